This design comes from an exercise in tuning for small area on the open sky130 flow, not from production work.
Only simulation tests tie the RTL to the original design; equivalence was not proved.
Order is by start time. A run may have started before the one above it ended, and the first run may already hold edits.
The series may have gaps, and a smaller design here may also do less where the tests do not look.
The flow treats the clock pin as an ideal source, which a real chip does not have.
Power is estimated from default activity; no workload was simulated.

## run.sh

```bash
#!/bin/bash
# synth_recipe.tcl (not shown) runs the flow's synth.tcl, then flattens the netlist and writes it again
# the make line also repeats each setting of config.mk as NAME=value (left out here)
make -C /OpenROAD-flow-scripts/flow DESIGN_CONFIG=/design/flow/config.mk WORK_HOME=/design/flow/orfs CLKGATE_MAP_FILE= SYNTH_SCRIPT=/design/flow/synth_recipe.tcl finish
```

## config.mk

```make
export PLATFORM = sky130hd
export DESIGN_NAME = regfile_top
export DESIGN_NICKNAME = regfile_top
export VERILOG_FILES = /design/flow/design.v
export SDC_FILE = /design/flow/constraint.sdc
export NUM_CORES = 8
export LEC_CHECK = 0
export CAP_MARGIN = 20
export CORE_MARGIN = 2
export CORE_UTILIZATION = 40
export SLEW_MARGIN = 20
```

## constraint.sdc

```tcl
create_clock -name core_clock -period 4.0 [get_ports {clk_i}]
set_input_delay 0.8000 -clock core_clock [delete_from_list [all_inputs] [get_ports {clk_i}]]
set_output_delay 0.8000 -clock core_clock [all_outputs]
set_load 0.01 [all_outputs]
```

## design.v

```verilog
package regfile_mp_pkg;
    localparam int RF_DATA_W = 32;
    localparam int RF_ADDR_W = 5;
    localparam logic [RF_DATA_W-1:0] RF_ZERO_WORD = '0;
    localparam int RF_PAR_W = 0;
    typedef enum logic {
        RF_IDLE  = 1'b0,
        RF_CLEAR = 1'b1
    } rf_state_e;
endpackage
module regfile_rd_port
#(
    parameter int DATA_W   = regfile_mp_pkg::RF_DATA_W,
    parameter int ADDR_W   = regfile_mp_pkg::RF_ADDR_W,
    parameter int N_WR     = 1,
    parameter int ZERO_REG = 1,
    parameter int ENTRY_W  = DATA_W + regfile_mp_pkg::RF_PAR_W
) (
    input  logic                     clk_i,
    input  logic                     rst_ni,
    input  logic [ADDR_W-1:0]        raddr_i,
    input  logic [ENTRY_W-1:0]       entry_i,
    input  logic [N_WR-1:0]          we_acc_i,
    input  logic [N_WR*ADDR_W-1:0]   waddr_i,
    input  logic [N_WR*DATA_W-1:0]   wdata_i,
    output logic [DATA_W-1:0]        rdata_o
);
    logic [DATA_W-1:0] rdata_d, rdata_q;
    always_comb begin
        rdata_d = entry_i[DATA_W-1:0];
        for (int k = 0; k < N_WR; k++) begin
            if (we_acc_i[k] && (waddr_i[k*ADDR_W +: ADDR_W] == raddr_i)) begin
                rdata_d = wdata_i[k*DATA_W +: DATA_W];
            end
        end
        if ((ZERO_REG != 0) && (raddr_i == '0)) begin
            rdata_d = DATA_W'(regfile_mp_pkg::RF_ZERO_WORD);
        end
    end
    always_ff @(posedge clk_i or negedge rst_ni) begin
        if (!rst_ni) begin
            rdata_q <= '0;
        end else begin
            rdata_q <= rdata_d;
        end
    end
    assign rdata_o = rdata_q;
endmodule
module regfile_mp
#(
    parameter int DATA_W   = regfile_mp_pkg::RF_DATA_W,
    parameter int ADDR_W   = regfile_mp_pkg::RF_ADDR_W,
    parameter int N_RD     = 2,
    parameter int N_WR     = 1,
    parameter int ZERO_REG = 1
) (
    input  logic                     clk_i,
    input  logic                     rst_ni,
    input  logic [N_WR-1:0]          we_i,
    input  logic [N_WR*ADDR_W-1:0]   waddr_i,
    input  logic [N_WR*DATA_W-1:0]   wdata_i,
    input  logic [N_RD*ADDR_W-1:0]   raddr_i,
    input  logic                     clr_i,
    output logic                     busy_o,
    output logic [N_RD*DATA_W-1:0]   rdata_o
);
    localparam int DEPTH   = 2**ADDR_W;
    localparam int ENTRY_W = DATA_W + regfile_mp_pkg::RF_PAR_W;
    regfile_mp_pkg::rf_state_e          state_q, state_d;
    logic [ADDR_W-1:0]  ptr_q, ptr_d;
    logic [ENTRY_W-1:0] mem_q [DEPTH];
    logic [ENTRY_W-1:0] mem_d [DEPTH];
    logic [N_WR-1:0]    we_acc;
    always_comb begin
        we_acc = '0;
        for (int k = 0; k < N_WR; k++) begin
            we_acc[k] = we_i[k] && (state_q == regfile_mp_pkg::RF_IDLE) && !clr_i &&
                        !((ZERO_REG != 0) && (waddr_i[k*ADDR_W +: ADDR_W] == '0));
        end
    end
    always_ff @(posedge clk_i or negedge rst_ni) begin
        if (!rst_ni) begin
            state_q <= regfile_mp_pkg::RF_IDLE;
            ptr_q   <= '0;
        end else begin
            state_q <= state_d;
            ptr_q   <= ptr_d;
        end
    end
    always_comb begin
        state_d = state_q;
        ptr_d   = ptr_q;
        unique case (state_q)
            regfile_mp_pkg::RF_IDLE: begin
                if (clr_i) begin
                    state_d = regfile_mp_pkg::RF_CLEAR;
                    ptr_d   = '0;
                end
            end
            regfile_mp_pkg::RF_CLEAR: begin
                ptr_d = ptr_q + 1'b1;
                if (ptr_q == ADDR_W'(DEPTH-1)) begin
                    state_d = regfile_mp_pkg::RF_IDLE;
                    ptr_d   = '0;
                end
            end
            default: state_d = regfile_mp_pkg::RF_IDLE;
        endcase
    end
    always_comb begin
        busy_o = (state_q == regfile_mp_pkg::RF_CLEAR);
    end
    always_comb begin
        for (int i = 0; i < DEPTH; i++) begin
            mem_d[i] = mem_q[i];
        end
        if (state_q == regfile_mp_pkg::RF_CLEAR) begin
            mem_d[ptr_q] = '0;
        end else begin
            for (int k = 0; k < N_WR; k++) begin
                if (we_acc[k]) begin
                    mem_d[waddr_i[k*ADDR_W +: ADDR_W]] = wdata_i[k*DATA_W +: DATA_W];
                end
            end
        end
    end
    always_ff @(posedge clk_i or negedge rst_ni) begin
        if (!rst_ni) begin
            for (int i = 0; i < DEPTH; i++) begin
                mem_q[i] <= '0;
            end
        end else begin
            for (int i = 0; i < DEPTH; i++) begin
                mem_q[i] <= mem_d[i];
            end
        end
    end
    for (genvar j = 0; j < N_RD; j++) begin : g_rd
        regfile_rd_port #(
            .DATA_W   (DATA_W),
            .ADDR_W   (ADDR_W),
            .N_WR     (N_WR),
            .ZERO_REG (ZERO_REG),
            .ENTRY_W  (ENTRY_W)
        ) u_rd_port (
            .clk_i    (clk_i),
            .rst_ni   (rst_ni),
            .raddr_i  (raddr_i[j*ADDR_W +: ADDR_W]),
            .entry_i  (mem_q[raddr_i[j*ADDR_W +: ADDR_W]]),
            .we_acc_i (we_acc),
            .waddr_i  (waddr_i),
            .wdata_i  (wdata_i),
            .rdata_o  (rdata_o[j*DATA_W +: DATA_W])
        );
    end
endmodule
module regfile_top (
    input  logic         clk_i,
    input  logic         rst_ni,
    input  logic [1:0]   we_i,
    input  logic [9:0]   waddr_i,
    input  logic [63:0]  wdata_i,
    input  logic [9:0]   raddr_i,
    input  logic         clr_i,
    output logic         busy_o,
    output logic [63:0]  rdata_o
);
    regfile_mp #(
        .DATA_W   (32),
        .ADDR_W   (5),
        .N_RD     (2),
        .N_WR     (2),
        .ZERO_REG (1)
    ) u_rf (
        .clk_i   (clk_i),
        .rst_ni  (rst_ni),
        .we_i    (we_i),
        .waddr_i (waddr_i),
        .wdata_i (wdata_i),
        .raddr_i (raddr_i),
        .clr_i   (clr_i),
        .busy_o  (busy_o),
        .rdata_o (rdata_o)
    );
endmodule
```

==> flow_summary.json, run 1 <==
{
  "outcome": "complete, no violations",
  "reg2reg_slack_ns": 0.38,
  "die_h_um": 431,
  "fin_area_mm2": 0.0879,
  "grt_first_pass_wirelength_um": 751000,
  "arrival_ns": 4.41,
  "fmax_mhz": 276,
  "core_area_mm2": 0.181,
  "routedWlPerCell_um": 52.8,
  "avgSynthCellArea_um2": 8.67,
  "place_congestion": 1.06,
  "r2r_start": "u_rf.ptr_q[0]$_DFFE_PN0P_",
  "hold_ws_ns": 0.493,
  "htree_levels": 4,
  "core.rowCount": 156,
  "setup_tns_ns": 0,
  "portBuffers": 153,
  "drive_above_1_share_pct": 14.8,
  "maxSlewViolCount": 0,
  "slowest_delay_ns": 0.86,
  "power_density_mw_per_mm2": 553,
  "final_common_cell": "dfrtp_1",
  "synth-edff-count": 0,
  "start_util_pct": 40.3,
  "reg2regPathDepth": 10,
  "grt_overflow": 0,
  "io_pins": 154,
  "cts_root_buf": "clkbuf_16",
  "grt_setup_unrepaired": "false",
  "stdcell_count": 11000,
  "cts_setup_buffers": 0,
  "nNetsFinal": 8523,
  "ys_seq_area_share_pct": 36.4,
  "cts.sinks": 1062,
  "cts_buffers": 137,
  "cp.required_ns": 4.78,
  "synth_flop_cell": "dfrtp_1",
  "cp_num_cells": 10,
  "path_cells": "inv_1, ha_1, nor4_2, or3_1, buf_4, nand4_1, nor2_1, nor2_4, buf_12, a22o_1",
  "drv_cap": 0,
  "postCtsResizedCells": 0,
  "firstDrtPassIters": 14,
  "drtAntennaViolNets": 0,
  "ys_warn_count": 6,
  "min_period_over_period_pct": 90.6,
  "endpoint": "u_rf.mem_q[16][7]$_DFFE_PN0P_",
  "cp-end-kind": "register",
  "die_area_mm2": 0.186,
  "grt_pass1_vias": 79500,
  "drt-total-wl_um": 580000,
  "cp_num_buf_inv": 3,
  "crit_family": "simple AND/OR/NAND/NOR gates",
  "setup-violations-final": 0,
  "irDropWorstVdd_uv": 4850,
  "startpoint": "u_rf.ptr_q[0]$_DFFE_PN0P_",
  "detailed_place_hpwl_um": 359000,
  "final_cell_mix": "dfrtp_1, nor2_1, a21oi_1",
  "async_reset_ff_share_pct": 100,
  "finClkSkew_ns": 0.0466,
  "path_clk_slew_ns": 0.06,
  "startpoint_type": "register",
  "min_period_ns": 3.62,
  "worst_slew_pin_slew_ns": 1.38,
  "drc": 0,
  "post_drt_via_cell_ratio": 8.19,
  "syn_area_mm2": 0.0730,
  "track_usage_pct": 60.2,
  "crit_fanout": 15,
  "cpMaxStageDelayCell": "nor2_4",
  "holdBufCountCts": 0,
  "ys_ff_latch": 1062,
  "grt_max_degree": 158,
  "area_growth_pct": 20.4,
  "dp.cells": 10700,
  "fin_util_pct": 48.6,
  "hold_path_class": "in2async",
  "ys_types": 87,
  "slew_headroom_pct": 7.95,
  "clock_latency_ns": 0.90,
  "antenna_found_initial": 80,
  "vias": 90000,
  "netlist_instances": 8415,
  "hold_viol": 0,
  "die_x_um": 431,
  "timing.rr.end": "u_rf.mem_q[16][7]$_DFFE_PN0P_",
  "critical_path_class": "reg2reg",
  "drtIter0Drc": 19400,
  "post_dp_cell_area_mm2": 0.0832,
  "cts_tree": "done",
  "leakage_nw": 41.6,
  "syn_nets": 8510,
  "clockBufferDepth": 3
}
metrics by stage:
stage | setup WS [ns] | power (mW)
detailed placement | 0.161 | 33.1
global placement | 0.0166 | 33.0
finish | 0.376 | 48.6
global route | 0.343 | 47.0
floorplan | 0.841 | 17.1
CTS | 0.559 | 45.6
report_power, final:
group	switching, mW	internal [mW]	total (mW)
registers	0.148	10.8	11.0
clock network	5.73	7.19	12.9
logic	21.0	3.65	24.7
worst min-delay path by stage:
stage	end	cells after the start	from	slack, ns
2_1_floorplan	u_rf.mem_q[22][15]$_DFFE_PN0P_	1	u_rf.mem_q[22][15]$_DFFE_PN0P_	0.46
3_3_place_gp	u_rf.mem_q[22][19]$_DFFE_PN0P_	1	u_rf.mem_q[22][19]$_DFFE_PN0P_	0.50
3_5_place_dp	u_rf.mem_q[22][14]$_DFFE_PN0P_	1	u_rf.mem_q[22][14]$_DFFE_PN0P_	0.50
4_1_cts	u_rf.mem_q[24][30]$_DFFE_PN0P_	1	rst_ni	0.02
5_1_grt	u_rf.mem_q[22][21]$_DFFE_PN0P_	1	u_rf.mem_q[22][21]$_DFFE_PN0P_	0.54
6_report	u_rf.mem_q[24][29]$_DFFE_PN0P_	2	rst_ni	0.49
flip-flops by register name (all words and copies together), names as in the netlist:
signal                       flops
u_rf.state_q                     1
u_rf.g_rd.u_rd_port.rdata_q     64
u_rf.mem_q                     992
u_rf.ptr_q                       5
synth_stat cells (all sizes together) (10+ instances only):
cell type,number,area [um^2]
buf,201,943
nand2,432,1620
xnor2,11,96.3
nor3,39,220
a211oi,135,1010
nor4,41,284
a221oi,174,1520
nand2b,12,75.1
o21ai,112,561
clkbuf,844,3180
or3,12,75.1
or2,10,62.6
and3,173,1080
o31ai,34,255
a31o,59,517
mux2i,837,8380
dfrtp,1062,26600
a31oi,38,238
o31a,32,280
inv,12,45.0
a21o,128,961
a21oi,912,4560
a22o,872,7640
o2bb2ai,81,709
o211ai,22,165
nor3b,15,118
and2,18,113
nand3,133,671
mux2,10,113
a2111oi,48,420
and4,20,175
nand3b,16,120
a22oi,594,4460
nand4,101,632
nor2,1035,3890
nor2b,20,125
xor2,12,105
cell type report:
type / instances / area, um^2
diodes: 91 / 228
flip-flops and latches: 1062 / 26600
fillers: 17100 / 93000
repair buffers: 919 / 10100
well taps: 2370 / 2970
clock inverters: 43 / 455
inverters: 12 / 52.6
clock buffers: 199 / 3970
multi-input cells: 6296 / 43600
worst register-to-register path: stages, from the launching register on:
cell and delay, ns:
dfrtp_1 0.42, inv_1 0.13, ha_1 0.59, nor4_2 0.16, or3_1 0.37, buf_4 0.19, nand4_1 0.13, nor2_1 0.09
nor2_4 0.86, buf_12 0.36, a22o_1 0.26
metal layers:
| layer | vias up | part of all wire, % | GRT usage [%] |
|---|---|---|---|
| li1 | 32100 | - | - |
| met1 | 43900 | 34 | 69.5 |
| met2 | 10500 | 37 | 75.8 |
| met3 | 3520 | 17 | 36.0 |
| met4 | 46 | 11 | 54.5 |
| met5 | - | 0.12 | 3.28 |
logic make-up (layout without fill, tap and decap cells):
family,after synthesis,after routing,synth area share (%)
simple gates,2116,2116,13.2
fa+ha+maj,6,6,0.103
mux,847,847,11.6
compound gates,3304,3304,32.7
buf+inv,1057,1173,5.71
xor+xnor,23,23,0.276
flops,1062,1062,36.4
other cells,0,91,0
==> run 2: changes to the inputs <==
==> design.v (replaced) <==
package regfile_mp_pkg;
    localparam int RF_DATA_W = 32;
    localparam int RF_ADDR_W = 5;
endpackage
module regfile_inv (
    input  logic a,
    output logic y
);
    assign y = ~a;
endmodule
module regfile_nand2 (
    input  logic a, b,
    output logic y
);
    assign y = ~(a & b);
endmodule
module regfile_aoi222 (
    input  logic a1, a2, b1, b2, c1, c2,
    output logic y
);
    assign y = ~((a1 & a2) | (b1 & b2) | (c1 & c2));
endmodule
module regfile_nand_n #(
    parameter int N = 4
) (
    input  logic [N-1:0] a,
    output logic         y
);
    assign y = ~&a;
endmodule
module regfile_or_n #(
    parameter int N = 3
) (
    input  logic [N-1:0] a,
    output logic         y
);
    assign y = |a;
endmodule
module regfile_bit (
    input  logic clk_i,
    input  logic h1_i,
    input  logic h0_i,
    input  logic hold_i,
    input  logic wd1_i,
    input  logic wd0_i,
    output logic q_o
);
    logic d_n, d;
    regfile_aoi222 u_next (.a1(h1_i), .a2(wd1_i), .b1(h0_i), .b2(wd0_i), .c1(hold_i), .c2(q_o), .y(d_n));
    regfile_inv    u_inv  (.a(d_n), .y(d));
    always_ff @(posedge clk_i) begin
        q_o <= d;
    end
endmodule
module regfile_rd_bit (
    input  logic [30:0] sel_i,
    input  logic [30:0] d_i,
    output logic        q_o
);
    logic [10:0] part_n;    
    logic [2:0]  grp;       
    for (genvar g = 0; g < 10; g++) begin : g_aoi
        regfile_aoi222 u_aoi (
            .a1(sel_i[3*g]),   .a2(d_i[3*g]),
            .b1(sel_i[3*g+1]), .b2(d_i[3*g+1]),
            .c1(sel_i[3*g+2]), .c2(d_i[3*g+2]),
            .y (part_n[g])
        );
    end
    regfile_nand2 u_last (.a(sel_i[30]), .b(d_i[30]), .y(part_n[10]));
    regfile_nand_n #(.N(4)) u_g0 (.a(part_n[3:0]),  .y(grp[0]));
    regfile_nand_n #(.N(4)) u_g1 (.a(part_n[7:4]),  .y(grp[1]));
    regfile_nand_n #(.N(3)) u_g2 (.a(part_n[10:8]), .y(grp[2]));
    regfile_or_n   #(.N(3)) u_or (.a(grp), .y(q_o));
endmodule
module regfile_rd_port
#(
    parameter int DATA_W = regfile_mp_pkg::RF_DATA_W,
    parameter int DEPTH  = 32
) (
    input  logic [DEPTH-1:1]          sel_i,
    input  logic [DEPTH*DATA_W-1:0]   mem_i,
    output logic [DATA_W-1:0]         rdata_o
);
    for (genvar b = 0; b < DATA_W; b++) begin : g_bit
        logic [DEPTH-1:1] col;
        for (genvar e = 1; e < DEPTH; e++) begin : g_col
            assign col[e] = mem_i[e*DATA_W + b];
        end
        regfile_rd_bit u_bit (
            .sel_i (sel_i),
            .d_i   (col),
            .q_o   (rdata_o[b])
        );
    end
endmodule
module regfile_mp
#(
    parameter int DATA_W = regfile_mp_pkg::RF_DATA_W,
    parameter int ADDR_W = regfile_mp_pkg::RF_ADDR_W
) (
    input  logic                  clk_i,
    input  logic                  rst_ni,
    input  logic [1:0]            we_i,
    input  logic [2*ADDR_W-1:0]   waddr_i,
    input  logic [2*DATA_W-1:0]   wdata_i,
    input  logic [2*ADDR_W-1:0]   raddr_i,
    input  logic                  clr_i,
    output logic                  busy_o,
    output logic [2*DATA_W-1:0]   rdata_o
);
    localparam int DEPTH = 2**ADDR_W;
    logic              busy_q;
    logic [ADDR_W-1:0] ptr_q;
    logic [DEPTH-1:1]  valid_q;
    logic [DATA_W-1:0] mem_q [1:DEPTH-1];
    logic [ADDR_W-1:0] wa0, wa1;
    logic [DATA_W-1:0] wd0, wd1;
    logic              wr_ok;
    logic [DEPTH-1:1]  h0, h1, hold, clr_e;
    assign wa0 = waddr_i[0 +: ADDR_W];
    assign wa1 = waddr_i[ADDR_W +: ADDR_W];
    assign wd0 = wdata_i[0 +: DATA_W];
    assign wd1 = wdata_i[DATA_W +: DATA_W];
    assign wr_ok = !busy_q && !clr_i;
    always_comb begin
        for (int e = 1; e < DEPTH; e++) begin
            h1[e]    = we_i[1] && wr_ok && (wa1 == ADDR_W'(e));
            h0[e]    = we_i[0] && wr_ok && (wa0 == ADDR_W'(e)) && !h1[e];
            hold[e]  = !(h0[e] || h1[e]);
            clr_e[e] = busy_q && (ptr_q == ADDR_W'(e));
        end
    end
    always_ff @(posedge clk_i or negedge rst_ni) begin
        if (!rst_ni) begin
            busy_q <= 1'b0;
            ptr_q  <= '0;
        end else begin
            busy_q <= busy_q ? (ptr_q != ADDR_W'(DEPTH-1)) : clr_i;
            ptr_q  <= busy_q ? ptr_q + 1'b1 : '0;
        end
    end
    assign busy_o = busy_q;
    always_ff @(posedge clk_i or negedge rst_ni) begin
        if (!rst_ni) begin
            valid_q <= '0;
        end else begin
            valid_q <= (valid_q & ~clr_e) | h0 | h1;
        end
    end
    for (genvar e = 1; e < DEPTH; e++) begin : g_word
        for (genvar b = 0; b < DATA_W; b++) begin : g_bit
            regfile_bit u_bit (
                .clk_i  (clk_i),
                .h1_i   (h1[e]),
                .h0_i   (h0[e]),
                .hold_i (hold[e]),
                .wd1_i  (wd1[b]),
                .wd0_i  (wd0[b]),
                .q_o    (mem_q[e][b])
            );
        end
    end
    logic ptr_valid;
    always_comb begin
        ptr_valid = 1'b0;
        for (int e = 1; e < DEPTH; e++) begin
            if (ptr_q == ADDR_W'(e)) ptr_valid = valid_q[e];
        end
    end
    logic [DEPTH*DATA_W-1:0] mem_flat;
    always_comb begin
        mem_flat[0 +: DATA_W] = '0;
        for (int e = 1; e < DEPTH; e++) begin
            mem_flat[e*DATA_W +: DATA_W] = mem_q[e];
        end
    end
    for (genvar j = 0; j < 2; j++) begin : g_rd
        logic [ADDR_W-1:0] raddr_q;
        logic              keep_q;    
        logic [DEPTH-1:1]  sel;
        always_ff @(posedge clk_i or negedge rst_ni) begin
            if (!rst_ni) begin
                raddr_q <= '0;
                keep_q  <= 1'b0;
            end else begin
                raddr_q <= raddr_i[j*ADDR_W +: ADDR_W];
                keep_q  <= busy_q && ptr_valid && (raddr_i[j*ADDR_W +: ADDR_W] == ptr_q);
            end
        end
        always_comb begin
            for (int e = 1; e < DEPTH; e++) begin
                sel[e] = (raddr_q == ADDR_W'(e)) && (valid_q[e] || keep_q);
            end
        end
        regfile_rd_port #(
            .DATA_W (DATA_W),
            .DEPTH  (DEPTH)
        ) u_rd_port (
            .sel_i   (sel),
            .mem_i   (mem_flat),
            .rdata_o (rdata_o[j*DATA_W +: DATA_W])
        );
    end
endmodule
module regfile_top (
    input  logic         clk_i,
    input  logic         rst_ni,
    input  logic [1:0]   we_i,
    input  logic [9:0]   waddr_i,
    input  logic [63:0]  wdata_i,
    input  logic [9:0]   raddr_i,
    input  logic         clr_i,
    output logic         busy_o,
    output logic [63:0]  rdata_o
);
    regfile_mp #(
        .DATA_W   (32),
        .ADDR_W   (5)
    ) u_rf (
        .clk_i   (clk_i),
        .rst_ni  (rst_ni),
        .we_i    (we_i),
        .waddr_i (waddr_i),
        .wdata_i (wdata_i),
        .raddr_i (raddr_i),
        .clr_i   (clr_i),
        .busy_o  (busy_o),
        .rdata_o (rdata_o)
    );
endmodule
--- a/config.mk
+++ b/config.mk
@@ -10,2 +10,4 @@
 export CORE_UTILIZATION = 40
 export SLEW_MARGIN = 20
+export SYNTH_HIERARCHICAL = 1
+export SYNTH_MINIMUM_KEEP_SIZE = 0
==> run 2 against run 1 <==
Compared with the run above:
- now fails the layout checks on setup timing
- via count shrank 39%
- cell area decreased by 31%
- area after synthesis decreased by 37%
- sequential share of layout area increased by 4.3 points
- clock power is 13% lower
- clock skew down 0.0039 ns
- non-clock buffer count down 212
- utilization increased by 5.0 points
- largest cell class unchanged
- highest routed layer unchanged
==> flow_summary.json, run 2 <==
{
  "routedWlPerCell_um": 38.2,
  "crit_fanout": 16,
  "drtAntennaViolNets": 0,
  "largest-register": "u_rf.g_word.g_bit.u_bit.q_o",
  "arrival_ns": 3.54,
  "hold_viol": 0,
  "antenna_found_initial": 8,
  "post_drt_via_cell_ratio": 7.95,
  "cts_root_buf": "clkbuf_16",
  "dp.cells": 6572,
  "cp_num_buf_inv": 5,
  "cp_num_cells": 10,
  "cts.sinks": 1041,
  "cp.required_ns": 3.20,
  "fin_util_pct": 53.6,
  "hold_ws_ns": 0.163,
  "slew_headroom_pct": 17.9,
  "place_congestion": 1.01,
  "avgSynthCellArea_um2": 10.1,
  "top_regs": "u_rf.g_word.g_bit.u_bit.q_o: 992 flops, u_rf.valid_q: 31 flops, u_rf.g_rd.raddr_q: 10 flops",
  "fin_ws_ns": -0.344,
  "core.rowCount": 124,
  "htree_levels": 3,
  "min_period_over_period_pct": 109,
  "startpoint": "u_rf.g_rd[1].keep_q$_DFF_PN0_",
  "grt_setup_unrepaired": "true",
  "irDropWorstVdd_uv": 350,
  "hold_path_class": "in2async",
  "fmax_mhz": 230,
  "firstDrtPassIters": 28,
  "io_pins": 154,
  "drt-total-wl_um": 264000,
  "track_usage_pct": 41.7,
  "total_power_mw": 26.8,
  "cts_tree": "done",
  "path_cells": "buf_6, nor2_4, nor3_4, buf_12, buf_12, a222oi_1, nand4_1, buf_4, or3_4, buf_6",
  "cts_buffers": 111,
  "endpoint": "rdata_o[33]",
  "die_h_um": 342,
  "power_density_mw_per_mm2": 440,
  "drc": 0,
  "crit_family": "simple AND/OR/NAND/NOR gates",
  "vias": 55000,
  "setup-violations-final": 64,
  "clock_latency_ns": 0.76,
  "critical_path_class": "reg2out",
  "die_x_um": 342,
  "final_cell_mix": "a222oi_1, inv_1, dfxtp_1",
  "syn_nets": 4616,
  "cp-end-kind": "output port",
  "syn_area_mm2": 0.0457,
  "final_common_cell": "a222oi_1",
  "reg2reg_slack_ns": 0.95,
  "area_growth_pct": 33.5,
  "r2r_start": "u_rf.ptr_q[0]$_DFF_PN0_",
  "grt_pass1_vias": 49500,
  "netlist_instances": 4521,
  "timing.rr.end": "u_rf.g_rd[1].keep_q$_DFF_PN0_",
  "worst_slew_pin_slew_ns": 1.23,
  "drv_cap": 0,
  "grt_first_pass_wirelength_um": 361000,
  "post-place-ws_ns": -0.158,
  "cpMaxStageDelayCell": "a222oi_1",
  "stdcell_count": 6911,
  "grt_overflow": 0,
  "min_period_ns": 4.34,
  "path_clk_slew_ns": 0.06,
  "ys_warn_count": 9,
  "grt_max_degree": 34,
  "largest_reg_flops": 992,
  "start_util_pct": 40.1,
  "die_area_mm2": 0.117,
  "clockBufferDepth": 3,
  "reg2regPathDepth": 8,
  "core_area_mm2": 0.114,
  "slowest_delay_ns": 0.52,
  "startpoint_type": "register",
  "finClkSkew_ns": 0.0428,
  "maxSlewViolCount": 0,
  "check-failures": "setup timing",
  "drtIter0Drc": 22400,
  "detailed_place_hpwl_um": 151000,
  "portBuffers": 153,
  "outcome": "failed layout checks",
  "leakage_nw": 29.5,
  "drive_above_1_share_pct": 20.6,
  "nNetsFinal": 5396
}
run 2: metrics by stage:
stage | area, um^2 | setup TNS [ns]
2_1_floorplan | 45800 | 0
3_3_place_gp | 54100 | -7.89
3_5_place_dp | 54200 | -0.387
4_1_cts | 60000 | -2.87
5_1_grt | 61000 | -9.65
6_report | 61000 | -11.84
run 2: timing repair:
action / in CTS / in global routing
endpoints found under the hold margin: 0 / 0
setup endpoints to repair: 64 / 64
setup buffers: 50 / 47
gates cloned: 25 / 10
pin swaps: 305 / 180
hold buffers: 0 / 0
gates resized for setup: 499 / 96
run 2: how the worst min path moves through the flow:
stage / from / end / slack (ns) / depth (start not counted)
finish: rst_ni / u_rf.valid_q[16]$_DFF_PN0_ / 0.16 / 1
global route: rst_ni / u_rf.valid_q[18]$_DFF_PN0_ / 0.22 / 1
CTS: rst_ni / u_rf.valid_q[18]$_DFF_PN0_ / 0.19 / 1
detailed placement: u_rf.g_word[26].g_bit[13].u_bit.q_o$_DFF_P_ / u_rf.g_word[26].g_bit[13].u_bit.q_o$_DFF_P_ / 0.49 / 2
global placement: u_rf.g_word[4].g_bit[27].u_bit.q_o$_DFF_P_ / u_rf.g_word[4].g_bit[27].u_bit.q_o$_DFF_P_ / 0.48 / 2
floorplan: u_rf.g_word[10].g_bit[0].u_bit.q_o$_DFF_P_ / u_rf.g_word[10].g_bit[0].u_bit.q_o$_DFF_P_ / 0.47 / 2
run 2: power by group:
part | switching [mW] | total, mW | internal, mW
Clock | 4.73 | 11.2 | 6.46
Sequential | 0.906 | 12.1 | 11.2
Combinational | 2.16 | 3.55 | 1.39
Total | 7.80 | 26.8 | 19.0
run 2: cell type report:
cell class | count | area, um^2
inverters | 1001 | 3760
diodes | 6 | 15.0
clock inverters | 40 | 549
repair buffers | 707 | 7850
well taps | 1512 | 1890
clock buffers | 165 | 3390
flip-flops and latches | 1041 | 21100
multi-input cells | 2439 | 22500
fillers | 10200 | 52800
run 2: metal layers:
metal | global-route usage [%] | part of all wire (%) | vias to the layer above
met2 | 58.6 | 39 | 5978
met5 | 0 | 0.010 | -
met4 | 25.4 | 7.9 | 4
li1 | - | - | 21600
met1 | 54.1 | 34 | 26200
met3 | 15.0 | 19 | 1173
==> run 3: changes to the inputs <==
==> design.v (replaced) <==
package regfile_mp_pkg;
    localparam int RF_DATA_W = 32;
    localparam int RF_ADDR_W = 5;
endpackage
module regfile_oai221 (
    input  logic a1, a2, b1, b2, c1,
    output logic y
);
    assign y = ~((a1 | a2) & (b1 | b2) & c1);
endmodule
module regfile_oai22 (
    input  logic a1, a2, b1, b2,
    output logic y
);
    assign y = ~((a1 | a2) & (b1 | b2));
endmodule
module regfile_nand2 (
    input  logic a, b,
    output logic y
);
    assign y = ~(a & b);
endmodule
module regfile_nor2 (
    input  logic a, b,
    output logic y
);
    assign y = ~(a | b);
endmodule
module regfile_nand_n #(
    parameter int N = 4
) (
    input  logic [N-1:0] a,
    output logic         y
);
    assign y = ~&a;
endmodule
module regfile_nor_n #(
    parameter int N = 4
) (
    input  logic [N-1:0] a,
    output logic         y
);
    assign y = ~|a;
endmodule
module regfile_bit (
    input  logic clk_i,
    input  logic nh1_i,
    input  logic nh0_i,
    input  logic hold_i,
    input  logic wd1_i,
    input  logic wd0_i,
    output logic qn_o
);
    logic keep_n, d;
    regfile_nand2  u_keep (.a(hold_i), .b(qn_o), .y(keep_n));
    regfile_oai221 u_next (.a1(nh1_i), .a2(wd1_i), .b1(nh0_i), .b2(wd0_i), .c1(keep_n), .y(d));
    always_ff @(posedge clk_i) begin
        qn_o <= d;
    end
endmodule
module regfile_rd_bit (
    input  logic [30:0] nsel_i,
    input  logic [30:0] qn_i,
    output logic        q_o
);
    logic [15:0] part;      
    logic [3:0]  grp_n;     
    for (genvar g = 0; g < 15; g++) begin : g_oai
        regfile_oai22 u_oai (
            .a1(nsel_i[2*g]),   .a2(qn_i[2*g]),
            .b1(nsel_i[2*g+1]), .b2(qn_i[2*g+1]),
            .y (part[g])
        );
    end
    regfile_nor2 u_last (.a(nsel_i[30]), .b(qn_i[30]), .y(part[15]));
    for (genvar g = 0; g < 4; g++) begin : g_nor
        regfile_nor_n #(.N(4)) u_nor (.a(part[4*g +: 4]), .y(grp_n[g]));
    end
    regfile_nand_n #(.N(4)) u_out (.a(grp_n), .y(q_o));
endmodule
module regfile_rd_port
#(
    parameter int DATA_W = regfile_mp_pkg::RF_DATA_W,
    parameter int DEPTH  = 32
) (
    input  logic [DEPTH-1:1]          nsel_i,
    input  logic [DEPTH*DATA_W-1:0]   memn_i,
    output logic [DATA_W-1:0]         rdata_o
);
    for (genvar b = 0; b < DATA_W; b++) begin : g_bit
        logic [DEPTH-1:1] col;
        for (genvar e = 1; e < DEPTH; e++) begin : g_col
            assign col[e] = memn_i[e*DATA_W + b];
        end
        regfile_rd_bit u_bit (
            .nsel_i (nsel_i),
            .qn_i   (col),
            .q_o    (rdata_o[b])
        );
    end
endmodule
module regfile_mp
#(
    parameter int DATA_W = regfile_mp_pkg::RF_DATA_W,
    parameter int ADDR_W = regfile_mp_pkg::RF_ADDR_W
) (
    input  logic                  clk_i,
    input  logic                  rst_ni,
    input  logic [1:0]            we_i,
    input  logic [2*ADDR_W-1:0]   waddr_i,
    input  logic [2*DATA_W-1:0]   wdata_i,
    input  logic [2*ADDR_W-1:0]   raddr_i,
    input  logic                  clr_i,
    output logic                  busy_o,
    output logic [2*DATA_W-1:0]   rdata_o
);
    localparam int DEPTH = 2**ADDR_W;
    logic              busy_q;
    logic [ADDR_W-1:0] ptr_q;
    logic [DEPTH-1:1]  valid_q;
    logic [DATA_W-1:0] memn_q [1:DEPTH-1];    
    logic [ADDR_W-1:0] wa0, wa1;
    logic [DATA_W-1:0] wd0, wd1;
    logic              wr_ok;
    logic [DEPTH-1:1]  h0, h1, hold, clr_e;
    assign wa0 = waddr_i[0 +: ADDR_W];
    assign wa1 = waddr_i[ADDR_W +: ADDR_W];
    assign wd0 = wdata_i[0 +: DATA_W];
    assign wd1 = wdata_i[DATA_W +: DATA_W];
    assign wr_ok = !busy_q && !clr_i;
    always_comb begin
        for (int e = 1; e < DEPTH; e++) begin
            h1[e]    = we_i[1] && wr_ok && (wa1 == ADDR_W'(e));
            h0[e]    = we_i[0] && wr_ok && (wa0 == ADDR_W'(e)) && !h1[e];
            hold[e]  = !(h0[e] || h1[e]);
            clr_e[e] = busy_q && (ptr_q == ADDR_W'(e));
        end
    end
    always_ff @(posedge clk_i or negedge rst_ni) begin
        if (!rst_ni) begin
            busy_q <= 1'b0;
            ptr_q  <= '0;
        end else begin
            busy_q <= busy_q ? (ptr_q != ADDR_W'(DEPTH-1)) : clr_i;
            ptr_q  <= busy_q ? ptr_q + 1'b1 : '0;
        end
    end
    assign busy_o = busy_q;
    always_ff @(posedge clk_i or negedge rst_ni) begin
        if (!rst_ni) begin
            valid_q <= '0;
        end else begin
            valid_q <= (valid_q & ~clr_e) | h0 | h1;
        end
    end
    for (genvar e = 1; e < DEPTH; e++) begin : g_word
        for (genvar b = 0; b < DATA_W; b++) begin : g_bit
            regfile_bit u_bit (
                .clk_i  (clk_i),
                .nh1_i  (!h1[e]),
                .nh0_i  (!h0[e]),
                .hold_i (hold[e]),
                .wd1_i  (wd1[b]),
                .wd0_i  (wd0[b]),
                .qn_o   (memn_q[e][b])
            );
        end
    end
    logic [DEPTH*DATA_W-1:0] memn_flat;
    always_comb begin
        memn_flat[0 +: DATA_W] = '1;
        for (int e = 1; e < DEPTH; e++) begin
            memn_flat[e*DATA_W +: DATA_W] = memn_q[e];
        end
    end
    for (genvar j = 0; j < 2; j++) begin : g_rd
        logic [DEPTH-1:1] nsel_q;    
        always_ff @(posedge clk_i or negedge rst_ni) begin
            if (!rst_ni) begin
                nsel_q <= '1;
            end else begin
                for (int e = 1; e < DEPTH; e++) begin
                    nsel_q[e] <= !((raddr_i[j*ADDR_W +: ADDR_W] == ADDR_W'(e)) &&
                                   (valid_q[e] || h0[e] || h1[e]));
                end
            end
        end
        regfile_rd_port #(
            .DATA_W (DATA_W),
            .DEPTH  (DEPTH)
        ) u_rd_port (
            .nsel_i  (nsel_q),
            .memn_i  (memn_flat),
            .rdata_o (rdata_o[j*DATA_W +: DATA_W])
        );
    end
endmodule
module regfile_top (
    input  logic         clk_i,
    input  logic         rst_ni,
    input  logic [1:0]   we_i,
    input  logic [9:0]   waddr_i,
    input  logic [63:0]  wdata_i,
    input  logic [9:0]   raddr_i,
    input  logic         clr_i,
    output logic         busy_o,
    output logic [63:0]  rdata_o
);
    regfile_mp #(
        .DATA_W   (32),
        .ADDR_W   (5)
    ) u_rf (
        .clk_i   (clk_i),
        .rst_ni  (rst_ni),
        .we_i    (we_i),
        .waddr_i (waddr_i),
        .wdata_i (wdata_i),
        .raddr_i (raddr_i),
        .clr_i   (clr_i),
        .busy_o  (busy_o),
        .rdata_o (rdata_o)
    );
endmodule
==> flow/run.sh (new file) <==
#!/bin/bash
# Layout flow: the standard flow (standard.sh: unchanged synthesis, floorplan,
# power grid and tap cells, placement, routing), with these changes to how the
# layout is made:
#  - at the start of floorplan, gates that synthesis sized up are set back to
#    drive strength 1 (downsize.tcl); the resizer sizes up again where needed,
#  - port buffers are buf_2 cells instead of delay cells,
#  - the clock tree has no dummy loads and uses larger sink clusters.
set -euo pipefail
here=$(pwd)
export PRE_FLOORPLAN_TCL="$here/flow/downsize.tcl"
export BUFFER_PORTS_ARGS="-buffer_cell sky130_fd_sc_hd__buf_2"
export CTS_ARGS="-sink_clustering_enable -repair_clock_nets -dont_use_dummy_load -sink_clustering_size 40 -sink_clustering_max_diameter 60"
bash standard.sh synth > log_synth.txt 2>&1
bash standard.sh > log_layout.txt 2>&1
==> flow/downsize.tcl (new file) <==
# Set every combinational gate that synthesis sized up back to its smallest
# drive strength; the resizer sizes up again where timing or slew needs it.
set db [ord::get_db]
set n 0
foreach inst [[ord::get_db_block] getInsts] {
  set m [[$inst getMaster] getName]
  if {![regexp {^(sky130_fd_sc_hd__([a-z0-9]+))_([0-9]+)$} $m -> base kind size]} { continue }
  if {$size <= 1} { continue }
  if {![regexp {^(a[0-9bo]+i?|o[0-9ab]+i?|nand[0-9b]*|nor[0-9b]*|and[0-9b]*|or[0-9b]*|xor[0-9]|xnor[0-9]|mux2i?|mux4|inv|maj3)$} $kind]} { continue }
  set new [$db findMaster ${base}_1]
  if {$new eq "NULL" || $new eq ""} { continue }
  $inst swapMaster $new
  incr n
}
puts "downsize: $n instances set to drive strength 1"
==> standard.sh (new file) <==
#!/bin/bash
# synth_recipe.tcl (not shown) runs the flow's synth.tcl, then flattens the netlist and writes it again
# the make line also repeats each setting of config.mk as NAME=value (left out here)
make -C /OpenROAD-flow-scripts/flow DESIGN_CONFIG=/design/flow/config.mk WORK_HOME=/design/flow/orfs CLKGATE_MAP_FILE= SYNTH_SCRIPT=/design/flow/synth_recipe.tcl "${@:-finish}"
--- a/config.mk
+++ b/config.mk
@@ -8,5 +8,6 @@
 export CAP_MARGIN = 20
 export CORE_MARGIN = 2
-export CORE_UTILIZATION = 40
+export CORE_UTILIZATION = 45
+export PLACE_DENSITY = 0.47
 export SLEW_MARGIN = 20
 export SYNTH_HIERARCHICAL = 1
removed: run.sh
==> run 3 against run 2 <==
Compared with the run above:
- the layout still fails its checks (setup timing)
- cell area fell by 12%
- routed wire length rose by 13%
- via count rose by 3.6%
- area after synthesis fell by 0.81%
- die area fell by 12%
- power fell by 12%
- utilization rose by 0.13 points
- largest cell class unchanged
==> flow_summary.json, run 3 <==
{
  "outcome": "failed layout checks",
  "check-failures": "setup timing",
  "area_growth_pct": 18.5,
  "cp-end-kind": "output port",
  "crit_top_cell": "buf_4",
  "die_area_mm2": 0.103,
  "path_cells": "buf_4, o22ai_1, nor4_2, buf_4, nand4_1, buf_2",
  "worst_slew_pin_slew_ns": 1.20,
  "netlist_instances": 4778,
  "fin_ws_ns": -0.156,
  "power_density_mw_per_mm2": 439,
  "routedWlPerCell_um": 44.7,
  "cpMaxStageDelayCell": "dfstp_2",
  "die_x_um": 321,
  "cts_tree": "done",
  "startpoint_type": "register",
  "cp_num_buf_inv": 3,
  "io_pins": 154,
  "arrival_ns": 3.36,
  "hold_viol": 0,
  "setup-violations-final": 23,
  "avgSynthCellArea_um2": 9.49,
  "drive_above_1_share_pct": 14.1,
  "die_h_um": 321,
  "fill_cells": 9141,
  "core_area_mm2": 0.100,
  "final_common_cell": "nand2_1",
  "hold_path_class": "in2async",
  "slowest_delay_ns": 0.91,
  "clock_latency_ns": 0.74,
  "detailed_place_hpwl_um": 178000,
  "hold_ws_ns": 0.179,
  "post_drt_via_cell_ratio": 8.57,
  "min_period_ns": 4.16,
  "syn_nets": 4873,
  "min_period_over_period_pct": 104,
  "final_cell_mix": "nand2_1, o221ai_1, dfxtp_1",
  "critical_path_class": "reg2out",
  "maxSlewViolCount": 0,
  "cp.required_ns": 3.20,
  "start_util_pct": 45.3,
  "drtIter0Drc": 11900,
  "largest-register": "u_rf.g_word.g_bit.u_bit.qn_o",
  "place_congestion": 1.05,
  "top_regs": "u_rf.g_word.g_bit.u_bit.qn_o: 992 flops, u_rf.g_rd.nsel_q: 62 flops, u_rf.valid_q: 31 flops",
  "drtAntennaViolNets": 0,
  "slew_headroom_pct": 20.1,
  "track_usage_pct": 55.3,
  "drt-total-wl_um": 297000,
  "cts_buffers": 97,
  "nNetsFinal": 5401,
  "cts_root_buf": "clkbuf_16",
  "leakage_nw": 19.7,
  "irDropWorstVdd_uv": 297,
  "vias": 57000,
  "cts.sinks": 1091,
  "setup_tns_ns": -1.69,
  "htree_levels": 3,
  "core.rowCount": 116,
  "antenna_found_initial": 47,
  "grt_first_pass_wirelength_um": 405000,
  "clockBufferDepth": 3,
  "finClkSkew_ns": 0.0340,
  "path_clk_slew_ns": 0.07,
  "holdBufCountCts": 0,
  "grt_max_degree": 50,
  "grt_pass1_vias": 51300,
  "drv_cap": 0,
  "largest_reg_flops": 992,
  "portBuffers": 153,
  "grt_overflow": 0,
  "crit_fanout": 17,
  "fin_util_pct": 53.7,
  "fmax_mhz": 241,
  "syn_area_mm2": 0.0453,
  "crit_family": "buffers and inverters",
  "drc": 0,
  "ys_warn_count": 9,
  "firstDrtPassIters": 13
}
==> run 3: report_power, final <==
group / switching, mW / total [mW] / leakage, nW / internal [mW]
sequential: 0.755 / 12.5 / 9.17 / 11.8
combinational: 1.64 / 2.54 / 9.34 / 0.894
clock: 4.30 / 8.55 / 1.20 / 4.24
total: 6.70 / 23.6 / 19.7 / 16.9
==> run 3: worst paths after layout <==
| kind | slack, ns | start | cells after the start | to |
|---|---|---|---|---|
| worst max-delay path | -0.16 | u_rf.g_rd[0].nsel_q[21]$_DFF_PN1_ | 6 | rdata_o[15] |
| worst min-delay path | 0.18 | rst_ni | 1 | u_rf.valid_q[5]$_DFF_PN0_ |
| min in group core_clock | 0.45 | raddr_i[6] | 2 | u_rf.g_rd[1].nsel_q[7]$_DFF_PN1_ |
| max in group asynchronous | 2.82 | rst_ni | 2 | u_rf.g_rd[1].nsel_q[9]$_DFF_PN1_ |
| worst max register to register | 0.97 | u_rf.busy_q$_DFF_PN0_ | 6 | u_rf.g_word[8].g_bit[26].u_bit.qn_o$_DFF_P_ |
| worst min register to register | 0.49 | u_rf.g_word[6].g_bit[8].u_bit.qn_o$_DFF_P_ | 2 | u_rf.g_word[6].g_bit[8].u_bit.qn_o$_DFF_P_ |
==> run 3: metrics by stage <==
step           cells  total power [mW]  area [um^2]  setup slack [ns]
2_1_floorplan   4778              13.7        45300             0.386
3_3_place_gp    6503              15.0        51000             0.534
3_5_place_dp    6504              15.1        51000             0.445
4_1_cts         6601              23.3        53500           0.00332
5_1_grt         6620              24.1        53700          -0.00444
6_report        6646              23.6        53700            -0.156
==> run 3: worst register-to-register path: cells and delay by family (launching register included) <==
family	cells	cell delay, ns
AND/OR/NAND/NOR	3	1.59
AO/OA/AOI/OAI	1	0.21
buffers and inverters	2	0.72
flip-flops	1	0.41
==> run 3: area by class of cell <==
type	count	area, um^2	area share, %
tap	1298	1620	3.02
multi-input combinational	3643	23300	43.3
inverter	3	11.3	0.0210
sequential	1091	22500	41.8
antenna	44	110	0.205
timing repair buffer	470	3790	7.05
clock buffer	97	2430	4.52
==> run 3: what timing repair did <==
action | CTS | global route
setup buffers | 0 | 1
endpoints found under the setup margin | 8 | 19
resized for setup | 11 | 26
pin swaps | 0 | 2
==> run 3: per-layer routing <==
layer,share of wire (%),GRT usage [%],vias up
li1,-,-,21500
met1,35,66.2,27400
met2,39,73.2,6170
met3,17,28.4,1814
met4,10,44.1,34
met5,0.16,4.54,-
==> run 4: changes to the inputs <==
--- a/design.v
+++ b/design.v
@@ -175,13 +175,13 @@
     end
     for (genvar j = 0; j < 2; j++) begin : g_rd
-        logic [DEPTH-1:1] nsel_q;    
-        always_ff @(posedge clk_i or negedge rst_ni) begin
-            if (!rst_ni) begin
-                nsel_q <= '1;
-            end else begin
-                for (int e = 1; e < DEPTH; e++) begin
-                    nsel_q[e] <= !((raddr_i[j*ADDR_W +: ADDR_W] == ADDR_W'(e)) &&
-                                   (valid_q[e] || h0[e] || h1[e]));
-                end
+        logic [ADDR_W-1:0] ra;
+        logic [DEPTH-1:1]  nsel;      
+        logic [DATA_W-1:0] arr;       
+        logic              byp1, byp0;
+        logic [DATA_W-1:0] rdata_d, rdata_q;
+        assign ra = raddr_i[j*ADDR_W +: ADDR_W];
+        always_comb begin
+            for (int e = 1; e < DEPTH; e++) begin
+                nsel[e] = !((ra == ADDR_W'(e)) && valid_q[e]);
             end
         end
@@ -190,8 +190,23 @@
             .DEPTH  (DEPTH)
         ) u_rd_port (
-            .nsel_i  (nsel_q),
+            .nsel_i  (nsel),
             .memn_i  (memn_flat),
-            .rdata_o (rdata_o[j*DATA_W +: DATA_W])
+            .rdata_o (arr)
         );
+        assign byp1 = we_i[1] && wr_ok && (wa1 == ra) && (ra != '0);
+        assign byp0 = we_i[0] && wr_ok && (wa0 == ra) && (ra != '0) && !byp1;
+        always_comb begin
+            rdata_d = ({DATA_W{byp1}} & wd1) |
+                      ({DATA_W{byp0}} & wd0) |
+                      ({DATA_W{!(byp1 || byp0)}} & arr);
+        end
+        always_ff @(posedge clk_i or negedge rst_ni) begin
+            if (!rst_ni) begin
+                rdata_q <= '0;
+            end else begin
+                rdata_q <= rdata_d;
+            end
+        end
+        assign rdata_o[j*DATA_W +: DATA_W] = rdata_q;
     end
 endmodule
==> run 4 against run 3 <==
Compared with the run above:
- the run now finishes clean
- hold slack got worse by 0.062 ns
- die area up 3.2%
- area after synthesis rose by 3.2%
- register-to-register slack worse by 0.02 ns
- cell area is 3.4% higher
- first-iteration DRC count is 15% lower
- global-route usage is 9.6 points lower
- non-clock buffer count grew 50
- critical path type is now in2reg
- largest cell class unchanged
==> flow_summary.json, run 4 <==
{
  "cts_root_buf": "clkbuf_16",
  "start_util_pct": 45.3,
  "area_growth_pct": 18.7,
  "grt_max_degree": 102,
  "outcome": "complete, no violations",
  "clockBufferDepth": 3,
  "drc": 0,
  "clock_latency_ns": 0.72,
  "slew_headroom_pct": 10.7,
  "drtAntennaViolNets": 0,
  "syn_nets": 5210,
  "firstDrtPassIters": 11,
  "path_clk_slew_ns": 0.07,
  "path_cells": "buf_2, nor3b_1, nand3_2, buf_12, o22ai_1, nor4_1, buf_4, nand4_1, o21ai_0, a31oi_1",
  "drv_cap": 0,
  "irDropWorstVdd_uv": 346,
  "die_h_um": 327,
  "track_usage_pct": 45.7,
  "routedWlPerCell_um": 36.8,
  "total_power_mw": 26.7,
  "postCtsResizedCells": 0,
  "min_period_ns": 3.34,
  "cts.sinks": 1093,
  "worst_slew_pin_slew_ns": 1.33,
  "cp-end-kind": "register",
  "maxSlewViolCount": 0,
  "hold_path_class": "in2async",
  "post_drt_via_cell_ratio": 7.88,
  "fin_ws_ns": 0.658,
  "cp_num_buf_inv": 3,
  "drt-total-wl_um": 259000,
  "grt_first_pass_wirelength_um": 363000,
  "largest-register": "u_rf.g_word.g_bit.u_bit.qn_o",
  "final_common_cell": "nand2_1",
  "grt_overflow": 0,
  "cp.required_ns": 4.63,
  "setup_tns_ns": 0,
  "post-place-ws_ns": 0.0988,
  "arrival_ns": 3.98,
  "nNetsFinal": 5749,
  "netlist_instances": 5115,
  "vias": 55500,
  "core_area_mm2": 0.103,
  "portBuffers": 153,
  "die_x_um": 327,
  "syn_area_mm2": 0.0468,
  "io_pins": 154,
  "cts_setup_buffers": 0,
  "slowest_delay_ns": 1.02,
  "cts_buffers": 101,
  "largest_reg_flops": 992,
  "ys_warn_count": 9,
  "setup-violations-final": 0,
  "final_cell_mix": "nand2_1, o221ai_1, dfxtp_1",
  "power_density_mw_per_mm2": 481,
  "grt_pass1_vias": 50300,
  "crit_fanout": 17,
  "finClkSkew_ns": 0.0558,
  "htree_levels": 3,
  "min_period_over_period_pct": 83.6,
  "die_area_mm2": 0.107,
  "hold_viol": 0,
  "avgSynthCellArea_um2": 9.15,
  "drtIter0Drc": 10100,
  "leakage_nw": 20.2,
  "startpoint_type": "input pin",
  "core.rowCount": 118,
  "antenna_found_initial": 15,
  "drive_above_1_share_pct": 13.2,
  "detailed_place_hpwl_um": 160000,
  "top_regs": "u_rf.g_word.g_bit.u_bit.qn_o: 992 flops, u_rf.g_rd.rdata_q: 64 flops, u_rf.valid_q: 31 flops",
  "grt_setup_unrepaired": "false",
  "cpMaxStageDelayCell": "nor3b_1",
  "fmax_mhz": 299,
  "cts_tree": "done",
  "crit_family": "simple AND/OR/NAND/NOR gates",
  "holdBufCountCts": 0,
  "critical_path_class": "in2reg",
  "place_congestion": 1.05
}
run 4: changes by cell type in the layout (fill, tap and decap cells not counted), sizes merged, moves of 16 or more:
cell / delta
xnor2: +18
buf: +50
o21ai: +93
a221oi: -16
diode: -40
dfstp: -62
nand3: +118
nand2: +32
or3: -21
a21oi: -17
nor3: +67
dfrtp: +64
a31oi: +64
run 4: layout make-up:
class | count | area (um^2)
Antenna cell | 4 | 10.0
Clock buffer | 101 | 2530
Fill cell | 9619 | 47800
Inverter | 4 | 15.0
Multi-Input combinational cell | 3934 | 24700
Sequential cell | 1093 | 22400
Tap cell | 1380 | 1730
Timing Repair Buffer | 520 | 4190
run 4: layer usage:
metal	track usage, %	wire length (um)	vias up
met5	1.46	313	-
met4	18.2	12800	20
met3	20.0	41600	980
met2	66.5	108000	4790
met1	59.2	96500	27000
li1	-	-	22700
run 4: through the flow:
step	std cells	hold slack, ns	cell area (um^2)	utilization (%)
2_1_floorplan	5115	0.456	46800	-
3_3_place_gp	6930	0.466	53000	51.3
3_5_place_dp	6931	0.470	53000	51.3
4_1_cts	7032	0.173	55600	53.8
5_1_grt	7033	0.156	55600	53.8
6_report	7036	0.117	55600	53.8
run 4: worst paths after layout:
| check | cells after the start | to | slack, ns | startpoint |
|---|---|---|---|---|
| worst max-delay path | 10 | u_rf.g_rd[0].rdata_q[14]$_DFF_PN0_ | 0.66 | raddr_i[1] |
| worst max register to register | 6 | u_rf.g_word[9].g_bit[29].u_bit.qn_o$_DFF_P_ | 0.95 | u_rf.busy_q$_DFF_PN0_ |
| worst min register to register | 2 | u_rf.g_word[2].g_bit[19].u_bit.qn_o$_DFF_P_ | 0.49 | u_rf.g_word[2].g_bit[19].u_bit.qn_o$_DFF_P_ |
| max in group asynchronous | 2 | u_rf.g_rd[1].rdata_q[3]$_DFF_PN0_ | 3.21 | rst_ni |
| worst min-delay path | 2 | u_rf.g_rd[0].rdata_q[25]$_DFF_PN0_ | 0.12 | rst_ni |
| min in group core_clock | 3 | u_rf.busy_q$_DFF_PN0_ | 0.43 | clr_i |
run 4: report_power, final:
part	internal, mW	switching, mW
Combinational	1.74	2.99
Clock	4.41	4.20
Sequential	12.2	1.23
Total	18.3	8.41
==> run 5: changes to the inputs <==
--- a/flow/run.sh
+++ b/flow/run.sh
@@ -11,5 +11,5 @@
 export PRE_FLOORPLAN_TCL="$here/flow/downsize.tcl"
 export BUFFER_PORTS_ARGS="-buffer_cell sky130_fd_sc_hd__buf_2"
-export CTS_ARGS="-sink_clustering_enable -repair_clock_nets -dont_use_dummy_load -sink_clustering_size 40 -sink_clustering_max_diameter 60"
+export CTS_ARGS="-sink_clustering_enable -repair_clock_nets -dont_use_dummy_load -sink_clustering_size 25 -sink_clustering_max_diameter 100"
 bash standard.sh synth > log_synth.txt 2>&1
 bash standard.sh > log_layout.txt 2>&1
==> run 5 against run 4 <==
Compared with the run above:
- still clean
- synthesized cell count stayed put
- via count is 0.94% lower
- cell area is 2.3% lower
- fmax shrank 0.77%
- sequential cell count unchanged
- non-clock buffer count stayed put
- largest cell class unchanged
==> flow_summary.json, run 5 <==
{
  "htree_levels": 2,
  "syn_area_mm2": 0.0468,
  "track_usage_pct": 45.5,
  "total_power_mw": 24.1,
  "grt_first_pass_wirelength_um": 361000,
  "io_pins": 154,
  "die_h_um": 327,
  "start_util_pct": 45.3,
  "antenna_found_initial": 17,
  "irDropWorstVdd_uv": 502,
  "min_period_over_period_pct": 84.2,
  "routedWlPerCell_um": 36.9,
  "place_congestion": 1.05,
  "arrival_ns": 4.01,
  "grt_overflow": 0,
  "grt_pass1_vias": 49900,
  "cts_tree": "done",
  "slew_headroom_pct": 10.1,
  "maxSlewViolCount": 0,
  "hold_path_class": "in2async",
  "reg2regPathDepth": 6,
  "detailed_place_hpwl_um": 160000,
  "finClkSkew_ns": 0.0516,
  "die_x_um": 327,
  "drive_above_1_share_pct": 12.4,
  "die_area_mm2": 0.107,
  "syn_nets": 5210,
  "cts_setup_buffers": 0,
  "power_density_mw_per_mm2": 443,
  "pwr-share-comb_pct": 19.6,
  "grt_max_degree": 102,
  "drv_cap": 0,
  "vias": 54900,
  "clock_latency_ns": 0.73,
  "core.rowCount": 118,
  "power_switching_mw": 7.95,
  "cts_buffers": 50,
  "clockPowerShare_pct": 24.9,
  "leakage_nw": 19.5,
  "setup-violations-final": 0,
  "drtIter0Drc": 10200,
  "final_common_cell": "nand2_1",
  "fill_cells": 9708,
  "internal_power_mw": 16.1,
  "avgSynthCellArea_um2": 9.15,
  "portBuffers": 153,
  "largest-register": "u_rf.g_word.g_bit.u_bit.qn_o",
  "nNetsFinal": 5698,
  "swShare_pct": 33.0,
  "setup_tns_ns": 0,
  "timing.rr.end": "u_rf.g_word[9].g_bit[29].u_bit.qn_o$_DFF_P_",
  "drc": 0,
  "seq_power_share_pct": 55.6,
  "cp.required_ns": 4.65,
  "post_drt_via_cell_ratio": 7.87,
  "grt_setup_unrepaired": "false",
  "ys_warn_count": 9,
  "drtAntennaViolNets": 0,
  "drt-total-wl_um": 258000,
  "path_clk_slew_ns": 0.11,
  "core_area_mm2": 0.103,
  "largest_reg_flops": 992,
  "cts.sinks": 1093,
  "top_regs": "u_rf.g_word.g_bit.u_bit.qn_o: 992 flops, u_rf.g_rd.rdata_q: 64 flops, u_rf.valid_q: 31 flops",
  "min_period_ns": 3.37,
  "crit_fanout": 17,
  "netlist_instances": 5115,
  "firstDrtPassIters": 14,
  "fmax_mhz": 297,
  "hold_viol": 0,
  "cts_root_buf": "clkbuf_16",
  "area_growth_pct": 16.0,
  "final_cell_mix": "nand2_1, o221ai_1, dfxtp_1",
  "worst_slew_pin_slew_ns": 1.34,
  "startpoint_type": "input pin",
  "holdBufCountCts": 0,
  "clockBufferDepth": 3,
  "cp-end-kind": "register",
  "reg2reg_slack_ns": 0.89,
  "postCtsResizedCells": 0,
  "r2r_start": "u_rf.busy_q$_DFF_PN0_",
  "outcome": "complete, no violations",
  "critical_path_class": "in2reg"
}
run 5: cell count changes in the layout (fill, tap and decap cells not counted), sizes merged:
cell	before	now
diode	4	3
clkbuf	101	50
run 5: layout make-up:
class                   count  area (um^2)  area share (%)
flip-flops and latches   1093        22400            41.2
inverters                   4         15.0          0.0277
clock buffers              50         1250            2.30
well taps                1380         1730            3.18
multi-input cells        3934        24700            45.5
diodes                      3         7.51          0.0138
repair buffers            520         4190            7.72
run 5: per-layer routing:
metal | global-route usage, % | vias to the layer above | routed length [um]
met5 | 0.932 | - | 251
met4 | 18.7 | 18 | 12500
li1 | - | 22500 | -
met2 | 66.1 | 4632 | 107000
met1 | 58.9 | 26900 | 96800
met3 | 19.8 | 866 | 40800
run 5: power by group through the flow:
| stage | logic, mW | registers (mW) | clock network (mW) |
|---|---|---|---|
| 4_1_cts | 4.41 | 13.3 | 5.98 |
| 6_report | 4.71 | 13.4 | 5.99 |
| 3_3_place_gp | 4.31 | 13.5 | 0 |
| 3_5_place_dp | 4.40 | 13.5 | 0 |
| 2_1_floorplan | 2.05 | 13.2 | 0 |
| 5_1_grt | 4.91 | 13.5 | 6.34 |
run 5: worst max-delay path by stage:
stage	to	slack [ns]	startpoint	depth (start not counted)
final	u_rf.g_rd[0].rdata_q[14]$_DFF_PN0_	0.63	raddr_i[1]	10
after detailed placement	u_rf.g_rd[1].rdata_q[6]$_DFF_PN0_	0.1	raddr_i[7]	10
after CTS	u_rf.g_rd[1].rdata_q[6]$_DFF_PN0_	0.82	raddr_i[7]	10
after global routing	u_rf.g_rd[0].rdata_q[14]$_DFF_PN0_	0.72	raddr_i[1]	10
after global placement	u_rf.g_rd[1].rdata_q[6]$_DFF_PN0_	0.20	raddr_i[7]	10
after floorplan	u_rf.g_word[3].g_bit[0].u_bit.qn_o$_DFF_P_	0.37	clr_i	5
run 5: worst max-delay path, stage by stage:
cell and delay [ns]:
buf_2 0.20, nor3b_1 1.04, nand3_2 0.85, buf_12 0.42, o22ai_1 0.15, nor4_1 0.07, buf_4 0.13, nand4_1 0.07
o21ai_0 0.09, a31oi_1 0.19
run 5: metrics by stage:
stage | hold WS (ns) | cell area [um^2] | std cells | setup WS [ns] | util [%]
6_report | 0.131 | 54300 | 6984 | 0.632 | 52.5
5_1_grt | 0.166 | 54300 | 6983 | 0.718 | 52.5
4_1_cts | 0.177 | 54300 | 6981 | 0.818 | 52.5
3_5_place_dp | 0.470 | 53000 | 6931 | 0.0988 | 51.3
3_3_place_gp | 0.466 | 53000 | 6930 | 0.205 | 51.3
2_1_floorplan | 0.456 | 46800 | 5115 | 0.369 | -
==> run 6: changes to the inputs <==
--- a/flow/run.sh
+++ b/flow/run.sh
@@ -11,5 +11,5 @@
 export PRE_FLOORPLAN_TCL="$here/flow/downsize.tcl"
 export BUFFER_PORTS_ARGS="-buffer_cell sky130_fd_sc_hd__buf_2"
-export CTS_ARGS="-sink_clustering_enable -repair_clock_nets -dont_use_dummy_load -sink_clustering_size 25 -sink_clustering_max_diameter 100"
+export CTS_ARGS="-sink_clustering_enable -repair_clock_nets -dont_use_dummy_load -sink_clustering_size 22 -sink_clustering_max_diameter 120"
 bash standard.sh synth > log_synth.txt 2>&1
 bash standard.sh > log_layout.txt 2>&1
--- a/config.mk
+++ b/config.mk
@@ -8,6 +8,6 @@
 export CAP_MARGIN = 20
 export CORE_MARGIN = 2
-export CORE_UTILIZATION = 45
-export PLACE_DENSITY = 0.47
+export CORE_UTILIZATION = 60
+export PLACE_DENSITY = 0.62
 export SLEW_MARGIN = 20
 export SYNTH_HIERARCHICAL = 1
==> run 6 against run 5 <==
Compared with the run above:
- largest cell class unchanged
- via count up 8.5%
- synthesized cell count unchanged
- sequential cell count unchanged
- utilization up 17 points
- first-iteration DRC count up 58%
- hold slack worse by 0.049 ns
- critical path depth up 1
- die area down 25%
==> flow_summary.json, run 6 <==
{
  "drive_above_1_share_pct": 12.2,
  "worst_slew_pin_slew_ns": 1.37,
  "dp.cells": 6606,
  "post-place-ws_ns": 0.280,
  "grt_max_degree": 44,
  "endpoint": "u_rf.g_rd[1].rdata_q[8]$_DFF_PN0_",
  "arrival_ns": 4.13,
  "power_density_mw_per_mm2": 453,
  "hold_viol": 0,
  "core.rowCount": 102,
  "place_congestion": 1.14,
  "portBuffers": 153,
  "final_cell_mix": "nand2_1, o221ai_1, dfxtp_1",
  "outcome": "complete, no violations",
  "reg2regPathDepth": 6,
  "grt_pass1_vias": 53500,
  "vias": 59600,
  "leakage_nw": 19.6,
  "cts_tree": "done",
  "cts_setup_buffers": 0,
  "cts_root_buf": "clkbuf_16",
  "slew_headroom_pct": 7.69,
  "timing.rr.end": "u_rf.g_word[9].g_bit[31].u_bit.qn_o$_DFF_P_",
  "grt_overflow": 0,
  "setup-violations-final": 0,
  "irDropWorstVdd_uv": 418,
  "drtIter0Drc": 16100,
  "die_area_mm2": 0.0803,
  "stdcell_count": 6690,
  "critical_path_class": "in2reg",
  "top_regs": "u_rf.g_word.g_bit.u_bit.qn_o: 992 flops, u_rf.g_rd.rdata_q: 64 flops, u_rf.valid_q: 31 flops",
  "drt-total-wl_um": 258000,
  "path_cells": "buf_2, nand2_1, nor2_1, nand3_2, buf_4, o22ai_1, nor4_1, buf_4, nand4_1, o21ai_0, a31oi_1",
  "final_common_cell": "nand2_1",
  "grt_setup_unrepaired": "false",
  "finClkSkew_ns": 0.0644,
  "postCtsResizedCells": 0,
  "io_pins": 154,
  "syn_area_mm2": 0.0468,
  "die_h_um": 283,
  "core_area_mm2": 0.0773,
  "area_growth_pct": 15.2,
  "die_x_um": 283,
  "setup_tns_ns": 0,
  "post_dp_cell_area_mm2": 0.0525,
  "antenna_found_initial": 35,
  "cp-end-kind": "register",
  "largest_reg_flops": 992,
  "crit_top_cell": "buf_4",
  "cts_buffers": 55,
  "fmax_mhz": 283,
  "startpoint": "raddr_i[6]",
  "fin_area_mm2": 0.0540,
  "clock_latency_ns": 0.73,
  "post_drt_via_cell_ratio": 8.91,
  "start_util_pct": 60.5,
  "hold_path_class": "in2async",
  "total_power_mw": 24.4,
  "grt_first_pass_wirelength_um": 364000,
  "routedWlPerCell_um": 38.5,
  "fill_cells": 6332,
  "slowest_delay_ns": 1.06,
  "track_usage_pct": 60.2,
  "crit_fanout": 25,
  "cp.required_ns": 4.59,
  "drc": 0,
  "avgSynthCellArea_um2": 9.15,
  "fin_ws_ns": 0.466,
  "startpoint_type": "input pin",
  "path_clk_slew_ns": 0.10,
  "cpMaxStageDelayCell": "nand3_2",
  "nNetsFinal": 5718,
  "r2r_start": "u_rf.busy_q$_DFF_PN0_",
  "firstDrtPassIters": 17,
  "holdBufCountCts": 0,
  "netlist_instances": 5115,
  "syn_nets": 5210,
  "clockBufferDepth": 3,
  "detailed_place_hpwl_um": 154000,
  "drv_cap": 0,
  "maxSlewViolCount": 0,
  "ys_warn_count": 9,
  "reg2reg_slack_ns": 0.64,
  "cts.sinks": 1093,
  "min_period_over_period_pct": 88.4,
  "drtAntennaViolNets": 0,
  "largest-register": "u_rf.g_word.g_bit.u_bit.qn_o",
  "htree_levels": 2,
  "min_period_ns": 3.53
}
[run 6: metrics by stage]
| step | hold WS (ns) | util [%] |
|---|---|---|
| floorplan | 0.456 | - |
| global placement | 0.466 | 67.8 |
| detailed placement | 0.471 | 67.8 |
| CTS | 0.126 | 69.6 |
| global route | 0.128 | 69.7 |
| finish | 0.0824 | 69.8 |
[run 6: worst min-delay path by stage]
stage	end	slack, ns	cells after the start
finish	u_rf.g_rd[1].rdata_q[23]$_DFF_PN0_	0.08	1
global route	u_rf.g_rd[0].rdata_q[21]$_DFF_PN0_	0.13	1
CTS	u_rf.g_rd[0].rdata_q[21]$_DFF_PN0_	0.13	1
detailed placement	u_rf.g_word[21].g_bit[20].u_bit.qn_o$_DFF_P_	0.47	2
global placement	u_rf.g_word[18].g_bit[7].u_bit.qn_o$_DFF_P_	0.47	2
floorplan	u_rf.g_word[11].g_bit[0].u_bit.qn_o$_DFF_P_	0.46	2
[run 6: layout make-up]
| cell class | instances | area (um^2) | area share (%) |
|---|---|---|---|
| clock buffers | 55 | 1380 | 2.55 |
| flip-flops and latches | 1093 | 22400 | 41.5 |
| inverters | 4 | 15.0 | 0.0278 |
| diodes | 29 | 72.6 | 0.135 |
| well taps | 1040 | 1300 | 2.41 |
| repair buffers | 535 | 4200 | 7.78 |
| multi-input cells | 3934 | 24600 | 45.6 |
[run 6: layer usage]
| layer | track usage [%] | share of wire [%] | vias to the layer above |
|---|---|---|---|
| met4 | 34.9 | 9.2 | 50 |
| li1 | - | - | 22600 |
| met2 | 80.3 | 37 | 7255 |
| met5 | 4.58 | 0.35 | - |
| met1 | 71.9 | 32 | 27400 |
| met3 | 38.7 | 21 | 2260 |
[run 6: where the power goes]
part	switching, mW	internal (mW)	total [mW]	leakage [nW]
Clock	3.74	2.45	6.19	0.678
Combinational	3.06	1.73	4.79	9.64
Sequential	1.33	12.1	13.5	9.29
Total	8.12	16.3	24.4	19.6
[run 6: critical path: cells and delay by family]
family                 cells  cell delay, ns
buffers and inverters      3            0.89
AOI/OAI and AO/OA          3            0.45
and+or+nand+nor            5            1.96
==> run 7: changes to the inputs <==
==> flow/run.sh (replaced) <==
#!/bin/bash
# Layout flow: the standard flow (standard.sh: unchanged synthesis, floorplan,
# power grid and tap cells, placement, routing), with these changes to how the
# layout is made:
#  - at the start of floorplan, gates that synthesis sized up are set back to
#    drive strength 1 (downsize.tcl); the resizer sizes up again where needed,
#  - port buffers are buf_2 cells instead of delay cells,
#  - the clock tree has no dummy loads and uses larger sink clusters,
#  - after clock tree synthesis, data buffers and gates are set one size smaller
#    and the resizer then repairs slew, capacitance and timing (recover.tcl).
set -euo pipefail
here=$(pwd)
export PRE_FLOORPLAN_TCL="$here/flow/downsize.tcl"
export POST_CTS_TCL="$here/flow/recover.tcl"
export BUFFER_PORTS_ARGS="-buffer_cell sky130_fd_sc_hd__buf_2"
export CTS_ARGS="-sink_clustering_enable -repair_clock_nets -dont_use_dummy_load -sink_clustering_size 25 -sink_clustering_max_diameter 100"
bash standard.sh synth > log_synth.txt 2>&1
bash standard.sh > log_layout.txt 2>&1
==> flow/recover.tcl (new file) <==
# Area recovery after clock tree synthesis: set data buffers and gates one step
# smaller, then fix any slew, capacitance or setup violation this leaves.
report_design_area
set db [ord::get_db]
set smaller {buf_16 buf_12 buf_12 buf_8 buf_8 buf_6 buf_6 buf_4 buf_4 buf_2}
set n 0
foreach inst [[ord::get_db_block] getInsts] {
  set m [[$inst getMaster] getName]
  if {[string match "*clkbuf*" $m]} continue
  set new ""
  foreach {a b} $smaller { if {$m eq "sky130_fd_sc_hd__$a"} { set new "sky130_fd_sc_hd__$b" } }
  if {$new eq "" && [regexp {^(sky130_fd_sc_hd__(nand|nor|a[0-9]+oi|o[0-9]+ai)[0-9a-z]*)_([248])$} $m -> base kind sz]} { set new ${base}_1 }
  if {$new eq ""} continue
  set nm [$db findMaster $new]
  if {$nm eq "NULL"} continue
  $inst swapMaster $nm
  incr n
}
puts "recover3: $n instances set smaller"
repair_design -slew_margin 20 -cap_margin 20 -verbose
repair_timing -setup -setup_margin 0.1 -verbose
repair_timing -hold -verbose
detailed_placement
check_placement -verbose
report_design_area
--- a/config.mk
+++ b/config.mk
@@ -8,6 +8,6 @@
 export CAP_MARGIN = 20
 export CORE_MARGIN = 2
-export CORE_UTILIZATION = 60
-export PLACE_DENSITY = 0.62
+export CORE_UTILIZATION = 45
+export PLACE_DENSITY = 0.47
 export SLEW_MARGIN = 20
 export SYNTH_HIERARCHICAL = 1
==> run 7 against run 6 <==
Compared with the run above:
- via count down 7.7%
- still clean on timing, DRC and antenna
- count of clock-buffer cells in the layout down 5
- combinational power down 5.4%
- critical path type unchanged
==> flow_summary.json, run 7 <==
{
  "leakage_nw": 18.9,
  "area_growth_pct": 12.6,
  "arrival_ns": 4.31,
  "core_area_mm2": 0.103,
  "min_period_over_period_pct": 91.6,
  "setup-violations-final": 0,
  "worst_slew_pin_slew_ns": 1.37,
  "drive_above_1_share_pct": 10.5,
  "crit_fanout": 17,
  "largest-register": "u_rf.g_word.g_bit.u_bit.qn_o",
  "vias": 55000,
  "drtAntennaViolNets": 0,
  "slowest_delay_ns": 1.14,
  "power_density_mw_per_mm2": 453,
  "reg2reg_slack_ns": 0.68,
  "min_period_ns": 3.66,
  "ys_warn_count": 9,
  "fin_util_pct": 51.0,
  "cts_tree": "done",
  "path_clk_slew_ns": 0.11,
  "netlist_instances": 5115,
  "drt-total-wl_um": 258000,
  "post_drt_via_cell_ratio": 7.87,
  "crit_top_cell": "buf_2",
  "slew_headroom_pct": 7.73,
  "start_util_pct": 45.3,
  "grt_setup_unrepaired": "false",
  "cp.required_ns": 4.65,
  "maxSlewViolCount": 0,
  "crit_family": "simple AND/OR/NAND/NOR gates",
  "grt_pass1_vias": 49800,
  "cpMaxStageDelayCell": "nand3_1",
  "place_congestion": 1.05,
  "clock_latency_ns": 0.73,
  "setup_tns_ns": 0,
  "io_pins": 154,
  "syn_nets": 5210,
  "detailed_place_hpwl_um": 160000,
  "fill_cells": 9998,
  "final_cell_mix": "nand2_1, o221ai_1, dfxtp_1",
  "dp.cells": 6931,
  "regArea_mm2": 0.0224,
  "largest_reg_flops": 992,
  "cts.sinks": 1093,
  "path_cells": "buf_2, nor3b_1, nand3_1, buf_8, o22ai_1, nor4_1, buf_2, nand4_1, o21ai_0, a31oi_1",
  "syn_area_mm2": 0.0468,
  "routedWlPerCell_um": 36.9,
  "final_common_cell": "nand2_1",
  "outcome": "complete, no violations",
  "cp-end-kind": "register",
  "post_dp_cell_area_mm2": 0.0530,
  "top_regs": "u_rf.g_word.g_bit.u_bit.qn_o: 992 flops, u_rf.g_rd.rdata_q: 64 flops, u_rf.valid_q: 31 flops",
  "fin_ws_ns": 0.336,
  "fmax_mhz": 273,
  "grt_first_pass_wirelength_um": 362000,
  "hold_path_class": "in2async",
  "core.rowCount": 118,
  "antenna_found_initial": 19,
  "finClkSkew_ns": 0.0497,
  "fin_area_mm2": 0.0527,
  "multi_input_area_mm2": 0.0241,
  "irDropWorstVdd_uv": 499,
  "die_area_mm2": 0.107,
  "nNetsFinal": 5702,
  "firstDrtPassIters": 9,
  "drv_cap": 0,
  "hold_viol": 0,
  "stdcell_count": 6992,
  "cp_num_buf_inv": 3,
  "startpoint_type": "input pin",
  "cp_num_cells": 10,
  "post-place-ws_ns": 0.0988,
  "avgSynthCellArea_um2": 9.15,
  "reg2regPathDepth": 6,
  "drtIter0Drc": 9998,
  "grt_max_degree": 102,
  "grt_overflow": 0,
  "portBuffers": 153,
  "critical_path_class": "in2reg",
  "die_h_um": 327,
  "track_usage_pct": 45.5,
  "drc": 0,
  "die_x_um": 327
}
## run 7: cell count changes in the layout (fill, tap and decap cells not counted), moves of 5 or more
| cell | previous run | this run |
|---|---|---|
| buf_4 | 338 | 2 |
| buf_2 | 152 | 466 |
| buf_8 | 0 | 53 |
| nand3_1 | 121 | 169 |
| nand3_2 | 52 | 5 |
| buf_12 | 45 | 0 |
| diode_2 | 29 | 7 |
| a22oi_1 | 0 | 18 |
| a22oi_2 | 23 | 5 |
| clkbuf_16 | 55 | 50 |
## run 7: path summary, 6_finish.rpt
path                                                             start                                     endpoint
setup / recovery                                            raddr_i[1]           u_rf.g_rd[0].rdata_q[14]$_DFF_PN0_
hold / removal                                                  rst_ni           u_rf.g_rd[0].rdata_q[22]$_DFF_PN0_
setup reg to reg                                 u_rf.busy_q$_DFF_PN0_  u_rf.g_word[9].g_bit[29].u_bit.qn_o$_DFF_P_
hold reg to reg            u_rf.g_word[16].g_bit[1].u_bit.qn_o$_DFF_P_  u_rf.g_word[16].g_bit[1].u_bit.qn_o$_DFF_P_
max in group asynchronous                                       rst_ni            u_rf.g_rd[0].rdata_q[3]$_DFF_PN0_
min in group core_clock                                          clr_i                        u_rf.busy_q$_DFF_PN0_
## run 7: cell type report
class	count	area share (%)
Multi-Input combinational cell	3934	45.7
Antenna cell	7	0.0332
Tap cell	1380	3.28
Sequential cell	1093	42.5
Inverter	4	0.0285
Timing Repair Buffer	524	6.09
Clock buffer	50	2.37
## run 7: per-layer routing
| layer | track usage [%] | up-vias | routed length (um) |
|---|---|---|---|
| met5 | 0.932 | - | 434 |
| met4 | 18.7 | 20 | 12600 |
| met3 | 19.3 | 862 | 40900 |
| met2 | 66.1 | 4630 | 107000 |
| met1 | 59.2 | 26900 | 96500 |
| li1 | - | 22600 | - |
## run 7: where the power goes
group          internal, mW  total (mW)  switching (mW)
combinational          1.59        4.53            2.94
clock                  2.24        5.98            3.74
sequential             12.1        13.3            1.20
## run 7: per-stage QoR
stage               hold WS (ns)  power (mW)
finish                     0.227        23.9
global route               0.289        24.5
detailed placement         0.470        17.9
floorplan                  0.456        15.2
global placement           0.466        17.9
## run 7: worst register-to-register path: stages, from the launching register on
cell and delay [ns]:
dfrtp_1 0.44, or4b_1 0.61, nor2b_1 0.63, nand2_1 0.15, nand3_1 0.84, buf_8 0.30
o221ai_1 0.16
==> run 8: changes to the inputs <==
--- a/flow/run.sh
+++ b/flow/run.sh
@@ -7,5 +7,5 @@
 #  - port buffers are buf_2 cells instead of delay cells,
 #  - the clock tree has no dummy loads and uses larger sink clusters,
-#  - after clock tree synthesis, data buffers and gates are set one size smaller
+#  - after clock tree synthesis, data buffers and gates are set to their smallest sizes
 #    and the resizer then repairs slew, capacitance and timing (recover.tcl).
 set -euo pipefail
--- a/flow/recover.tcl
+++ b/flow/recover.tcl
@@ -1,7 +1,7 @@
-# Area recovery after clock tree synthesis: set data buffers and gates one step
-# smaller, then fix any slew, capacitance or setup violation this leaves.
+# Area recovery after clock tree synthesis: set data buffers to buf_2 and gates
+# to drive strength 1, then fix any slew, capacitance or setup violation this leaves.
 report_design_area
 set db [ord::get_db]
-set smaller {buf_16 buf_12 buf_12 buf_8 buf_8 buf_6 buf_6 buf_4 buf_4 buf_2}
+set smaller {buf_16 buf_2 buf_12 buf_2 buf_8 buf_2 buf_6 buf_2 buf_4 buf_2}
 set n 0
 foreach inst [[ord::get_db_block] getInsts] {
@@ -17,5 +17,5 @@
   incr n
 }
-puts "recover3: $n instances set smaller"
+puts "recover: $n instances set smaller"
 repair_design -slew_margin 20 -cap_margin 20 -verbose
 repair_timing -setup -setup_margin 0.1 -verbose
==> run 8 against run 7 <==
Compared with the run above:
- clock skew shrank 0.0065 ns
- utilization shrank 0.48 points
- first-iteration DRC count grew 4.1%
- synthesized cell count is the same
- still clean on timing, DRC and antenna
- sequential power is essentially flat
- critical path depth is the same
- sequential cell count is the same
- cell count is essentially flat
==> flow_summary.json, run 8 <==
{
  "stdcell_count": 6994,
  "crit_fanout": 17,
  "setup-violations-final": 0,
  "clock_latency_ns": 0.71,
  "arrival_ns": 4.34,
  "fmax_mhz": 270,
  "core_area_mm2": 0.103,
  "cts.sinks": 1093,
  "drive_above_1_share_pct": 10.5,
  "startpoint_type": "input pin",
  "reg2reg_slack_ns": 0.39,
  "top_regs": "u_rf.g_word.g_bit.u_bit.qn_o: 992 flops, u_rf.g_rd.rdata_q: 64 flops, u_rf.valid_q: 31 flops",
  "grt_max_degree": 54,
  "setup_tns_ns": 0,
  "slew_headroom_pct": 9.16,
  "cp.required_ns": 4.64,
  "die_h_um": 327,
  "min_period_ns": 3.71,
  "hold_ws_ns": 0.158,
  "drv_cap": 0,
  "core.rowCount": 118,
  "antenna_found_initial": 17,
  "die_area_mm2": 0.107,
  "dp.cells": 6931,
  "netlist_instances": 5115,
  "avgSynthCellArea_um2": 9.15,
  "portBuffers": 153,
  "reg2regPathDepth": 6,
  "place_congestion": 1.05,
  "cp-end-kind": "register",
  "area_growth_pct": 11.5,
  "grt_setup_unrepaired": "false",
  "busiest_layer": "met2",
  "maxSlewViolCount": 0,
  "power_density_mw_per_mm2": 457,
  "multi_input_area_mm2": 0.0241,
  "track_usage_pct": 45.6,
  "fill_cells": 10100,
  "final_cell_mix": "nand2_1, o221ai_1, dfxtp_1",
  "largest_reg_flops": 992,
  "timing.rr.end": "u_rf.g_word[8].g_bit[21].u_bit.qn_o$_DFF_P_",
  "start_util_pct": 45.3,
  "grt_overflow": 0,
  "r2r_start": "u_rf.busy_q$_DFF_PN0_",
  "firstDrtPassIters": 9,
  "path_clk_slew_ns": 0.11,
  "regArea_mm2": 0.0224,
  "nNetsFinal": 5704,
  "hold_viol": 0,
  "startpoint": "raddr_i[1]",
  "drc": 0,
  "outcome": "complete, no violations",
  "irDropWorstVdd_uv": 503,
  "io_pins": 154,
  "leakage_nw": 18.6,
  "endpoint": "u_rf.g_rd[0].rdata_q[14]$_DFF_PN0_",
  "detailed_place_hpwl_um": 160000,
  "finClkSkew_ns": 0.0432,
  "post_drt_via_cell_ratio": 7.87,
  "syn_nets": 5210,
  "die_x_um": 327,
  "final_common_cell": "nand2_1",
  "gr-usage-met1_pct": 59.3,
  "ys_warn_count": 9,
  "hold_path_class": "in2async",
  "drtIter0Drc": 10400,
  "largest-register": "u_rf.g_word.g_bit.u_bit.qn_o",
  "vias": 55000,
  "cts_tree": "done",
  "syn_area_mm2": 0.0468,
  "min_period_over_period_pct": 92.7,
  "total_power_mw": 23.8,
  "routedWlPerCell_um": 36.9,
  "drt-total-wl_um": 258000,
  "met2_usage_pct": 66.3,
  "grt_first_pass_wirelength_um": 362000,
  "gr-usage-met3_pct": 19.3,
  "grt_pass1_vias": 49800,
  "worst_slew_pin_slew_ns": 1.35,
  "drtAntennaViolNets": 0,
  "critical_path_class": "in2reg"
}
## run 8: power by group
| part | switching [mW] | total, mW | internal, mW |
|---|---|---|---|
| logic | 2.94 | 4.51 | 1.58 |
| registers | 1.20 | 13.3 | 12.1 |
| clock network | 3.74 | 5.99 | 2.25 |
## run 8: worst min-delay path by stage
| stage | start | to | depth (start not counted) | slack (ns) |
|---|---|---|---|---|
| 2_1_floorplan | u_rf.g_word[11].g_bit[0].u_bit.qn_o$_DFF_P_ | u_rf.g_word[11].g_bit[0].u_bit.qn_o$_DFF_P_ | 2 | 0.46 |
| 3_3_place_gp | u_rf.g_word[1].g_bit[6].u_bit.qn_o$_DFF_P_ | u_rf.g_word[1].g_bit[6].u_bit.qn_o$_DFF_P_ | 2 | 0.47 |
| 3_5_place_dp | u_rf.g_word[23].g_bit[0].u_bit.qn_o$_DFF_P_ | u_rf.g_word[23].g_bit[0].u_bit.qn_o$_DFF_P_ | 2 | 0.47 |
| 5_1_grt | rst_ni | u_rf.g_rd[0].rdata_q[25]$_DFF_PN0_ | 2 | 0.19 |
| 6_report | rst_ni | u_rf.g_rd[0].rdata_q[22]$_DFF_PN0_ | 2 | 0.16 |
## run 8: stage by stage
step / area, um^2 / util, % / worst slack [ns]
floorplan: 46800 / - / 0.369
global placement: 53000 / 51.3 / 0.205
detailed placement: 53000 / 51.3 / 0.0988
global route: 52200 / 50.5 / 0.316
finish: 52200 / 50.5 / 0.292
## run 8: area by class of cell
type                    instances  area share (%)
multi-input cells            3934            46.2
inverters                       4          0.0288
clock buffers                  50            2.40
well taps                    1380            3.31
repair buffers                526            5.20
flip-flops and latches       1093            42.9
diodes                          7          0.0335
## run 8: routing by layer
metal	up-vias	part of all wire, %
met5	-	0.13
met4	18	4.8
met3	875	16
met2	4637	42
met1	26900	38
li1	22600	-
## run 8: worst max-delay path, cell delays in order
cell and delay (ns):
buf_2 0.21, nor3b_1 0.88, nand3_1 1.06, buf_2 0.61
o22ai_1 0.21, nor4_1 0.07, buf_2 0.12, nand4_1 0.07
o21ai_0 0.09, a31oi_1 0.21

## afterwards: timing with drivers on the ports
How much do the figures lean on ideal ports? The routed layouts below were timed once more, with nothing changed but the port constraints. Step 1 sets driving cells, clkbuf_16 on the clock port and buf_2 on the other inputs (assumed; they add their load-dependent delay and slew). Step 2 also shifts input and output timing later by t, the mid clock arrival at the registers, as if the neighbouring blocks saw the same clock. Three values: no drivers, after step 1, after step 2; two values: the first two.
run	t (ns)	slack for setup (ns)	slew at the worst register clock pin (ns)	worst slew at a driven data input, ns
run 1	0.973	0.376 / 0.376 / -0.294	0.07 / 0.07	0.16
run 2	0.807	-0.344 / -0.423 / 0.213	0.07 / 0.07	0.04
run 3	0.792	-0.156 / -0.238 / 0.310	0.10 / 0.10	0.41
run 4	0.772	0.658 / 0.674 / -0.098	0.08 / 0.08	0.18
run 5	0.778	0.632 / 0.646 / -0.132	0.12 / 0.12	0.20
run 6	0.768	0.466 / 0.522 / -0.246	0.11 / 0.11	0.13
run 7	0.774	0.336 / 0.351 / -0.424	0.12 / 0.12	0.18
run 8	0.768	0.292 / 0.306 / -0.461	0.12 / 0.12	0.20
Met with ideal ports but missed after step 2: setup timing in 6 of these runs. For run 5, which loses most, drivers alone change the setup slack by +0.014 ns; drivers and shift together by -0.764 ns.
